Context: an optimization exercise on an open-source flow, tuned for small area. The choices shown serve that exercise and are no tape-out recipe. In this exercise RTL edits were held to simulation tests only and were not proved equivalent to the original. Order is by start time. A run may have started before the one above it ended, and the first run may already hold edits. The series may have gaps, and a smaller design here may also do less where the tests do not look. No driver is modelled on the clock port, so clocking that relies on it looks cheaper here than on a real chip. Power and IR drop assume default switching activity.

$ cat flow/design.v
package btb_pkg;
  localparam logic [1:0] CTR_SNT   = 2'b00;
  localparam logic [1:0] CTR_WNT   = 2'b01;
  localparam logic [1:0] CTR_WT    = 2'b10;
  localparam logic [1:0] CTR_ST    = 2'b11;
  localparam logic [1:0] CTR_RESET = CTR_WNT;
  localparam logic [1:0] CTR_ALLOC = CTR_WT;
  function automatic logic [31:0] pc_idx(input logic [31:0] pc, input int idx_w);
    logic [31:0] mask;
    mask = (32'd1 << idx_w) - 32'd1;
    pc_idx = (pc >> 2) & mask;
  endfunction
  function automatic logic [31:0] pc_tag(input logic [31:0] pc, input int idx_w);
    pc_tag = pc >> (idx_w + 2);
  endfunction
endpackage
module sat_ctr2
(
  input  logic [1:0] ctr,
  input  logic       taken,
  output logic [1:0] ctr_nxt
);
  always_comb begin
    ctr_nxt = ctr;
    if (taken) begin
      if (ctr != btb_pkg::CTR_ST) ctr_nxt = ctr + 2'd1;
    end else begin
      if (ctr != btb_pkg::CTR_SNT) ctr_nxt = ctr - 2'd1;
    end
  end
endmodule
module btb_predictor
#(
  parameter int ENTRIES = 32
) (
  input  logic        gated_clock_PC,
  input  logic        rst,
  input  logic [31:0] fetch_pc,
  output logic        pred_taken,
  output logic [31:0] pred_target,
  input  logic        upd_valid,
  input  logic [31:0] upd_pc,
  input  logic        upd_taken,
  input  logic [31:0] upd_target,
  input  logic        upd_mispredict,
  input  logic        btb_clear,
  output logic [15:0] mispred_cnt
);
  localparam int IDX_W = $clog2(ENTRIES);
  localparam int TAG_W = 30 - IDX_W;
  logic [ENTRIES-1:0]             valid_q;
  logic [ENTRIES-1:0][TAG_W-1:0]  tag_q;
  logic [ENTRIES-1:0][31:0]       target_q;
  logic [ENTRIES-1:0][1:0]        ctr_q;
  logic [15:0]                    mispred_cnt_q;
  logic [31:0] f_idx_w, f_tag_w, u_idx_w, u_tag_w;
  logic [IDX_W-1:0] f_idx, u_idx;
  logic [TAG_W-1:0] f_tag, u_tag;
  logic f_hit, u_hit;
  logic [1:0] ctr_nxt;
  logic unused_bits;
  assign f_idx_w = btb_pkg::pc_idx(fetch_pc, IDX_W);
  assign f_tag_w = btb_pkg::pc_tag(fetch_pc, IDX_W);
  assign u_idx_w = btb_pkg::pc_idx(upd_pc, IDX_W);
  assign u_tag_w = btb_pkg::pc_tag(upd_pc, IDX_W);
  assign f_idx   = f_idx_w[IDX_W-1:0];
  assign f_tag   = f_tag_w[TAG_W-1:0];
  assign u_idx   = u_idx_w[IDX_W-1:0];
  assign u_tag   = u_tag_w[TAG_W-1:0];
  assign unused_bits = ^{f_idx_w[31:IDX_W], f_tag_w[31:TAG_W], u_idx_w[31:IDX_W], u_tag_w[31:TAG_W]};
  assign f_hit       = valid_q[f_idx] && (tag_q[f_idx] == f_tag);
  assign u_hit       = valid_q[u_idx] && (tag_q[u_idx] == u_tag);
  assign pred_taken  = f_hit & ctr_q[f_idx][1];
  assign pred_target = f_hit ? target_q[f_idx] : 32'd0;
  assign mispred_cnt = mispred_cnt_q;
  sat_ctr2 u_sat_ctr2 (
    .ctr    (ctr_q[u_idx]),
    .taken  (upd_taken),
    .ctr_nxt(ctr_nxt)
  );
  always_ff @(posedge gated_clock_PC or posedge rst) begin
    if (rst) begin
      valid_q       <= '0;
      tag_q         <= '0;
      target_q      <= '0;
      ctr_q         <= {ENTRIES{btb_pkg::CTR_RESET}};
      mispred_cnt_q <= '0;
    end else begin
      if (upd_valid && upd_mispredict && (mispred_cnt_q != 16'hFFFF))
        mispred_cnt_q <= mispred_cnt_q + 16'd1;
      if (btb_clear) begin
        valid_q <= '0;
      end else if (upd_valid) begin
        if (u_hit) begin
          ctr_q[u_idx] <= ctr_nxt;
          if (upd_taken) target_q[u_idx] <= upd_target;
        end else if (upd_taken) begin
          valid_q[u_idx]  <= 1'b1;
          tag_q[u_idx]    <= u_tag;
          target_q[u_idx] <= upd_target;
          ctr_q[u_idx]    <= btb_pkg::CTR_ALLOC;
        end
      end
    end
  end
endmodule
$ cat flow/run.sh
#!/bin/bash
# synth_recipe.tcl (not shown) runs the flow's synth.tcl, then flattens the netlist and writes it again
# the make line also repeats each setting of config.mk as NAME=value (left out here)
make -C /OpenROAD-flow-scripts/flow DESIGN_CONFIG=/design/flow/config.mk WORK_HOME=/design/flow/orfs CLKGATE_MAP_FILE= SYNTH_SCRIPT=/design/flow/synth_recipe.tcl finish
$ cat flow/config.mk
export PLATFORM = sky130hd
export DESIGN_NAME = btb_predictor
export DESIGN_NICKNAME = btb_predictor
export VERILOG_FILES = /design/flow/design.v
export SDC_FILE = /design/flow/constraint.sdc
export NUM_CORES = 4
export LEC_CHECK = 0
export CAP_MARGIN = 20
export CORE_MARGIN = 2
export CORE_UTILIZATION = 40
export SLEW_MARGIN = 20
$ cat flow/constraint.sdc
create_clock -name core_clock -period 10.0 [get_ports {gated_clock_PC}]
set_input_delay 2.0000 -clock core_clock [delete_from_list [all_inputs] [get_ports {gated_clock_PC}]]
set_output_delay 2.0000 -clock core_clock [all_outputs]
set_load 0.01 [all_outputs]
==> results of run 1 <==
-- report_power, final --
part	leakage [nW]	internal [W]	switching, W
clock	3.42	0.00453	0.00339
combinational	16.6	0.00138	0.00128
sequential	26.3	0.00862	0.000555
total	46.3	0.0145	0.00522
-- cell families after synthesis --
kind of cell	count (synthesis)	synth area share
XOR/XNOR	65	0.006038
flip-flops	1936	0.5142
AO/OA/AOI/OAI	1935	0.1680
buffers and inverters	858	0.04131
AND/OR/NAND/NOR	717	0.03799
multiplexers	1237	0.2313
adder cells (fa/ha/maj)	9	0.001141
-- metal layers --
metal	vias to the layer above	part of all wire	wire [um]
li1	26116	-	-
met5	-	0.00078	280
met3	1073	0.12	43470
met1	36747	0.39	140500
met2	4792	0.43	156100
met4	20	0.056	20250
-- placed cells by master (no fill, tap or decap), drive strengths merged, types with 64 or more instances in the layout --
cell type / n
mux4: 717
a22o: 1341
clkdlybuf4s50: 136
nand2: 321
clkbuf: 319
a22oi: 64
buf: 251
a32o: 101
nand3: 73
nor2: 120
dfrtp: 1904
o21ai: 237
mux2: 248
mux2i: 272
-- area by class of cell --
class,instances,share of cell area
flip-flops and latches,1936,0.4584
multi-input cells,3963,0.4008
clock buffers,318,0.05836
well taps,3150,0.03726
repair buffers,388,0.03603
clock inverters,55,0.007299
inverters,49,0.001774
diodes,4,0.00009463
-- synthesized netlist by cell type, types with 29 or more instances --
master	instances
a22oi_1	64
a32o_1	101
xor2_1	36
dfstp_2	32
nand3_1	54
mux2i_1	272
o21ai_0	207
o22ai_1	34
a22o_1	1341
buf_6	47
and2_1	51
clkbuf_1	496
nor2_1	120
mux2_4	38
buf_1	107
xnor2_1	29
buf_4	49
nand2_1	321
mux2_2	210
nor3_1	31
buf_2	110
dfrtp_1	1904
o211ai_1	35
mux4_2	717
inv_1	46
o21ai_1	30
-- worst max-delay path: stages --
cell and delay (ns):
buf_8 0.45, buf_12 0.36, mux4_2 0.56, mux4_2 0.51, mux2i_1 0.52, xor2_1 0.22, nand4_1 0.11, nor3_1 0.22
nand4_1 0.47, buf_4 0.59, nor2_1 0.19, buf_4 0.12, clkdlybuf4s50_1 0.52
-- flip-flops by register name, indices dropped and copies added (netlist names) --
name,cells
valid_q,32
target_q,1024
tag_q,800
mispred_cnt_q,16
ctr_q,64
-- final timing paths --
kind,endpoint,cells after the start
setup / recovery,pred_target[0],13
hold / removal,ctr_q[34]$_DFFE_PP1P_,2
setup reg to reg,tag_q[456]$_DFFE_PP0P_,11
hold reg to reg,ctr_q[34]$_DFFE_PP1P_,2
max in group asynchronous,target_q[281]$_DFFE_PP0P_,5
min in group asynchronous,valid_q[15]$_DFFE_PP0P_,2
-- per-stage QoR --
| stage | cells | hold slack, ns | util | worst slack [ns] |
|---|---|---|---|---|
| floorplan | 6757 | 0.4425 | - | -18.84 |
| global placement | 9478 | 0.4561 | 0.4200 | 1.134 |
| detailed placement | 9480 | 0.4584 | 0.4202 | 1.121 |
| CTS | 9853 | 0.4716 | 0.4498 | 1.109 |
| global route | 9860 | 0.4793 | 0.4506 | 0.7179 |
| finish | 9863 | 0.4703 | 0.4506 | 1.034 |
==> impl_metrics.env, run 1 <==
export IMPL_cts_clk_slew_worst_paths_ns=0.06
export IMPL_slew_headroom=0.1440
export IMPL_rows=178
export IMPL_cts_max_path_buffers=3
export IMPL_synth_flop_cell="dfrtp_1"
export IMPL_wl_per_cell_um=36.57
export IMPL_peakVddDrop_mv=0.1616
export IMPL_timing_setup_tns_ns=0
export IMPL_root_buffer="clkbuf_16"
export IMPL_initial_core_util=0.4017
export IMPL_antenna_found_initial=14
export IMPL_stdcell_area_um2=105800
export IMPL_cp_required_ns=8.00
export IMPL_hpwl_mm=198.2
export IMPL_grt_pass1_wl_mm=517.4
export IMPL_die_area_um2=239600
export IMPL_grtUsageTotal=0.2987
export IMPL_ios=151
export IMPL_n_fill_cell=20778
export IMPL_crit_type="in2out"
export IMPL_arrival_ns=6.97
export IMPL_syn_inst=6757
export IMPL_cp_end_kind="output pin"
export IMPL_seq_area_frac_synth=0.5142
export IMPL_die_height_um=489.5
export IMPL_die_w_um=489.5
export IMPL_drv_slew=0
export IMPL_synth_top_area_frac=0.5053
export IMPL_port_buffers=146
export IMPL_clk_latency_ns=0.89
export IMPL_postPlaceCellArea_um2=98640
export IMPL_crit_start="fetch_pc[2]"
export IMPL_finalSetupViolCount=0
export IMPL_use_met1=0.4056
export IMPL_routed_via_count=68748
export IMPL_worst_pin_slew_ns=1.252
export IMPL_gp_congestion=0.8953
export IMPL_seq_area_um2=48490
export IMPL_cts_tree="done"
export IMPL_worstPathMaxFanout=45
export IMPL_cts_num_sinks=1936
export IMPL_area_growth_pct=12.18
export IMPL_synth_edf_count=0
export IMPL_final_nets=6649
export IMPL_grt_pass1_vias=69072
export IMPL_drtAntennaViolNets=0
export IMPL_synth_nets=6866
export IMPL_maxCapViolCount=0
export IMPL_cellLeakagePower_nw=46.30
export IMPL_finalHoldViolCount=0
export IMPL_clock_skew_ns=0.04915
export IMPL_max_freq_ghz=0.1115
export IMPL_cts_buffers=202
export IMPL_drive_gt1_frac=0.2549
export IMPL_ys_ff_latch=1936
export IMPL_use_met2=0.4308
export IMPL_synth_area_top_cells="dfrtp_1, mux4_2, a22o_1"
export IMPL_overflow=0
export IMPL_coreArea_um2=234700
export IMPL_finalCritPeriodShare=0.8966
export IMPL_wirelength_mm=360.7
export IMPL_hp_class="reg2reg"
export IMPL_postCtsHoldBufs=0
export IMPL_cts_resized=0
export IMPL_met3_usage=0.09620
export IMPL_drt_iter0_drc=9657
export IMPL_reg2reg_from="tag_q[765]$_DFFE_PP0P_"
export IMPL_top_usage_layer="met2"
export IMPL_hold_start="ctr_q[34]$_DFFE_PP1P_"
export IMPL_h_tree_depth=4
export IMPL_rsz0062_at_grt="no"
export IMPL_syn_area_per_cell_um2=13.95
export IMPL_multiInputGateArea_um2=42390
export IMPL_setup_worst_path_start_class="input port"
export IMPL_total_power_w=0.01976
export IMPL_async_flop_share=1.000
export IMPL_grt_max_degree=203
export IMPL_yosys_area_top_type="dfrtp_1"
export IMPL_cts_setup_buffers=0
export IMPL_drtPass1Iterations=6
export IMPL_period_minus_slack_ns=8.966
export IMPL_syn_cell_area_um2=94290
export IMPL_status="timing/DRC/antenna clean"
export IMPL_post_drt_via_cell_ratio=6.970
export IMPL_rrSetupSlack_ns=4.60
export IMPL_drc_errors=0
export IMPL_synth_cell_types=75
export IMPL_power_density_nw_per_um2=186.8
export IMPL_yosysWarnings=2
==> run 2, diff against run 1 <==
==> flow/design.v (replaced) <==
package btb_pkg;
  localparam logic [1:0] CTR_SNT   = 2'b00;
  localparam logic [1:0] CTR_WNT   = 2'b01;
  localparam logic [1:0] CTR_WT    = 2'b10;
  localparam logic [1:0] CTR_ST    = 2'b11;
  localparam logic [1:0] CTR_RESET = CTR_WNT;
  localparam logic [1:0] CTR_ALLOC = CTR_WT;
  function automatic logic [31:0] pc_idx(input logic [31:0] pc, input int idx_w);
    logic [31:0] mask;
    mask = (32'd1 << idx_w) - 32'd1;
    pc_idx = (pc >> 2) & mask;
  endfunction
  function automatic logic [31:0] pc_tag(input logic [31:0] pc, input int idx_w);
    pc_tag = pc >> (idx_w + 2);
  endfunction
endpackage
module sat_ctr2
(
  input  logic [1:0] ctr,
  input  logic       taken,
  output logic [1:0] ctr_nxt
);
  always_comb begin
    ctr_nxt = ctr;
    if (taken) begin
      if (ctr != btb_pkg::CTR_ST) ctr_nxt = ctr + 2'd1;
    end else begin
      if (ctr != btb_pkg::CTR_SNT) ctr_nxt = ctr - 2'd1;
    end
  end
endmodule
module btb_predictor (
  input  logic        gated_clock_PC,
  input  logic        rst,
  input  logic [31:0] fetch_pc,
  output logic        pred_taken,
  output logic [31:0] pred_target,
  input  logic        upd_valid,
  input  logic [31:0] upd_pc,
  input  logic        upd_taken,
  input  logic [31:0] upd_target,
  input  logic        upd_mispredict,
  input  logic        btb_clear,
  output logic [15:0] mispred_cnt
);
  localparam int ENTRIES = 32;
  localparam int TAG_W   = 25;
  logic [ENTRIES-1:0] valid_q;
  logic [TAG_W-1:0]   tag_q    [ENTRIES];
  logic [31:0]        target_q [ENTRIES];
  logic [1:0]         ctr_q    [ENTRIES];
  logic [15:0]        mispred_cnt_q;
  logic [4:0]       f_idx, u_idx;
  logic [TAG_W-1:0] f_tag, u_tag;
  assign f_idx = fetch_pc[6:2];
  assign f_tag = fetch_pc[31:7];
  assign u_idx = upd_pc[6:2];
  assign u_tag = upd_pc[31:7];
  logic [ENTRIES-1:0] f_sel, u_sel;
  always_comb begin
    for (int i = 0; i < ENTRIES; i++) begin
      f_sel[i] = (f_idx == i[4:0]);
      u_sel[i] = (u_idx == i[4:0]);
    end
  end
  logic             f_v, u_v, f_c1;
  logic [TAG_W-1:0] f_t, u_t;
  logic [31:0]      f_tg;
  logic [1:0]       u_c;
  always_comb begin
    f_v = 1'b0; u_v = 1'b0; f_c1 = 1'b0;
    f_t = '0; u_t = '0; f_tg = '0; u_c = '0;
    for (int i = 0; i < ENTRIES; i++) begin
      f_v  = f_v  | (f_sel[i] & valid_q[i]);
      f_t  = f_t  | ({TAG_W{f_sel[i]}} & tag_q[i]);
      f_tg = f_tg | ({32{f_sel[i]}} & target_q[i]);
      f_c1 = f_c1 | (f_sel[i] & ctr_q[i][1]);
      u_v  = u_v  | (u_sel[i] & valid_q[i]);
      u_t  = u_t  | ({TAG_W{u_sel[i]}} & tag_q[i]);
      u_c  = u_c  | ({2{u_sel[i]}} & ctr_q[i]);
    end
  end
  logic f_hit, u_hit;
  assign f_hit       = f_v & (f_t == f_tag);
  assign u_hit       = u_v & (u_t == u_tag);
  assign pred_taken  = f_hit & f_c1;
  assign pred_target = f_tg & {32{f_hit}};
  assign mispred_cnt = mispred_cnt_q;
  logic [1:0] ctr_sat, ctr_new;
  sat_ctr2 u_sat_ctr2 (
    .ctr    (u_c),
    .taken  (upd_taken),
    .ctr_nxt(ctr_sat)
  );
  assign ctr_new = u_hit ? ctr_sat : btb_pkg::CTR_ALLOC;
  logic wr_t, wr_c;
  assign wr_t = upd_valid & ~btb_clear & upd_taken;
  assign wr_c = upd_valid & ~btb_clear & (upd_taken | u_hit);
  always_ff @(posedge gated_clock_PC or posedge rst) begin
    if (rst) begin
      valid_q       <= '0;
      mispred_cnt_q <= '0;
    end else begin
      if (upd_valid && upd_mispredict && (mispred_cnt_q != 16'hFFFF))
        mispred_cnt_q <= mispred_cnt_q + 16'd1;
      if (btb_clear)
        valid_q <= '0;
      else if (wr_t)
        valid_q[u_idx] <= 1'b1;
    end
  end
  always_ff @(posedge gated_clock_PC) begin
    for (int i = 0; i < ENTRIES; i++) begin
      if (wr_t && u_sel[i]) begin
        tag_q[i]    <= u_tag;
        target_q[i] <= upd_target;
      end
      if (wr_c && u_sel[i])
        ctr_q[i] <= ctr_new;
    end
  end
endmodule
==> run 2 against run 1 <==
Now fails the layout checks on setup timing. Hold slack gained 0.032 ns. Area after synthesis shrank 16%. First-iteration DRC count grew 24%. Via count shrank 13%. Global-route usage grew 6.3 points. Largest cell class unchanged. Largest power group unchanged. Highest routed layer unchanged.
==> impl_metrics.env, run 2 <==
export IMPL_drtPass1Iterations=9
export IMPL_cts_max_path_buffers=3
export IMPL_violations="setup timing"
export IMPL_synth_area_top_cells="edfxtp_1, a22oi_1, dfrtp_1"
export IMPL_seq_area_frac_synth=0.7325
export IMPL_cp_required_ns=8.00
export IMPL_utilization=0.4697
export IMPL_coreArea_um2=196800
export IMPL_maxCapViolCount=0
export IMPL_clock_skew_ns=0.05393
export IMPL_grt_pass1_vias=55071
export IMPL_ios=151
export IMPL_cellLeakagePower_nw=29.76
export IMPL_fin_ws_ns=-0.08600
export IMPL_finalSetupViolCount=8
export IMPL_drc_errors=0
export IMPL_synthXorXnorAreaFrac=0.006759
export IMPL_hp_class="reg2reg"
export IMPL_ys_ff_latch=1936
export IMPL_final_nets=5501
export IMPL_synth_edf_count=1888
export IMPL_root_buffer="clkbuf_16"
export IMPL_status="complete, but fails checks"
export IMPL_peakVddDrop_mv=0.1875
export IMPL_worstPathMaxFanout=33
export IMPL_grt_max_degree=62
export IMPL_layout_commonest_cell="edfxtp_1"
export IMPL_async_flop_share=0.02479
export IMPL_cts_buffers=194
export IMPL_worst_pin_slew_ns=1.325
export IMPL_finalHoldViolCount=0
export IMPL_syn_area_per_cell_um2=15.63
export IMPL_cts_clk_slew_worst_paths_ns=0.06
export IMPL_initial_core_util=0.4016
export IMPL_h_tree_depth=4
export IMPL_port_buffers=146
export IMPL_drive_gt1_frac=0.1696
export IMPL_cp_end_kind="output pin"
export IMPL_total_power_w=0.01737
export IMPL_synth_flop_cell="edfxtp_1"
export IMPL_final_cell_mix="edfxtp_1, a22oi_1, buf_4"
export IMPL_yosys_area_top_type="edfxtp_1"
export IMPL_syn_inst=5056
export IMPL_die_w_um=448.5
export IMPL_largest_register_ffs=1024
export IMPL_hpwl_mm=217.8
export IMPL_setup_worst_path_start_class="input port"
export IMPL_finalCritPeriodShare=1.009
export IMPL_post_drt_via_cell_ratio=7.287
export IMPL_post_place_ws_ns=-0.4304
export IMPL_die_height_um=448.5
export IMPL_gp_congestion=1.017
export IMPL_antenna_found_initial=43
export IMPL_cts_num_sinks=1936
export IMPL_drt_iter0_drc=11963
export IMPL_grt_pass1_wl_mm=494.4
export IMPL_synth_nets=5165
export IMPL_yosysWarnings=5
export IMPL_yosysMostFrequentCell="edfxtp_1"
export IMPL_crit_type="in2out"
export IMPL_synth_cell_types=85
export IMPL_power_density_nw_per_um2=187.9
export IMPL_rows=163
export IMPL_routed_via_count=59886
export IMPL_rsz0062_at_grt="no"
export IMPL_overflow=0
export IMPL_synth_compound_area_frac=0.1401
export IMPL_cts_tree="done"
export IMPL_synth_top_area_frac=0.7173
export IMPL_stdcell_area_um2=92440
export IMPL_area_growth_pct=16.95
export IMPL_die_area_um2=201200
export IMPL_wl_per_cell_um=45.74
export IMPL_wirelength_mm=375.9
export IMPL_synth_adder_area_share=0.001108
export IMPL_reg_largest_list="target_q: 1024 flops, tag_q: 800 flops, ctr_q: 64 flops"
export IMPL_syn_cell_area_um2=79040
export IMPL_slew_headroom=0.1149
export IMPL_grtUsageTotal=0.3612
export IMPL_synthTopCellsByCount="edfxtp_1, a22oi_1, nand2_1"
export IMPL_max_freq_ghz=0.09915
export IMPL_postPlaceCellArea_um2=86070
export IMPL_muxShareOfSynthArea=0.02053
export IMPL_arrival_ns=8.09
export IMPL_synth_simple_area_share=0.07565
export IMPL_period_minus_slack_ns=10.09
export IMPL_clk_latency_ns=0.88
export IMPL_top_register="target_q"
export IMPL_drv_slew=0
export IMPL_drtAntennaViolNets=0
export IMPL_synth_comb_area_leader="compound AO/OA/AOI/OAI gates"
export IMPL_timing_setup_tns_ns=-0.2432
==> run 2: timing repair <==
| item | CTS | global route |
|---|---|---|
| setup buffers | 3 | 0 |
| cloned | 0 | 0 |
| endpoints found under the setup margin | 5 | 13 |
| resized for setup | 2 | 3 |
| hold buffers | 0 | 0 |
| pin swaps | 2 | 0 |
==> run 2: power by group <==
| group | internal, W | total (W) | switching [W] |
|---|---|---|---|
| Clock | 0.00407 | 0.00733 | 0.00326 |
| Combinational | 0.000293 | 0.00106 | 0.000771 |
| Sequential | 0.00894 | 0.00897 | 0.0000313 |
==> run 2: cell type report <==
type	instances	area, um^2
well taps	2640	3303
clock buffers	239	5107
repair buffers	510	4634
clock inverters	108	1150
fillers	16993	104400
inverters	39	147.6
flip-flops and latches	1936	57900
multi-input cells	2711	20110
diodes	35	87.58
==> run 2: cell families (layout without fill, tap and decap cells) <==
group / Yosys count / count (layout)
other cells: 0 / 35
fa+ha+maj: 7 / 7
compound gates: 1422 / 1422
flops: 1936 / 1936
mux: 143 / 143
buf+inv: 409 / 896
simple gates: 1078 / 1078
xor+xnor: 61 / 61
==> run 2: worst paths after layout <==
kind / start / slack [ns] / to / cells past startpoint
worst max-delay path: fetch_pc[6] / -0.09 / pred_target[0] / 17
worst min-delay path: mispred_cnt_q[13]$_DFFE_PP0P_ / 0.50 / mispred_cnt_q[13]$_DFFE_PP0P_ / 1
worst max register to register: tag_q[17][24]$_DFFE_PP_ / 5.46 / ctr_q[4][1]$_DFFE_PP_ / 10
worst min register to register: mispred_cnt_q[13]$_DFFE_PP0P_ / 0.50 / mispred_cnt_q[13]$_DFFE_PP0P_ / 1
max in group asynchronous: rst / 7.85 / valid_q[13]$_DFFE_PP0P_ / 2
min in group asynchronous: rst / 1.62 / valid_q[30]$_DFFE_PP0P_ / 2
==> run 2: stage by stage <==
step / instances / hold slack (ns)
3_5_place_dp: 7833 / 0.4915
5_1_grt: 8187 / 0.5303
3_3_place_gp: 7827 / 0.4815
6_report: 8218 / 0.5019
4_1_cts: 8183 / 0.4993
2_1_floorplan: 5056 / 0.4738
==> run 2: routing by layer <==
layer / part of all wire / wire, um / up-vias / global-route usage
li1: - / - / 21796 / -
met1: 0.35 / 131600 / 30241 / 0.4646
met2: 0.42 / 159300 / 6203 / 0.5237
met3: 0.15 / 56810 / 1612 / 0.1282
met4: 0.075 / 28070 / 34 / 0.2165
met5: 0.00061 / 229 / - / 0
==> run 2: worst max-delay path: stages <==
cell and delay, ns:
clkdlybuf4s50_1 0.77, buf_4 0.32, or3_1 0.55, nor2_4 0.70
buf_4 0.61, nand2_1 0.11, nand4_1 0.10, nor4_1 0.08
buf_4 0.17, xnor2_1 0.13, nor4_2 0.50, buf_4 0.23
nand4_4 0.10, buf_12 0.20, a2111oi_1 0.57, buf_4 0.18
clkdlybuf4s50_1 0.52
==> run 3, diff against run 2 <==
--- a/flow/design.v
+++ b/flow/design.v
@@ -45,11 +45,11 @@
 );
   localparam int ENTRIES = 32;
   localparam int TAG_W   = 25;
-  logic [ENTRIES-1:0] valid_q;
-  logic [TAG_W-1:0]   tag_q    [ENTRIES];
-  logic [31:0]        target_q [ENTRIES];
-  logic [1:0]         ctr_q    [ENTRIES];
-  logic [15:0]        mispred_cnt_q;
+  logic [ENTRIES-1:0]            valid_q;
+  logic [ENTRIES-1:0][TAG_W-1:0] tag_q;
+  logic [ENTRIES-1:0][31:0]      target_q;
+  logic [ENTRIES-1:0][1:0]       ctr_q;
+  logic [15:0]                   mispred_cnt_q;
   logic [4:0]       f_idx, u_idx;
   logic [TAG_W-1:0] f_tag, u_tag;
   assign f_idx = fetch_pc[6:2];
@@ -57,34 +57,41 @@
   assign u_idx = upd_pc[6:2];
   assign u_tag = upd_pc[31:7];
   logic [ENTRIES-1:0] f_sel, u_sel;
-  always_comb begin
-    for (int i = 0; i < ENTRIES; i++) begin
-      f_sel[i] = (f_idx == i[4:0]);
-      u_sel[i] = (u_idx == i[4:0]);
-    end
-  end
-  logic             f_v, u_v, f_c1;
+  assign f_sel = 32'd1 << f_idx;
+  assign u_sel = 32'd1 << u_idx;
+  logic [TAG_W-1:0][ENTRIES-1:0] tag_col;
+  logic [31:0][ENTRIES-1:0]      target_col;
+  logic [1:0][ENTRIES-1:0]       ctr_col;
+  for (genvar i = 0; i < ENTRIES; i++) begin : g_col
+    for (genvar b = 0; b < TAG_W; b++) begin : g_t
+      assign tag_col[b][i] = tag_q[i][b];
+    end
+    for (genvar b = 0; b < 32; b++) begin : g_g
+      assign target_col[b][i] = target_q[i][b];
+    end
+    for (genvar b = 0; b < 2; b++) begin : g_c
+      assign ctr_col[b][i] = ctr_q[i][b];
+    end
+  end
+  logic             f_v, u_v, f_c1, f_hit, u_hit;
   logic [TAG_W-1:0] f_t, u_t;
-  logic [31:0]      f_tg;
   logic [1:0]       u_c;
-  always_comb begin
-    f_v = 1'b0; u_v = 1'b0; f_c1 = 1'b0;
-    f_t = '0; u_t = '0; f_tg = '0; u_c = '0;
-    for (int i = 0; i < ENTRIES; i++) begin
-      f_v  = f_v  | (f_sel[i] & valid_q[i]);
-      f_t  = f_t  | ({TAG_W{f_sel[i]}} & tag_q[i]);
-      f_tg = f_tg | ({32{f_sel[i]}} & target_q[i]);
-      f_c1 = f_c1 | (f_sel[i] & ctr_q[i][1]);
-      u_v  = u_v  | (u_sel[i] & valid_q[i]);
-      u_t  = u_t  | ({TAG_W{u_sel[i]}} & tag_q[i]);
-      u_c  = u_c  | ({2{u_sel[i]}} & ctr_q[i]);
-    end
-  end
-  logic f_hit, u_hit;
-  assign f_hit       = f_v & (f_t == f_tag);
-  assign u_hit       = u_v & (u_t == u_tag);
-  assign pred_taken  = f_hit & f_c1;
-  assign pred_target = f_tg & {32{f_hit}};
+  btb_rd32 u_rd_fv  (.s(f_sel), .d(valid_q),    .o(f_v));
+  btb_rd32 u_rd_fc  (.s(f_sel), .d(ctr_col[1]), .o(f_c1));
+  btb_rd32 u_rd_uv  (.s(u_sel), .d(valid_q),    .o(u_v));
+  for (genvar b = 0; b < TAG_W; b++) begin : g_rd_tag
+    btb_rd32 u_rd_ft (.s(f_sel), .d(tag_col[b]), .o(f_t[b]));
+    btb_rd32 u_rd_ut (.s(u_sel), .d(tag_col[b]), .o(u_t[b]));
+  end
+  for (genvar b = 0; b < 2; b++) begin : g_rd_ctr
+    btb_rd32 u_rd_uc (.s(u_sel), .d(ctr_col[b]), .o(u_c[b]));
+  end
+  assign f_hit      = f_v & (f_t == f_tag);
+  assign u_hit      = u_v & (u_t == u_tag);
+  assign pred_taken = f_hit & f_c1;
+  for (genvar b = 0; b < 32; b++) begin : g_rd_tgt
+    btb_rd32_gated u_rd_tg (.s(f_sel), .d(target_col[b]), .h(f_hit), .o(pred_target[b]));
+  end
   assign mispred_cnt = mispred_cnt_q;
   logic [1:0] ctr_sat, ctr_new;
   sat_ctr2 u_sat_ctr2 (
@@ -109,14 +116,108 @@
         valid_q[u_idx] <= 1'b1;
     end
   end
+  logic [ENTRIES-1:0] we_t, we_c, nwe_t, nwe_c;
+  assign we_t  = u_sel & {ENTRIES{wr_t}};
+  assign we_c  = u_sel & {ENTRIES{wr_c}};
+  assign nwe_t = ~we_t;
+  assign nwe_c = ~we_c;
+  logic [ENTRIES-1:0][TAG_W-1:0] tag_d;
+  logic [ENTRIES-1:0][31:0]      target_d;
+  logic [ENTRIES-1:0][1:0]       ctr_d;
+  for (genvar i = 0; i < ENTRIES; i++) begin : g_ent
+    for (genvar b = 0; b < TAG_W; b++) begin : g_tag
+      btb_hold u_hold (.we(we_t[i]), .nwe(nwe_t[i]), .d(u_tag[b]), .q(tag_q[i][b]), .o(tag_d[i][b]));
+    end
+    for (genvar b = 0; b < 32; b++) begin : g_tgt
+      btb_hold u_hold (.we(we_t[i]), .nwe(nwe_t[i]), .d(upd_target[b]), .q(target_q[i][b]), .o(target_d[i][b]));
+    end
+    for (genvar b = 0; b < 2; b++) begin : g_ctr
+      btb_hold u_hold (.we(we_c[i]), .nwe(nwe_c[i]), .d(ctr_new[b]), .q(ctr_q[i][b]), .o(ctr_d[i][b]));
+    end
+  end
   always_ff @(posedge gated_clock_PC) begin
-    for (int i = 0; i < ENTRIES; i++) begin
-      if (wr_t && u_sel[i]) begin
-        tag_q[i]    <= u_tag;
-        target_q[i] <= upd_target;
-      end
-      if (wr_c && u_sel[i])
-        ctr_q[i] <= ctr_new;
-    end
-  end
-endmodule
+    tag_q    <= tag_d;
+    target_q <= target_d;
+    ctr_q    <= ctr_d;
+  end
+endmodule
+module btb_rd32 (
+  input  logic [31:0] s,
+  input  logic [31:0] d,
+  output logic        o
+);
+  logic [10:0] n;
+  logic [2:0]  m;
+  for (genvar g = 0; g < 10; g++) begin : g_aoi
+    btb_aoi222 u_aoi (.a0(s[3*g]), .b0(d[3*g]), .a1(s[3*g+1]), .b1(d[3*g+1]),
+                      .a2(s[3*g+2]), .b2(d[3*g+2]), .o(n[g]));
+  end
+  btb_aoi22 u_aoi_l (.a0(s[30]), .b0(d[30]), .a1(s[31]), .b1(d[31]), .o(n[10]));
+  btb_nand4 u_nd0 (.a(n[0]), .b(n[1]), .c(n[2]),  .d(n[3]), .o(m[0]));
+  btb_nand4 u_nd1 (.a(n[4]), .b(n[5]), .c(n[6]),  .d(n[7]), .o(m[1]));
+  btb_nand3 u_nd2 (.a(n[8]), .b(n[9]), .c(n[10]), .o(m[2]));
+  btb_or3   u_or  (.a(m[0]), .b(m[1]), .c(m[2]), .o(o));
+endmodule
+module btb_rd32_gated (
+  input  logic [31:0] s,
+  input  logic [31:0] d,
+  input  logic        h,
+  output logic        o
+);
+  logic [10:0] n;
+  logic [2:0]  m;
+  for (genvar g = 0; g < 10; g++) begin : g_aoi
+    btb_aoi222 u_aoi (.a0(s[3*g]), .b0(d[3*g]), .a1(s[3*g+1]), .b1(d[3*g+1]),
+                      .a2(s[3*g+2]), .b2(d[3*g+2]), .o(n[g]));
+  end
+  btb_aoi22 u_aoi_l (.a0(s[30]), .b0(d[30]), .a1(s[31]), .b1(d[31]), .o(n[10]));
+  btb_nand4 u_nd0 (.a(n[0]), .b(n[1]), .c(n[2]),  .d(n[3]), .o(m[0]));
+  btb_nand4 u_nd1 (.a(n[4]), .b(n[5]), .c(n[6]),  .d(n[7]), .o(m[1]));
+  btb_nand3 u_nd2 (.a(n[8]), .b(n[9]), .c(n[10]), .o(m[2]));
+  btb_oa31  u_oa  (.a(m[0]), .b(m[1]), .c(m[2]), .h(h), .o(o));
+endmodule
+module btb_aoi222 (
+  input  logic a0, b0, a1, b1, a2, b2,
+  output logic o
+);
+  assign o = ~((a0 & b0) | (a1 & b1) | (a2 & b2));
+endmodule
+module btb_aoi22 (
+  input  logic a0, b0, a1, b1,
+  output logic o
+);
+  assign o = ~((a0 & b0) | (a1 & b1));
+endmodule
+module btb_nand4 (
+  input  logic a, b, c, d,
+  output logic o
+);
+  assign o = ~(a & b & c & d);
+endmodule
+module btb_nand3 (
+  input  logic a, b, c,
+  output logic o
+);
+  assign o = ~(a & b & c);
+endmodule
+module btb_or3 (
+  input  logic a, b, c,
+  output logic o
+);
+  assign o = a | b | c;
+endmodule
+module btb_oa31 (
+  input  logic a, b, c, h,
+  output logic o
+);
+  assign o = (a | b | c) & h;
+endmodule
+module btb_hold (
+  input  logic we,
+  input  logic nwe,
+  input  logic d,
+  input  logic q,
+  output logic o
+);
+  assign o = (d & we) | (q & nwe);
+endmodule
--- a/flow/config.mk
+++ b/flow/config.mk
@@ -9,3 +9,4 @@
 export CORE_MARGIN = 2
 export CORE_UTILIZATION = 40
 export SLEW_MARGIN = 20
+export SYNTH_HIERARCHICAL = 1
==> run 3 against run 2 <==
The run now finishes clean. Clock-buffer cell count up 53. Worst setup slack better by 0.26 ns. Sequential power down 1%. Sequential cell count unchanged. Area after synthesis down 11%. Clock power up 3.3%. Critical path depth down 1. Non-clock buffer count down 101. Maximum frequency up 2.7%. Synthesized cell count up 11%. Cell count up 5.7%.
==> impl_metrics.env, run 3 <==
export IMPL_status="timing/DRC/antenna clean"
export IMPL_cellLeakagePower_nw=32.37
export IMPL_max_freq_ghz=0.1018
export IMPL_syn_cell_area_um2=70220
export IMPL_peakVddDrop_mv=0.1562
export IMPL_n_fill_cell=15509
export IMPL_cts_tree="done"
export IMPL_syn_inst=5615
export IMPL_postCtsHoldBufs=0
export IMPL_cts_resized=0
export IMPL_ys_ff_latch=1936
export IMPL_root_buffer="clkbuf_16"
export IMPL_async_flop_share=0.02479
export IMPL_antenna_found_initial=5
export IMPL_die_area_um2=178900
export IMPL_largest_register_ffs=1024
export IMPL_grt_pass1_wl_mm=448.3
export IMPL_cts_num_sinks=1936
export IMPL_finalSetupViolCount=0
export IMPL_rsz0062_at_grt="no"
export IMPL_cts_buffers=198
export IMPL_arrival_ns=7.83
export IMPL_synth_cell_types=45
export IMPL_area_growth_pct=19.53
export IMPL_cp_slowest_cell="nor2_4"
export IMPL_r2r_end="ctr_q[37]$_DFF_P_"
export IMPL_grt_max_degree=62
export IMPL_stdcell_area_um2=83940
export IMPL_h_tree_depth=4
export IMPL_wl_per_cell_um=36.28
export IMPL_drc_errors=0
export IMPL_crit_top_cell="buf_4"
export IMPL_yosysWarnings=8
export IMPL_synthTopCellsByCount="a22o_1, dfxtp_1, a222oi_1"
export IMPL_r2r_cells=9
export IMPL_cp_end_kind="output pin"
export IMPL_die_height_um=423.0
export IMPL_hpwl_mm=185.9
export IMPL_drtAntennaViolNets=0
export IMPL_wirelength_mm=315.3
export IMPL_cts_clk_slew_worst_paths_ns=0.06
export IMPL_crit_start="fetch_pc[2]"
export IMPL_endpoint="pred_target[2]"
export IMPL_drive_gt1_frac=0.1301
export IMPL_cp_required_ns=8.00
export IMPL_maxCapViolCount=0
export IMPL_power_density_nw_per_um2=210.2
export IMPL_crit_type="in2out"
export IMPL_final_nets=6304
export IMPL_synth_nets=5724
export IMPL_timing_setup_tns_ns=0
export IMPL_finalCritPeriodShare=0.9825
export IMPL_cts_setup_buffers=0
export IMPL_gp_congestion=0.9294
export IMPL_synth_top_area_frac=0.5382
export IMPL_rows=153
export IMPL_synth_flop_cell="dfxtp_1"
export IMPL_yosys_area_top_type="dfxtp_1"
export IMPL_grt_pass1_vias=62492
export IMPL_worstPathMaxFanout=23
export IMPL_grtUsageTotal=0.3337
export IMPL_synth_edf_count=0
export IMPL_top_register="target_q"
export IMPL_initial_core_util=0.4031
export IMPL_finalHoldViolCount=0
export IMPL_hp_class="reg2reg"
export IMPL_reg_largest_list="target_q: 1024 flops, tag_q: 800 flops, ctr_q: 64 flops"
export IMPL_routed_via_count=65585
export IMPL_reg2reg_from="tag_q[229]$_DFF_P_"
export IMPL_critical_path_max_stage_delay_ns=0.79
export IMPL_setup_worst_path_start_class="input port"
export IMPL_overflow=0
export IMPL_coreArea_um2=174200
export IMPL_die_w_um=423.0
export IMPL_synth_area_top_cells="dfxtp_1, a22o_1, a222oi_1"
export IMPL_clk_latency_ns=0.85
export IMPL_drt_iter0_drc=14094
export IMPL_rrSetupSlack_ns=5.33
export IMPL_syn_area_per_cell_um2=12.51
export IMPL_cts_max_path_buffers=3
export IMPL_ios=151
export IMPL_slew_headroom=0.1079
export IMPL_clock_skew_ns=0.08284
export IMPL_drv_slew=0
export IMPL_drtPass1Iterations=17
export IMPL_period_minus_slack_ns=9.825
export IMPL_path_cells="clkdlybuf4s50_1 > nand2_1 > buf_4 > nor2_4 > buf_4 > a222oi_1 > nand4_1 > or3_1 > xnor2_1 > buf_4 > nand4_1 > nor4_4 > buf_12 > buf_4 > o31a_1 > clkdlybuf4s50_1"
export IMPL_port_buffers=146
export IMPL_final_cell_mix="a22o_1, dfxtp_1, a222oi_1"
export IMPL_postPlaceCellArea_um2=77260
export IMPL_worst_pin_slew_ns=1.338
export IMPL_seq_area_frac_synth=0.5553
export IMPL_post_drt_via_cell_ratio=7.548
run 3: area by class of cell:
| type | count | area [um^2] | share of cell area |
|---|---|---|---|
| sequential | 1936 | 39000 | 0.4646 |
| multi-input combinational | 3578 | 31480 | 0.3751 |
| clock buffer | 292 | 5819 | 0.06933 |
| timing repair buffer | 409 | 3588 | 0.04275 |
| tap | 2325 | 2909 | 0.03466 |
| clock inverter | 72 | 814.5 | 0.009704 |
| inverter | 72 | 314.1 | 0.003741 |
| antenna | 5 | 12.51 | 0.0001491 |
run 3: worst min-delay path by stage:
stage                          start               endpoint  slack (ns)  depth (start not counted)
5_1_grt        target_q[568]$_DFF_P_  target_q[568]$_DFF_P_        0.48                          1
2_1_floorplan    target_q[0]$_DFF_P_    target_q[0]$_DFF_P_        0.44                          1
4_1_cts        target_q[891]$_DFF_P_  target_q[891]$_DFF_P_        0.47                          1
6_report       target_q[142]$_DFF_P_  target_q[142]$_DFF_P_        0.47                          1
3_3_place_gp   target_q[783]$_DFF_P_  target_q[783]$_DFF_P_        0.45                          1
3_5_place_dp   target_q[682]$_DFF_P_  target_q[682]$_DFF_P_        0.45                          1
run 3: report_power, final:
| part | internal (W) | switching, W | leakage [nW] | total [W] |
|---|---|---|---|---|
| Sequential | 0.00838 | 0.000461 | 16.1 | 0.00884 |
| Combinational | 0.000622 | 0.000613 | 13.0 | 0.00124 |
| Clock | 0.00428 | 0.00328 | 3.28 | 0.00757 |
| Total | 0.0133 | 0.00436 | 32.4 | 0.0176 |
run 3: layer usage:
metal	vias up	wire length [um]	GRT usage
met3	1043	47020	0.1011
met2	5747	127500	0.4655
met1	32303	120300	0.4523
met4	5	20220	0.1921
li1	26487	-	-
met5	-	312	0.01371
run 3: logic make-up after synthesis:
family | after synthesis | synth area share
AND/OR/NAND/NOR | 585 | 0.04572
AO/OA/AOI/OAI | 2915 | 0.3828
multiplexers | 1 | 0.0001603
flip-flops | 1936 | 0.5553
XOR/XNOR | 68 | 0.008481
buffers and inverters | 101 | 0.005987
adder cells (fa/ha/maj) | 9 | 0.001568
run 3: metrics by stage:
stage	std cells	utilization	setup WS [ns]	total power [W]	hold slack [ns]
after floorplan	5615	-	0.6451	0.009587	0.4411
after CTS	8683	0.4816	0.2791	0.01762	0.4742
after global placement	8317	0.4434	0.3471	0.01012	0.4541
after global routing	8686	0.4818	0.2670	0.01814	0.4806
after detailed placement	8319	0.4435	0.2890	0.01016	0.4530
final	8689	0.4818	0.1749	0.01765	0.4717
run 3: per-module statistics from Yosys, one instance, submodules excluded, excerpt:
module	cells inside	flip-flops and latches
btb_predictor	2419	1936
sat_ctr2	3	0
btb_aoi22	1	0
btb_aoi222	1	0
btb_oa31	1	0
btb_nand4	1	0
btb_or3	1	0
btb_nand3	1	0
run 3: critical path, delay by kind of cell:
family	cells	cell delay, ns
and+or+nand+nor	6	2.49
AOI/OAI and AO/OA	2	0.35
buffers and inverters	7	2.78
xor gates and xnor gates	1	0.15
==> run 4, diff against run 3 <==
--- a/flow/design.v
+++ b/flow/design.v
@@ -146,6 +146,25 @@
   input  logic [31:0] d,
   output logic        o
 );
+  logic [9:0] n;
+  logic [2:0] m;
+  logic       r;
+  for (genvar g = 0; g < 10; g++) begin : g_aoi
+    btb_aoi222 u_aoi (.a0(s[3*g]), .b0(d[3*g]), .a1(s[3*g+1]), .b1(d[3*g+1]),
+                      .a2(s[3*g+2]), .b2(d[3*g+2]), .o(n[g]));
+  end
+  btb_nand4 u_nd0 (.a(n[0]), .b(n[1]), .c(n[2]), .d(n[3]), .o(m[0]));
+  btb_nand4 u_nd1 (.a(n[4]), .b(n[5]), .c(n[6]), .d(n[7]), .o(m[1]));
+  btb_nand2 u_nd2 (.a(n[8]), .b(n[9]), .o(m[2]));
+  btb_or3   u_or  (.a(m[0]), .b(m[1]), .c(m[2]), .o(r));
+  btb_ao221 u_ao  (.a0(s[30]), .b0(d[30]), .a1(s[31]), .b1(d[31]), .c(r), .o(o));
+endmodule
+module btb_rd32_gated (
+  input  logic [31:0] s,
+  input  logic [31:0] d,
+  input  logic        h,
+  output logic        o
+);
   logic [10:0] n;
   logic [2:0]  m;
   for (genvar g = 0; g < 10; g++) begin : g_aoi
@@ -156,24 +175,6 @@
   btb_nand4 u_nd0 (.a(n[0]), .b(n[1]), .c(n[2]),  .d(n[3]), .o(m[0]));
   btb_nand4 u_nd1 (.a(n[4]), .b(n[5]), .c(n[6]),  .d(n[7]), .o(m[1]));
   btb_nand3 u_nd2 (.a(n[8]), .b(n[9]), .c(n[10]), .o(m[2]));
-  btb_or3   u_or  (.a(m[0]), .b(m[1]), .c(m[2]), .o(o));
-endmodule
-module btb_rd32_gated (
-  input  logic [31:0] s,
-  input  logic [31:0] d,
-  input  logic        h,
-  output logic        o
-);
-  logic [10:0] n;
-  logic [2:0]  m;
-  for (genvar g = 0; g < 10; g++) begin : g_aoi
-    btb_aoi222 u_aoi (.a0(s[3*g]), .b0(d[3*g]), .a1(s[3*g+1]), .b1(d[3*g+1]),
-                      .a2(s[3*g+2]), .b2(d[3*g+2]), .o(n[g]));
-  end
-  btb_aoi22 u_aoi_l (.a0(s[30]), .b0(d[30]), .a1(s[31]), .b1(d[31]), .o(n[10]));
-  btb_nand4 u_nd0 (.a(n[0]), .b(n[1]), .c(n[2]),  .d(n[3]), .o(m[0]));
-  btb_nand4 u_nd1 (.a(n[4]), .b(n[5]), .c(n[6]),  .d(n[7]), .o(m[1]));
-  btb_nand3 u_nd2 (.a(n[8]), .b(n[9]), .c(n[10]), .o(m[2]));
   btb_oa31  u_oa  (.a(m[0]), .b(m[1]), .c(m[2]), .h(h), .o(o));
 endmodule
 module btb_aoi222 (
@@ -182,11 +183,23 @@
 );
   assign o = ~((a0 & b0) | (a1 & b1) | (a2 & b2));
 endmodule
+module btb_ao221 (
+  input  logic a0, b0, a1, b1, c,
+  output logic o
+);
+  assign o = (a0 & b0) | (a1 & b1) | c;
+endmodule
 module btb_aoi22 (
   input  logic a0, b0, a1, b1,
   output logic o
 );
   assign o = ~((a0 & b0) | (a1 & b1));
+endmodule
+module btb_nand2 (
+  input  logic a, b,
+  output logic o
+);
+  assign o = ~(a & b);
 endmodule
 module btb_nand4 (
   input  logic a, b, c, d,
==> flow/flow/run.sh (new file) <==
#!/bin/bash
# Own layout flow: the standard ORFS flow (standard.sh), with plain buffers on
# the ports, a clock tree of clkbuf_8 without dummy loads, and an area-recovery
# pass (downsizing off the critical paths) after CTS. Every tool's output stays in
# the ORFS logs under orfs/logs; make's own output goes to flow_make.log here.
set -euo pipefail
here=$(pwd)
bash standard.sh \
  "BUFFER_PORTS_ARGS=-buffer_cell sky130_fd_sc_hd__buf_1" \
  "CTS_ARGS=-sink_clustering_enable -repair_clock_nets -buf_list sky130_fd_sc_hd__clkbuf_8 -sink_clustering_size 16 -sink_clustering_max_diameter 60 -dont_use_dummy_load" \
  "POST_CTS_TCL=$here/flow/post_cts.tcl" \
  finish > "$here/flow_make.log" 2>&1
==> flow/flow/post_cts.tcl (new file) <==
# After CTS and its timing repair: give back area on paths with slack to spare.
log_cmd repair_timing -recover_power 100 -setup_margin 0.1 -verbose
log_cmd detailed_placement
check_placement -verbose
==> flow/standard.sh (new file) <==
#!/bin/bash
# synth_recipe.tcl (not shown) runs the flow's synth.tcl, then flattens the netlist and writes it again
# the make line also repeats each setting of config.mk as NAME=value (left out here)
make -C /OpenROAD-flow-scripts/flow DESIGN_CONFIG=/design/flow/config.mk WORK_HOME=/design/flow/orfs CLKGATE_MAP_FILE= SYNTH_SCRIPT=/design/flow/synth_recipe.tcl "${@:-finish}"
==> flow/config.mk (replaced) <==
export PLATFORM = sky130hd
export DESIGN_NAME = btb_predictor
export DESIGN_NICKNAME = btb_predictor
export VERILOG_FILES = /design/flow/design.v
export SDC_FILE = /design/flow/constraint.sdc
export NUM_CORES = 4
export LEC_CHECK = 0
export CAP_MARGIN = 5
export CORE_MARGIN = 2
export CORE_UTILIZATION = 55
export PLACE_DENSITY = 0.65
export SLEW_MARGIN = 5
export SYNTH_HIERARCHICAL = 1
removed: flow/run.sh
==> run 4 against run 3 <==
The layout now fails its checks (capacitance limit, slew limit). Hold slack improved by 0.0076 ns. Register-to-register slack lost 0.07 ns. Synthesized cell count stayed put. Cell count is 10% lower.
==> impl_metrics.env, run 4 <==
export IMPL_die_height_um=360.8
export IMPL_slew_headroom=-0.03078
export IMPL_status="complete, but fails checks"
export IMPL_port_buffers=146
export IMPL_critical_path_max_stage_delay_ns=0.72
export IMPL_arrival_ns=7.89
export IMPL_grt_pass1_vias=61234
export IMPL_synth_area_top_cells="dfxtp_1, a22o_1, a222oi_1"
export IMPL_worst_pin_slew_ns=1.546
export IMPL_setup_worst_path_start_class="input port"
export IMPL_gp_congestion=0.9643
export IMPL_timing_setup_tns_ns=0
export IMPL_crit_start="fetch_pc[6]"
export IMPL_post_place_ws_ns=0.9862
export IMPL_cts_clk_slew_worst_paths_ns=0.07
export IMPL_total_power_w=0.01387
export IMPL_syn_area_per_cell_um2=12.47
export IMPL_violations="capacitance limit, slew limit"
export IMPL_fin_ws_ns=0.1122
export IMPL_cp_end_kind="output pin"
export IMPL_drtPass1Iterations=17
export IMPL_synth_flop_cell="dfxtp_1"
export IMPL_initial_core_util=0.5562
export IMPL_synth_edf_count=0
export IMPL_cellLeakagePower_nw=29.73
export IMPL_drv_slew=18
export IMPL_rsz0062_at_grt="no"
export IMPL_reg_largest_list="target_q: 1024 flops, tag_q: 800 flops, ctr_q: 64 flops"
export IMPL_stdcell_area_um2=77630
export IMPL_syn_cell_area_um2=70020
export IMPL_synth_nets=5724
export IMPL_clock_skew_ns=0.05075
export IMPL_seq_area_um2=39000
export IMPL_syn_inst=5615
export IMPL_synthXorXnorAreaFrac=0.008506
export IMPL_synth_comb_area_leader="compound AO/OA/AOI/OAI gates"
export IMPL_area_growth_pct=10.88
export IMPL_routed_via_count=65997
export IMPL_ys_ff_latch=1936
export IMPL_reg2reg_from="tag_q[585]$_DFF_P_"
export IMPL_multiInputGateArea_um2=31110
export IMPL_synthTopCellsByCount="a22o_1, dfxtp_1, a222oi_1"
export IMPL_coreArea_um2=125900
export IMPL_cp_slowest_cell="nand2b_1"
export IMPL_ios=151
export IMPL_period_minus_slack_ns=9.888
export IMPL_max_freq_ghz=0.1011
export IMPL_synth_top_area_frac=0.5398
export IMPL_cts_num_sinks=1936
export IMPL_hpwl_mm=175.9
export IMPL_worstPathMaxFanout=32
export IMPL_synth_adder_area_share=0.001573
export IMPL_drc_errors=0
export IMPL_hp_class="reg2reg"
export IMPL_post_drt_via_cell_ratio=8.441
export IMPL_hold_start="target_q[374]$_DFF_P_"
export IMPL_postPlaceCellArea_um2=75220
export IMPL_die_area_um2=130200
export IMPL_synth_compound_area_frac=0.3819
export IMPL_final_nets=6273
export IMPL_grt_max_degree=62
export IMPL_cts_tree="done"
export IMPL_largest_register_ffs=1024
export IMPL_die_w_um=360.8
export IMPL_maxCapViolCount=2
export IMPL_clk_latency_ns=0.97
export IMPL_crit_type="in2out"
export IMPL_finalHoldViolCount=0
export IMPL_cp_required_ns=8.00
export IMPL_wl_per_cell_um=40.03
export IMPL_grt_pass1_wl_mm=440.8
export IMPL_n_fill_cell=10182
export IMPL_muxShareOfSynthArea=0.0001608
export IMPL_path_cells="buf_1 > nand2b_1 > nor2_4 > a222oi_1 > nand4_1 > or3_1 > a221o_1 > xnor2_1 > nand4_1 > or4_1 > nor4_1 > buf_12 > o31a_1 > buf_1"
export IMPL_final_cell_mix="a22o_1, dfxtp_1, a222oi_1"
export IMPL_yosys_area_top_type="dfxtp_1"
export IMPL_utilization=0.6166
export IMPL_drtAntennaViolNets=0
export IMPL_peakVddDrop_mv=0.1599
export IMPL_power_density_nw_per_um2=178.6
export IMPL_synth_cell_types=46
export IMPL_wirelength_mm=313.0
export IMPL_finalSetupViolCount=0
export IMPL_top_register="target_q"
export IMPL_async_flop_share=0.02479
export IMPL_finalCritPeriodShare=0.9888
export IMPL_antenna_found_initial=11
export IMPL_drive_gt1_frac=0.09559
export IMPL_yosysWarnings=8
export IMPL_rows=130
export IMPL_grtUsageTotal=0.4572
export IMPL_seq_area_frac_synth=0.5570
export IMPL_overflow=0
export IMPL_drt_iter0_drc=17365
export IMPL_synth_simple_area_share=0.04487
-- run 4: cell count changes in the layout (fill, tap and decap cells not counted), moves of 55 or more --
cell	previous run	this run
clkdlybuf4s50_1	136	0
a22oi_2	87	32
clkbuf_8	49	146
nand2_1	27	94
clkinv_2	72	4
nand3_1	133	78
clkbuf_16	199	0
buf_1	0	139
a221o_1	0	55
-- run 4: worst paths after layout --
kind	end	slack (ns)	cells after the start
setup / recovery	pred_target[15]	0.11	14
hold / removal	target_q[374]$_DFF_P_	0.48	1
setup reg to reg	ctr_q[59]$_DFF_P_	5.26	10
hold reg to reg	target_q[374]$_DFF_P_	0.48	1
max in group asynchronous	valid_q[27]$_DFFE_PP0P_	8.52	3
min in group asynchronous	valid_q[6]$_DFFE_PP0P_	0.97	2
-- run 4: modules after synthesis, one instance, submodules excluded, excerpt --
| module | copies in the design | area (um^2) | cells inside | flip-flops and latches |
|---|---|---|---|---|
| btb_predictor | 1 | 41720 | 2419 | 1936 |
| sat_ctr2 | 1 | 26.28 | 3 | 0 |
| btb_aoi22 | 32 | 12.51 | 1 | 0 |
| btb_ao221 | 55 | 10.01 | 1 | 0 |
| btb_aoi222 | 870 | 10.01 | 1 | 0 |
| btb_hold | 1888 | 8.758 | 1 | 0 |
| btb_oa31 | 32 | 8.758 | 1 | 0 |
| btb_nand4 | 174 | 6.256 | 1 | 0 |
| btb_or3 | 55 | 6.256 | 1 | 0 |
| btb_nand3 | 32 | 5.005 | 1 | 0 |
| btb_nand2 | 55 | 3.754 | 1 | 0 |
-- run 4: per-layer routing --
metal,global-route usage,up-vias,share of wire
li1,-,26187,-
met1,0.6203,31875,0.37
met2,0.6195,6517,0.39
met3,0.1640,1404,0.17
met4,0.2721,14,0.073
met5,0,-,0.00031
-- run 4: power by group --
part / total [W] / switching (W) / internal [W]
sequential: 0.00883 / 0.000456 / 0.00837
clock: 0.00383 / 0.00252 / 0.00131
combinational: 0.00121 / 0.000613 / 0.000600
-- run 4: area by class of cell --
type | instances | area share
flip-flops and latches | 1936 | 0.5023
well taps | 1650 | 0.02659
repair buffers | 430 | 0.03999
clock buffers | 146 | 0.02588
diodes | 7 | 0.0002256
multi-input cells | 3578 | 0.4007
inverters | 72 | 0.004287
-- run 4: worst max-delay path: cells and delay by family --
kind            cells  cell delay, ns
compound gates      3            1.28
xor+xnor            1            0.16
buf+inv             3            0.72
simple gates        7            3.65
-- run 4: logic make-up (layout without fill, tap and decap cells) --
kind of cell	after synthesis	count (layout)
and+or+nand+nor	585	585
buffers and inverters	101	648
xor gates and xnor gates	68	68
muxes	1	1
DFF	1936	1936
adders and majority gates	9	9
AOI/OAI and AO/OA	2915	2915
other	0	7
-- run 4: through the flow --
step | hold slack [ns] | instances
3_5_place_dp | 0.4532 | 7638
5_1_grt | 0.4907 | 7815
2_1_floorplan | 0.4411 | 5615
3_3_place_gp | 0.4544 | 7638
6_report | 0.4793 | 7819
==> run 5, diff against run 4 <==
--- a/flow/design.v
+++ b/flow/design.v
@@ -56,8 +56,15 @@
   assign f_tag = fetch_pc[31:7];
   assign u_idx = upd_pc[6:2];
   assign u_tag = upd_pc[31:7];
-  logic [ENTRIES-1:0] f_sel, u_sel;
-  assign f_sel = 32'd1 << f_idx;
+  logic [ENTRIES-1:0] f_sel, f_sel_g, u_sel;
+  logic [7:0]         f_lo_n;
+  logic [3:0]         f_hi_n;
+  assign f_lo_n = ~(8'd1 << f_idx[2:0]);
+  assign f_hi_n = ~(4'd1 << f_idx[4:3]);
+  for (genvar i = 0; i < ENTRIES; i++) begin : g_fdec
+    btb_nor2 u_sel_t (.a(f_hi_n[i/8]), .b(f_lo_n[i%8]), .o(f_sel[i]));
+    btb_nor2 u_sel_g (.a(f_hi_n[i/8]), .b(f_lo_n[i%8]), .o(f_sel_g[i]));
+  end
   assign u_sel = 32'd1 << u_idx;
   logic [TAG_W-1:0][ENTRIES-1:0] tag_col;
   logic [31:0][ENTRIES-1:0]      target_col;
@@ -90,7 +97,7 @@
   assign u_hit      = u_v & (u_t == u_tag);
   assign pred_taken = f_hit & f_c1;
   for (genvar b = 0; b < 32; b++) begin : g_rd_tgt
-    btb_rd32_gated u_rd_tg (.s(f_sel), .d(target_col[b]), .h(f_hit), .o(pred_target[b]));
+    btb_rd32_gated u_rd_tg (.s(f_sel_g), .d(target_col[b]), .h(f_hit), .o(pred_target[b]));
   end
   assign mispred_cnt = mispred_cnt_q;
   logic [1:0] ctr_sat, ctr_new;
@@ -146,18 +153,17 @@
   input  logic [31:0] d,
   output logic        o
 );
-  logic [9:0] n;
-  logic [2:0] m;
-  logic       r;
+  logic [10:0] n;
+  logic [2:0]  m;
   for (genvar g = 0; g < 10; g++) begin : g_aoi
     btb_aoi222 u_aoi (.a0(s[3*g]), .b0(d[3*g]), .a1(s[3*g+1]), .b1(d[3*g+1]),
                       .a2(s[3*g+2]), .b2(d[3*g+2]), .o(n[g]));
   end
-  btb_nand4 u_nd0 (.a(n[0]), .b(n[1]), .c(n[2]), .d(n[3]), .o(m[0]));
-  btb_nand4 u_nd1 (.a(n[4]), .b(n[5]), .c(n[6]), .d(n[7]), .o(m[1]));
-  btb_nand2 u_nd2 (.a(n[8]), .b(n[9]), .o(m[2]));
-  btb_or3   u_or  (.a(m[0]), .b(m[1]), .c(m[2]), .o(r));
-  btb_ao221 u_ao  (.a0(s[30]), .b0(d[30]), .a1(s[31]), .b1(d[31]), .c(r), .o(o));
+  btb_aoi22 u_aoi_l (.a0(s[30]), .b0(d[30]), .a1(s[31]), .b1(d[31]), .o(n[10]));
+  btb_nand4 u_nd0 (.a(n[0]), .b(n[1]), .c(n[2]),  .d(n[3]), .o(m[0]));
+  btb_nand4 u_nd1 (.a(n[4]), .b(n[5]), .c(n[6]),  .d(n[7]), .o(m[1]));
+  btb_nand3 u_nd2 (.a(n[8]), .b(n[9]), .c(n[10]), .o(m[2]));
+  btb_or3   u_or  (.a(m[0]), .b(m[1]), .c(m[2]), .o(o));
 endmodule
 module btb_rd32_gated (
   input  logic [31:0] s,
@@ -183,23 +189,17 @@
 );
   assign o = ~((a0 & b0) | (a1 & b1) | (a2 & b2));
 endmodule
-module btb_ao221 (
-  input  logic a0, b0, a1, b1, c,
-  output logic o
-);
-  assign o = (a0 & b0) | (a1 & b1) | c;
-endmodule
 module btb_aoi22 (
   input  logic a0, b0, a1, b1,
   output logic o
 );
   assign o = ~((a0 & b0) | (a1 & b1));
 endmodule
-module btb_nand2 (
+module btb_nor2 (
   input  logic a, b,
   output logic o
 );
-  assign o = ~(a & b);
+  assign o = ~(a | b);
 endmodule
 module btb_nand4 (
   input  logic a, b, c, d,
--- a/flow/flow/run.sh
+++ b/flow/flow/run.sh
@@ -1,8 +1,8 @@
 #!/bin/bash
 # Own layout flow: the standard ORFS flow (standard.sh), with plain buffers on
 # the ports, a clock tree of clkbuf_8 without dummy loads, and an area-recovery
-# pass (downsizing off the critical paths) after CTS. Every tool's output stays in
-# the ORFS logs under orfs/logs; make's own output goes to flow_make.log here.
+# pass (downsizing off the critical paths) after CTS. Every tool's output stays
+# in the ORFS logs under orfs/logs; make's own output goes to flow_make.log here.
 set -euo pipefail
 here=$(pwd)
 bash standard.sh \
==> flow/flow/post_cts.tcl (replaced) <==
# After CTS and its timing repair: give back area on paths with slack to spare.
log_cmd repair_timing -recover_power 100 -setup_margin 0.3 -verbose
log_cmd detailed_placement
check_placement -verbose
==> flow/config.mk (replaced) <==
export PLATFORM = sky130hd
export DESIGN_NAME = btb_predictor
export DESIGN_NICKNAME = btb_predictor
export VERILOG_FILES = /design/flow/design.v
export SDC_FILE = /design/flow/constraint.sdc
export NUM_CORES = 4
export LEC_CHECK = 0
export CAP_MARGIN = 20
export CORE_MARGIN = 2
export CORE_UTILIZATION = 65
export PLACE_DENSITY = 0.75
export SETUP_SLACK_MARGIN = 0.2
export SLEW_MARGIN = 20
export SYNTH_HIERARCHICAL = 1
==> run 5 against run 4 <==
The run now finishes clean. Sequential power hardly changed. First-iteration DRC count is 10% lower. Clock-buffer cell count stayed put. Register-to-register slack better by 0.31 ns. Hold slack worse by 0.0049 ns. Cell count is 2.9% lower. Clock skew is 0.00055 ns higher. Global-route usage is 2.6 points higher.
==> impl_metrics.env, run 5 <==
export IMPL_fin_ws_ns=0.6406
export IMPL_rsz0062_at_grt="no"
export IMPL_holdPathStages=1
export IMPL_coreArea_um2=107200
export IMPL_async_flop_share=0.02479
export IMPL_die_w_um=332.9
export IMPL_wirelength_mm=282.4
export IMPL_largest_register_ffs=1024
export IMPL_die_area_um2=110800
export IMPL_drtPass1Iterations=17
export IMPL_final_cell_mix="a22o_1, dfxtp_1, a222oi_1"
export IMPL_syn_cell_area_um2=70310
export IMPL_synth_edf_count=0
export IMPL_max_freq_ghz=0.1068
export IMPL_postPlaceCellArea_um2=74870
export IMPL_cts_tree="done"
export IMPL_synth_nets=5756
export IMPL_gp_congestion=1.024
export IMPL_clock_skew_ns=0.05129
export IMPL_timing_setup_tns_ns=0
export IMPL_cp_required_ns=8.00
export IMPL_power_density_nw_per_um2=177.4
export IMPL_grt_max_degree=63
export IMPL_finalSetupViolCount=0
export IMPL_r2r_cells=9
export IMPL_n_fill_cell=7693
export IMPL_port_buffers=146
export IMPL_cts_clk_slew_worst_paths_ns=0.04
export IMPL_synth_flop_cell="dfxtp_1"
export IMPL_clk_latency_ns=0.90
export IMPL_synth_top_area_frac=0.5376
export IMPL_yosys_area_top_type="dfxtp_1"
export IMPL_ios=151
export IMPL_initial_core_util=0.6558
export IMPL_post_place_ws_ns=1.301
export IMPL_worst_pin_slew_ns=1.276
export IMPL_ys_ff_latch=1936
export IMPL_hpwl_mm=153.5
export IMPL_total_power_w=0.01380
export IMPL_routed_via_count=65592
export IMPL_rrSetupSlack_ns=5.57
export IMPL_crit_type="in2out"
export IMPL_wl_per_cell_um=37.19
export IMPL_maxCapViolCount=0
export IMPL_cp_end_kind="output pin"
export IMPL_syn_area_per_cell_um2=12.45
export IMPL_peakVddDrop_mv=0.1719
export IMPL_cellLeakagePower_nw=29.82
export IMPL_reg_largest_list="target_q: 1024 flops, tag_q: 800 flops, ctr_q: 64 flops"
export IMPL_post_drt_via_cell_ratio=8.638
export IMPL_yosysWarnings=8
export IMPL_drc_errors=0
export IMPL_arrival_ns=7.36
export IMPL_status="timing/DRC/antenna clean"
export IMPL_die_height_um=332.9
export IMPL_synth_cell_types=44
export IMPL_slew_headroom=0.1476
export IMPL_finalHoldViolCount=0
export IMPL_seq_area_frac_synth=0.5547
export IMPL_grt_pass1_wl_mm=407.2
export IMPL_cts_num_sinks=1936
export IMPL_period_minus_slack_ns=9.359
export IMPL_hp_class="reg2reg"
export IMPL_final_nets=6296
export IMPL_drive_gt1_frac=0.1067
export IMPL_syn_inst=5647
export IMPL_stdcell_area_um2=77800
export IMPL_synthTopCellsByCount="a22o_1, dfxtp_1, a222oi_1"
export IMPL_grt_pass1_vias=61941
export IMPL_worstPathMaxFanout=32
export IMPL_finalCritPeriodShare=0.9359
export IMPL_antenna_found_initial=19
export IMPL_grtUsageTotal=0.4831
export IMPL_overflow=0
export IMPL_drtAntennaViolNets=0
export IMPL_rows=120
export IMPL_drt_iter0_drc=15555
export IMPL_synth_area_top_cells="dfxtp_1, a22o_1, a222oi_1"
export IMPL_setup_worst_path_start_class="input port"
export IMPL_area_growth_pct=10.66
export IMPL_top_register="target_q"
export IMPL_drv_slew=0
[run 5: worst paths after layout]
kind                                           endpoint                   from
min reg2reg                       target_q[680]$_DFF_P_  target_q[680]$_DFF_P_
max                                     pred_target[31]            fetch_pc[4]
min in group asynchronous  mispred_cnt_q[3]$_DFFE_PP0P_                    rst
min                               target_q[680]$_DFF_P_  target_q[680]$_DFF_P_
max reg2reg                           ctr_q[61]$_DFF_P_     tag_q[537]$_DFF_P_
max in group asynchronous       valid_q[25]$_DFFE_PP0P_                    rst
[run 5: critical path, cell delays in order]
cell,delay (ns)
buf_1,0.22
nor2_1,0.08
nand2_1,0.65
nor2_2,0.36
buf_4,0.30
a222oi_1,0.37
nand4_1,0.48
or3_1,0.65
xor2_1,0.18
nor4_1,0.27
nand3_1,0.14
nor3_1,0.59
buf_12,0.33
o31a_1,0.45
buf_1,0.22
[run 5: layout make-up]
class,count,area (um^2),area share
Clock buffer,146,2009,0.02583
Inverter,76,286.5,0.003683
Tap cell,1403,1755,0.02256
Timing Repair Buffer,420,3357,0.04315
Sequential cell,1936,39000,0.5012
Antenna cell,5,12.51,0.0001608
Multi-Input combinational cell,3607,31380,0.4034
[run 5: stage by stage]
stage                     std cells  utilization  hold slack [ns]
final                          7593       0.7257           0.4744
after global routing           7589       0.7257           0.4907
after detailed placement       7399       0.6984           0.4532
after global placement         7399       0.6984           0.4545
after floorplan                5647            -           0.4411
[run 5: kinds of logic (layout without fill, tap and decap cells)]
kind of cell	after synthesis	count (layout)	synth area share
AO/OA/AOI/OAI	2915	2915	0.3820
flip-flops	1936	1936	0.5547
AND/OR/NAND/NOR	617	617	0.04732
buffers and inverters	104	642	0.006211
XOR/XNOR	65	65	0.008097
adder cells (fa/ha/maj)	9	9	0.001566
multiplexers	1	1	0.0001602
other	0	5	0
[run 5: modules after synthesis (local to each module, per instance), excerpt]
module,area (um^2),cells,flops+latches
btb_predictor,41560,2387,1936
btb_nand3,5.005,1,0
btb_or3,6.256,1,0
btb_aoi222,10.01,1,0
btb_nor2,3.754,1,0
btb_oa31,8.758,1,0
btb_aoi22,12.51,1,0
btb_nand4,6.256,1,0
btb_hold,8.758,1,0
sat_ctr2,26.28,3,0
[run 5: per-layer routing]
metal | vias up | global-route usage | part of all wire
li1 | 26280 | - | -
met1 | 31302 | 0.6333 | 0.35
met2 | 6612 | 0.6653 | 0.40
met3 | 1374 | 0.1578 | 0.17
met4 | 24 | 0.3508 | 0.087
met5 | - | 0.003040 | 0.00056
[run 5: power breakdown]
part | switching (W) | internal [W] | total (W)
sequential | 0.000467 | 0.00837 | 0.00884
combinational | 0.000623 | 0.000586 | 0.00121
clock | 0.00244 | 0.00131 | 0.00375
total | 0.00353 | 0.0103 | 0.0138
==> run 6, diff against run 5 <==
--- a/flow/config.mk
+++ b/flow/config.mk
@@ -7,8 +7,8 @@
 export LEC_CHECK = 0
 export CAP_MARGIN = 20
 export CORE_MARGIN = 2
-export CORE_UTILIZATION = 65
-export PLACE_DENSITY = 0.75
+export CORE_UTILIZATION = 60
+export PLACE_DENSITY = 0.7
 export SETUP_SLACK_MARGIN = 0.2
 export SLEW_MARGIN = 20
 export SYNTH_HIERARCHICAL = 1
==> run 6 against run 5 <==
Still clean. Global-route usage decreased by 3.1 points. Clock power up 1%. Core utilization shrank 5.7 points. Power rose by 0.27%. Area after synthesis stayed put. Hold slack about the same. Clock skew increased by 0.034 ns. First-iteration DRC count decreased by 0.26%. Largest cell class unchanged.
==> impl_metrics.env, run 6 <==
export IMPL_finalHoldViolCount=0
export IMPL_cp_required_ns=8.00
export IMPL_maxCapViolCount=0
export IMPL_grtUsageTotal=0.4519
export IMPL_cts_tree="done"
export IMPL_die_height_um=346.3
export IMPL_clk_latency_ns=0.93
export IMPL_synthTopCellsByCount="a22o_1, dfxtp_1, a222oi_1"
export IMPL_synth_nets=5756
export IMPL_wirelength_mm=286.0
export IMPL_finalSetupViolCount=0
export IMPL_rsz0062_at_grt="no"
export IMPL_reg_largest_list="target_q: 1024 flops, tag_q: 800 flops, ctr_q: 64 flops"
export IMPL_peakVddDrop_mv=0.1428
export IMPL_ios=151
export IMPL_gp_congestion=0.9909
export IMPL_cp_slowest_cell="nor2_2"
export IMPL_max_freq_ghz=0.1095
export IMPL_wl_per_cell_um=37.19
export IMPL_synth_area_top_cells="dfxtp_1, a22o_1, a222oi_1"
export IMPL_clock_skew_ns=0.08555
export IMPL_crit_type="in2out"
export IMPL_die_area_um2=119900
export IMPL_antenna_found_initial=12
export IMPL_grt_pass1_wl_mm=410.8
export IMPL_largest_register_ffs=1024
export IMPL_post_drt_via_cell_ratio=8.415
export IMPL_yosys_area_top_type="dfxtp_1"
export IMPL_syn_area_per_cell_um2=12.45
export IMPL_finalCritPeriodShare=0.9133
export IMPL_critPathBufInv=3
export IMPL_path_cells="buf_1 > nand3b_1 > nor2_2 > a222oi_1 > nand4_1 > or3_1 > xor2_1 > nor4_1 > nand4_1 > nor3_2 > buf_12 > o31a_1 > buf_1"
export IMPL_synth_top_area_frac=0.5376
export IMPL_drtPass1Iterations=17
export IMPL_period_minus_slack_ns=9.133
export IMPL_cp_end_kind="output pin"
export IMPL_cts_clk_slew_worst_paths_ns=0.04
export IMPL_synth_flop_cell="dfxtp_1"
export IMPL_synth_cell_types=44
export IMPL_overflow=0
export IMPL_drt_iter0_drc=15514
export IMPL_coreArea_um2=116200
export IMPL_port_buffers=146
export IMPL_worst_pin_slew_ns=1.256
export IMPL_syn_inst=5647
export IMPL_grt_pass1_vias=60962
export IMPL_area_growth_pct=10.49
export IMPL_critical_path_max_stage_delay_ns=1.20
export IMPL_worstPathMaxFanout=32
export IMPL_arrival_ns=7.13
export IMPL_die_w_um=346.3
export IMPL_drtAntennaViolNets=0
export IMPL_final_cell_mix="a22o_1, dfxtp_1, a222oi_1"
export IMPL_seq_area_frac_synth=0.5547
export IMPL_cts_num_sinks=1936
export IMPL_routed_via_count=64728
export IMPL_timing_setup_tns_ns=0
export IMPL_drive_gt1_frac=0.1057
export IMPL_yosysWarnings=8
export IMPL_rows=125
export IMPL_initial_core_util=0.6050
export IMPL_async_flop_share=0.02479
export IMPL_syn_cell_area_um2=70310
export IMPL_power_density_nw_per_um2=178.2
export IMPL_synth_edf_count=0
export IMPL_critPathTopFamily="simple AND/OR/NAND/NOR gates"
export IMPL_cellLeakagePower_nw=29.63
export IMPL_drv_slew=0
export IMPL_ys_ff_latch=1936
export IMPL_final_nets=6272
export IMPL_drc_errors=0
export IMPL_slew_headroom=0.1624
export IMPL_top_register="target_q"
export IMPL_setup_worst_path_start_class="input port"
export IMPL_status="timing/DRC/antenna clean"
export IMPL_hpwl_mm=156.7
export IMPL_grt_max_degree=63
export IMPL_hp_class="reg2reg"
export IMPL_fin_hold_ws_ns=0.4745
-- run 6: cell counts after synthesis --
No cell type changed its count.
-- run 6: per-module statistics from Yosys (local to each module, per instance), excerpt --
| module | copies in the design | flops+latches | cells | cell area [um^2] |
|---|---|---|---|---|
| btb_aoi222 | 870 | 0 | 1 | 10.01 |
| btb_hold | 1888 | 0 | 1 | 8.758 |
| btb_nand4 | 174 | 0 | 1 | 6.256 |
| btb_nand3 | 87 | 0 | 1 | 5.005 |
| btb_oa31 | 32 | 0 | 1 | 8.758 |
| btb_nor2 | 64 | 0 | 1 | 3.754 |
| btb_predictor | 1 | 1936 | 2387 | 41560 |
| sat_ctr2 | 1 | 0 | 3 | 26.28 |
-- run 6: path summary, 6_finish.rpt --
check                                          endpoint                   from  slack, ns  cells after the start
max in group asynchronous        valid_q[0]$_DFFE_PP0P_                    rst       8.16                      3
max                                     pred_target[21]            fetch_pc[2]       0.87                     13
min in group asynchronous  mispred_cnt_q[3]$_DFFE_PP0P_                    rst       1.28                      3
min                               target_q[767]$_DFF_P_  target_q[767]$_DFF_P_       0.47                      1
max reg2reg                            ctr_q[5]$_DFF_P_     tag_q[312]$_DFF_P_       5.71                      9
min reg2reg                       target_q[767]$_DFF_P_  target_q[767]$_DFF_P_       0.47                      1
-- run 6: power breakdown --
| part | internal, W | total (W) | switching [W] |
|---|---|---|---|
| Combinational | 0.000584 | 0.00120 | 0.000621 |
| Clock | 0.00133 | 0.00380 | 0.00247 |
| Sequential | 0.00837 | 0.00883 | 0.000461 |
| Total | 0.0103 | 0.0138 | 0.00355 |
-- run 6: per-stage QoR --
stage | total power [W] | utilization | cells | setup WS, ns | instance area [um^2]
after floorplan | 0.009598 | - | 5647 | 1.184 | 70310
final | 0.01384 | 0.6685 | 7692 | 0.8672 | 77680
after global routing | 0.01422 | 0.6683 | 7686 | 0.8823 | 77660
after detailed placement | 0.01013 | 0.6452 | 7500 | 1.225 | 74970
after global placement | 0.01009 | 0.6452 | 7500 | 1.222 | 74970
-- run 6: cells by family after synthesis --
| logic type | share of synthesized area |
|---|---|
| AO/OA/AOI/OAI | 0.3820 |
| buffers and inverters | 0.006211 |
| adder cells (fa/ha/maj) | 0.001566 |
| flip-flops | 0.5547 |
| XOR/XNOR | 0.008097 |
| AND/OR/NAND/NOR | 0.04732 |
| multiplexers | 0.0001602 |
-- run 6: layout make-up --
class                      count  area [um^2]
inverter                      76        286.5
antenna                        7        17.52
sequential                  1936        39000
multi-input combinational   3607        31440
clock buffer                 148         2037
fill                        8916        38530
timing repair buffer         394         2997
tap                         1524         1907
-- run 6: metal layers --
metal / GRT usage / wire length [um] / up-vias
met3: 0.1304 / 42800 / 1185
met4: 0.3059 / 22190 / 12
met1: 0.5991 / 104500 / 31313
met2: 0.6370 / 116500 / 5990
met5: 0 / 67 / -
li1: - / - / 26228
==> run 7, diff against run 6 <==
--- a/flow/flow/run.sh
+++ b/flow/flow/run.sh
@@ -7,6 +7,6 @@
 here=$(pwd)
 bash standard.sh \
   "BUFFER_PORTS_ARGS=-buffer_cell sky130_fd_sc_hd__buf_1" \
-  "CTS_ARGS=-sink_clustering_enable -repair_clock_nets -buf_list sky130_fd_sc_hd__clkbuf_8 -sink_clustering_size 16 -sink_clustering_max_diameter 60 -dont_use_dummy_load" \
+  "CTS_ARGS=-sink_clustering_enable -repair_clock_nets -buf_list sky130_fd_sc_hd__clkbuf_8 -sink_clustering_size 17 -sink_clustering_max_diameter 70 -dont_use_dummy_load" \
   "POST_CTS_TCL=$here/flow/post_cts.tcl" \
   finish > "$here/flow_make.log" 2>&1
==> flow/flow/post_cts.tcl (replaced) <==
foreach inst [[ord::get_db_block] getInsts] {
  if {[[$inst getMaster] getName] eq "sky130_fd_sc_hd__a22oi_2"} {
    replace_cell [get_cells [$inst getName]] sky130_fd_sc_hd__a22oi_1
  }
}
estimate_parasitics -placement
log_cmd repair_timing -recover_power 100 -setup_margin 0.3 -verbose
log_cmd detailed_placement
check_placement -verbose
==> run 7 against run 6 <==
Still clean. Sequential power hardly changed. Hold slack better by 0.0047 ns. First-iteration DRC count is 5.4% lower. Cell count is 0.21% lower. Sequential cell count stayed put. Die area stayed put. Clock-buffer cell count is 13 lower. Critical endpoint unchanged. Largest cell class unchanged.
==> impl_metrics.env, run 7 <==
export IMPL_status="timing/DRC/antenna clean"
export IMPL_reg2reg_from="tag_q[314]$_DFF_P_"
export IMPL_hpwl_mm=156.7
export IMPL_stdcell_area_um2=77090
export IMPL_synth_nets=5756
export IMPL_utilization=0.6634
export IMPL_synth_area_top_cells="dfxtp_1, a22o_1, a222oi_1"
export IMPL_cp_required_ns=8.00
export IMPL_path_cells="buf_1 > or3b_1 > nor2_4 > buf_4 > a222oi_1 > nand4_1 > or3_1 > xor2_1 > nor4_1 > nand4_1 > nor3_2 > buf_12 > o31a_1 > buf_1"
export IMPL_syn_area_per_cell_um2=12.45
export IMPL_grt_pass1_vias=60859
export IMPL_ios=151
export IMPL_reg_largest_list="target_q: 1024 flops, tag_q: 800 flops, ctr_q: 64 flops"
export IMPL_clk_latency_ns=0.89
export IMPL_area_growth_pct=9.647
export IMPL_cts_num_sinks=1936
export IMPL_final_nets=6258
export IMPL_drtPass1Iterations=14
export IMPL_finalSetupViolCount=0
export IMPL_hold_start="ctr_q[16]$_DFF_P_"
export IMPL_critPathTopFamily="simple AND/OR/NAND/NOR gates"
export IMPL_critical_path_max_stage_delay_ns=0.76
export IMPL_antenna_found_initial=10
export IMPL_synth_edf_count=0
export IMPL_gp_congestion=0.9909
export IMPL_finalHoldViolCount=0
export IMPL_period_minus_slack_ns=9.272
export IMPL_die_height_um=346.3
export IMPL_coreArea_um2=116200
export IMPL_cp_end_kind="output pin"
export IMPL_postPlaceCellArea_um2=74970
export IMPL_syn_cell_area_um2=70310
export IMPL_final_cell_mix="a22o_1, dfxtp_1, a222oi_1"
export IMPL_clock_skew_ns=0.06352
export IMPL_rows=125
export IMPL_cp_slowest_cell="or3b_1"
export IMPL_wl_per_cell_um=37.24
export IMPL_slew_headroom=0.1793
export IMPL_grt_max_degree=63
export IMPL_drive_gt1_frac=0.08947
export IMPL_power_density_nw_per_um2=177.5
export IMPL_top_register="target_q"
export IMPL_timing_setup_tns_ns=0
export IMPL_wirelength_mm=285.8
export IMPL_rsz0062_at_grt="no"
export IMPL_yosysWarnings=8
export IMPL_critPathBufInv=4
export IMPL_finalCritPeriodShare=0.9272
export IMPL_arrival_ns=7.27
export IMPL_maxCapViolCount=0
export IMPL_seq_area_frac_synth=0.5547
export IMPL_cts_clk_slew_worst_paths_ns=0.09
export IMPL_die_w_um=346.3
export IMPL_synth_top_area_frac=0.5376
export IMPL_synth_flop_cell="dfxtp_1"
export IMPL_routed_via_count=64710
export IMPL_setup_worst_path_start_class="input port"
export IMPL_grt_pass1_wl_mm=410.3
export IMPL_largest_register_ffs=1024
export IMPL_max_freq_ghz=0.1079
export IMPL_synth_cell_types=44
export IMPL_ys_ff_latch=1936
export IMPL_drt_iter0_drc=14671
export IMPL_post_drt_via_cell_ratio=8.430
export IMPL_rrSetupSlack_ns=5.67
export IMPL_yosys_area_top_type="dfxtp_1"
export IMPL_synthTopCellsByCount="a22o_1, dfxtp_1, a222oi_1"
export IMPL_crit_type="in2out"
export IMPL_async_flop_share=0.02479
export IMPL_crit_start="fetch_pc[2]"
export IMPL_die_area_um2=119900
export IMPL_hp_class="reg2reg"
export IMPL_peakVddDrop_mv=0.1461
export IMPL_worstPathMaxFanout=32
export IMPL_grtUsageTotal=0.4508
export IMPL_drtAntennaViolNets=0
export IMPL_drc_errors=0
export IMPL_worst_pin_slew_ns=1.230
export IMPL_syn_inst=5647
export IMPL_cellLeakagePower_nw=29.52
export IMPL_overflow=0
export IMPL_fin_hold_ws_ns=0.4792
export IMPL_initial_core_util=0.6050
export IMPL_cts_tree="done"
export IMPL_port_buffers=146
export IMPL_drv_slew=0
-- run 7: path summary, 6_finish.rpt --
path,end,cells past startpoint
max in group asynchronous,valid_q[23]$_DFFE_PP0P_,3
hold / removal,ctr_q[16]$_DFF_P_,1
setup / recovery,pred_target[21],14
min in group asynchronous,mispred_cnt_q[3]$_DFFE_PP0P_,3
hold reg to reg,ctr_q[16]$_DFF_P_,1
setup reg to reg,ctr_q[5]$_DFF_P_,9
-- run 7: layout make-up --
cell class	instances	area [um^2]
Sequential cell	1936	39000
Timing Repair Buffer	393	3017
Fill cell	8979	39120
Inverter	76	286.5
Clock buffer	135	1858
Tap cell	1524	1907
Antenna cell	5	12.51
Multi-Input combinational cell	3607	31010
-- run 7: per-module statistics from Yosys (local to each module, per instance), excerpt --
module	cell area, um^2	copies in the design	flip-flops and latches	cells
btb_aoi222	10.01	870	0	1
sat_ctr2	26.28	1	0	3
btb_nand4	6.256	174	0	1
btb_aoi22	12.51	87	0	1
btb_hold	8.758	1888	0	1
btb_or3	6.256	55	0	1
btb_predictor	41560	1	1936	2387
btb_nand3	5.005	87	0	1
btb_oa31	8.758	32	0	1
btb_nor2	3.754	64	0	1
-- run 7: metrics by stage --
step / total power [W] / instances / setup slack, ns
after floorplan: 0.009598 / 5647 / 1.184
after global placement: 0.01009 / 7500 / 1.222
after detailed placement: 0.01013 / 7500 / 1.225
after global routing: 0.01406 / 7672 / 0.8006
final: 0.01368 / 7676 / 0.7281
-- run 7: power breakdown --
part / total, W / internal [W] / switching, W
Clock: 0.00365 / 0.00122 / 0.00243
Combinational: 0.00120 / 0.000581 / 0.000619
Sequential: 0.00883 / 0.00837 / 0.000453
-- run 7: cells by family (layout without fill, tap and decap cells) --
group	after synthesis	count (layout)	share of synthesized area
buffers and inverters	104	604	0.006211
XOR/XNOR	65	65	0.008097
multiplexers	1	1	0.0001602
adder cells (fa/ha/maj)	9	9	0.001566
flip-flops	1936	1936	0.5547
AND/OR/NAND/NOR	617	617	0.04732
AO/OA/AOI/OAI	2915	2915	0.3820
other	0	5	0
-- run 7: per-layer routing --
layer	global-route usage	share of wire	vias to the layer above	wire [um]
li1	-	-	26196	-
met1	0.5987	0.36	31336	103900
met2	0.6326	0.41	6042	115800
met3	0.1287	0.15	1126	43230
met4	0.3104	0.079	10	22700
met5	0.003601	0.00071	-	204
==> run 8, diff against run 7 <==
--- a/flow/flow/run.sh
+++ b/flow/flow/run.sh
@@ -7,6 +7,6 @@
 here=$(pwd)
 bash standard.sh \
   "BUFFER_PORTS_ARGS=-buffer_cell sky130_fd_sc_hd__buf_1" \
-  "CTS_ARGS=-sink_clustering_enable -repair_clock_nets -buf_list sky130_fd_sc_hd__clkbuf_8 -sink_clustering_size 17 -sink_clustering_max_diameter 70 -dont_use_dummy_load" \
+  "CTS_ARGS=-sink_clustering_enable -repair_clock_nets -buf_list sky130_fd_sc_hd__clkbuf_8 -sink_clustering_size 16 -sink_clustering_max_diameter 60 -dont_use_dummy_load" \
   "POST_CTS_TCL=$here/flow/post_cts.tcl" \
   finish > "$here/flow_make.log" 2>&1
==> run 8 against run 7 <==
First-iteration DRC count is 4.2% higher. Area after synthesis is the same. Hold slack got worse by 0.0031 ns. Cell count grew 0.22%. Sequential power hardly changed. Via count about the same. Non-clock buffer count is 1 higher. Global-route usage grew 0.11 points. Critical path type unchanged.
==> impl_metrics.env, run 8 <==
export IMPL_status="timing/DRC/antenna clean"
export IMPL_coreArea_um2=116200
export IMPL_period_minus_slack_ns=9.178
export IMPL_timing_setup_tns_ns=0
export IMPL_max_freq_ghz=0.1090
export IMPL_die_w_um=346.3
export IMPL_port_buffers=146
export IMPL_grtUsageTotal=0.4520
export IMPL_final_nets=6272
export IMPL_overflow=0
export IMPL_top_register="target_q"
export IMPL_drc_errors=0
export IMPL_maxCapViolCount=0
export IMPL_crit_type="in2out"
export IMPL_hp_class="reg2reg"
export IMPL_syn_area_per_cell_um2=12.45
export IMPL_worst_pin_slew_ns=1.262
export IMPL_grt_pass1_wl_mm=410.8
export IMPL_critPathBufInv=3
export IMPL_drt_iter0_drc=15291
export IMPL_drv_slew=0
export IMPL_synth_cell_types=44
export IMPL_grt_max_degree=63
export IMPL_yosys_area_top_type="dfxtp_1"
export IMPL_finalSetupViolCount=0
export IMPL_cts_clk_slew_worst_paths_ns=0.04
export IMPL_syn_inst=5647
export IMPL_drive_gt1_frac=0.09154
export IMPL_cp_required_ns=8.00
export IMPL_die_area_um2=119900
export IMPL_synth_area_top_cells="dfxtp_1, a22o_1, a222oi_1"
export IMPL_stdcell_area_um2=77250
export IMPL_wl_per_cell_um=37.19
export IMPL_grt_pass1_vias=60966
export IMPL_rows=125
export IMPL_ys_ff_latch=1936
export IMPL_cellLeakagePower_nw=29.61
export IMPL_cp_end_kind="output pin"
export IMPL_rsz0062_at_grt="no"
export IMPL_hpwl_mm=156.7
export IMPL_setup_worst_path_start_class="input port"
export IMPL_syn_cell_area_um2=70310
export IMPL_path_cells="buf_1 > nand3b_1 > nor2_2 > a222oi_1 > nand4_1 > or3_1 > xor2_1 > nor4_1 > nand4_1 > nor3_2 > buf_12 > o31a_1 > buf_1"
export IMPL_slew_headroom=0.1570
export IMPL_cts_num_sinks=1936
export IMPL_final_cell_mix="a22o_1, dfxtp_1, a222oi_1"
export IMPL_synthTopCellsByCount="a22o_1, dfxtp_1, a222oi_1"
export IMPL_power_density_nw_per_um2=178.9
export IMPL_reg_largest_list="target_q: 1024 flops, tag_q: 800 flops, ctr_q: 64 flops"
export IMPL_fin_hold_ws_ns=0.4760
export IMPL_clock_skew_ns=0.07914
export IMPL_critical_path_max_stage_delay_ns=1.21
export IMPL_clk_latency_ns=0.92
export IMPL_ios=151
export IMPL_critPathTopFamily="simple AND/OR/NAND/NOR gates"
export IMPL_synth_edf_count=0
export IMPL_finalHoldViolCount=0
export IMPL_synth_top_area_frac=0.5376
export IMPL_gp_congestion=0.9909
export IMPL_finalCritPeriodShare=0.9178
export IMPL_peakVddDrop_mv=0.1415
export IMPL_antenna_found_initial=14
export IMPL_post_drt_via_cell_ratio=8.416
export IMPL_worstPathMaxFanout=32
export IMPL_async_flop_share=0.02479
export IMPL_die_height_um=346.3
export IMPL_largest_register_ffs=1024
export IMPL_arrival_ns=7.18
export IMPL_seq_area_frac_synth=0.5547
export IMPL_cts_tree="done"
export IMPL_wirelength_mm=286.1
export IMPL_area_growth_pct=9.870
export IMPL_synth_flop_cell="dfxtp_1"
export IMPL_synth_nets=5756
export IMPL_initial_core_util=0.6050
export IMPL_total_power_w=0.01382
export IMPL_yosysWarnings=8
export IMPL_drtPass1Iterations=13
export IMPL_drtAntennaViolNets=0
export IMPL_routed_via_count=64747
export IMPL_postPlaceCellArea_um2=74970
export IMPL_cp_slowest_cell="nor2_2"
## run 8: cell counts after synthesis
No cell type changed its count.
## run 8: where the power goes
group          internal [W]  total, W  switching (W)
Clock               0.00133   0.00379        0.00246
Sequential          0.00837   0.00883       0.000452
Combinational      0.000580   0.00120       0.000620
## run 8: logic make-up after synthesis
kind of cell | share of synthesized area
AO/OA/AOI/OAI | 0.3820
AND/OR/NAND/NOR | 0.04732
XOR/XNOR | 0.008097
adder cells (fa/ha/maj) | 0.001566
flip-flops | 0.5547
buffers and inverters | 0.006211
multiplexers | 0.0001602
## run 8: path summary, 6_finish.rpt
path,start,endpoint,slack (ns),cells after the start
hold reg to reg,target_q[767]$_DFF_P_,target_q[767]$_DFF_P_,0.48,1
max in group asynchronous,rst,valid_q[9]$_DFFE_PP0P_,8.16,3
hold / removal,target_q[767]$_DFF_P_,target_q[767]$_DFF_P_,0.48,1
setup / recovery,fetch_pc[2],pred_target[21],0.82,13
min in group asynchronous,rst,mispred_cnt_q[3]$_DFFE_PP0P_,1.28,3
setup reg to reg,tag_q[95]$_DFF_P_,ctr_q[4]$_DFF_P_,5.74,9
## run 8: through the flow
step / utilization / worst slack [ns] / cells
2_1_floorplan: - / 1.184 / 5647
3_3_place_gp: 0.6452 / 1.222 / 7500
3_5_place_dp: 0.6452 / 1.225 / 7500
5_1_grt: 0.6646 / 0.8638 / 7688
6_report: 0.6647 / 0.8216 / 7693
## run 8: metal layers
layer  part of all wire  global-route usage  routed length [um]  vias up
li1                   -                   -                   -    26225
met1               0.36              0.5999              103800    31220
met2               0.41              0.6354              116400     6096
met3               0.15              0.1291               42870     1194
met4              0.080              0.3101               22900       12
met5            0.00034                   0                  96        -
## run 8: cell type report
class	count	area (um^2)
Antenna cell	8	20.02
Clock buffer	148	2037
Fill cell	8983	38960
Inverter	76	286.5
Multi-Input combinational cell	3607	31000
Sequential cell	1936	39000
Tap cell	1524	1907
Timing Repair Buffer	394	2997
## run 8: modules after synthesis (local to each module, per instance), excerpt
module / area, um^2 / cells inside / flip-flops and latches
btb_aoi22: 12.51 / 1 / 0
btb_aoi222: 10.01 / 1 / 0
btb_hold: 8.758 / 1 / 0
btb_nand3: 5.005 / 1 / 0
btb_nand4: 6.256 / 1 / 0
btb_nor2: 3.754 / 1 / 0
btb_oa31: 8.758 / 1 / 0
btb_or3: 6.256 / 1 / 0
btb_predictor: 41560 / 2387 / 1936
sat_ctr2: 26.28 / 3 / 0
==> run 9, diff against run 8 <==
--- a/flow/flow/run.sh
+++ b/flow/flow/run.sh
@@ -7,6 +7,6 @@
 here=$(pwd)
 bash standard.sh \
   "BUFFER_PORTS_ARGS=-buffer_cell sky130_fd_sc_hd__buf_1" \
-  "CTS_ARGS=-sink_clustering_enable -repair_clock_nets -buf_list sky130_fd_sc_hd__clkbuf_8 -sink_clustering_size 16 -sink_clustering_max_diameter 60 -dont_use_dummy_load" \
+  "CTS_ARGS=-sink_clustering_enable -repair_clock_nets -buf_list sky130_fd_sc_hd__clkbuf_8 -sink_clustering_size 17 -sink_clustering_max_diameter 70 -dont_use_dummy_load" \
   "POST_CTS_TCL=$here/flow/post_cts.tcl" \
   finish > "$here/flow_make.log" 2>&1
==> flow/flow/post_cts.tcl (replaced) <==
set lib_cells {}
foreach inst [[ord::get_db_block] getInsts] {
  set m [[$inst getMaster] getName]
  if {![regexp {^sky130_fd_sc_hd__(a\w+|o\w+|nand\w+|nor\w+|xor\w+|xnor\w+|and\w+|or\w+|mux\w+)_(2|4)$} $m -> base drv]} continue
  set small sky130_fd_sc_hd__${base}_1
  if {[[ord::get_db] findMaster $small] eq "NULL"} continue
  replace_cell [get_cells [$inst getName]] $small
}
estimate_parasitics -placement
log_cmd repair_timing -recover_power 100 -setup_margin 0.3 -verbose
log_cmd detailed_placement
check_placement -verbose
==> run 9 against run 8 <==
Area after synthesis did not move. Sequential power about the same. Synthesized cell count did not move. Worst setup slack got worse by 0.081 ns. Wire length grew 0.19%. Global-route usage is 0.13 points lower. Non-clock buffer count increased by 38. Die area stayed put. Register-to-register slack worse by 0.08 ns.
==> impl_metrics.env, run 9 <==
export IMPL_status="timing/DRC/antenna clean"
export IMPL_fin_ws_ns=0.7411
export IMPL_wirelength_mm=286.6
export IMPL_cp_required_ns=8.00
export IMPL_intPower_w=0.01018
export IMPL_area_growth_pct=10.44
export IMPL_post_drt_via_cell_ratio=8.396
export IMPL_synthXorXnorAreaFrac=0.008097
export IMPL_post_place_ws_ns=1.225
export IMPL_peakVddDrop_mv=0.1437
export IMPL_cts_clk_slew_worst_paths_ns=0.08
export IMPL_worst_pin_slew_ns=1.301
export IMPL_drc_errors=0
export IMPL_synth_edf_count=0
export IMPL_antenna_found_initial=9
export IMPL_drive_gt1_frac=0.08794
export IMPL_grtUsageTotal=0.4507
export IMPL_drtPass1Iterations=13
export IMPL_reg2reg_from="tag_q[539]$_DFF_P_"
export IMPL_critPathTopFamily="simple AND/OR/NAND/NOR gates"
export IMPL_hpwl_mm=156.7
export IMPL_ys_ff_latch=1936
export IMPL_critical_path_max_stage_delay_ns=0.70
export IMPL_synth_simple_area_share=0.04732
export IMPL_critPathBufInv=4
export IMPL_p_clk_frac=0.267
export IMPL_cp_slowest_cell="or3b_1"
export IMPL_drt_iter0_drc=15334
export IMPL_cts_num_sinks=1936
export IMPL_syn_area_per_cell_um2=12.45
export IMPL_synth_nets=5756
export IMPL_setup_worst_path_start_class="input port"
export IMPL_synth_compound_area_frac=0.3820
export IMPL_max_freq_ghz=0.1080
export IMPL_drtAntennaViolNets=0
export IMPL_power_frac_seq=0.645
export IMPL_synth_flop_cell="dfxtp_1"
export IMPL_grt_pass1_vias=60783
export IMPL_period_minus_slack_ns=9.259
export IMPL_r2r_end="ctr_q[59]$_DFF_P_"
export IMPL_reg_largest_list="target_q: 1024 flops, tag_q: 800 flops, ctr_q: 64 flops"
export IMPL_use_met2=0.6302
export IMPL_seq_area_frac_synth=0.5547
export IMPL_final_cell_mix="a22o_1, dfxtp_1, a222oi_1"
export IMPL_die_height_um=346.3
export IMPL_dp_cells=7500
export IMPL_arrival_ns=7.26
export IMPL_grt_pass1_wl_mm=410.0
export IMPL_routed_via_count=64738
export IMPL_crit_type="in2out"
export IMPL_timing_setup_tns_ns=0
export IMPL_muxShareOfSynthArea=0.0001602
export IMPL_hold_end="target_q[754]$_DFF_P_"
export IMPL_die_area_um2=119900
export IMPL_synth_top_area_frac=0.5376
export IMPL_finalNonFillerCells=7711
export IMPL_netSwitchingPower_w=0.003509
export IMPL_rrSetupSlack_ns=5.66
export IMPL_overflow=0
export IMPL_hold_start="target_q[754]$_DFF_P_"
export IMPL_clock_skew_ns=0.06756
export IMPL_use_met1=0.5972
export IMPL_port_buffers=146
export IMPL_synth_comb_area_leader="compound AO/OA/AOI/OAI gates"
export IMPL_yosysWarnings=8
export IMPL_synthTopCellsByCount="a22o_1, dfxtp_1, a222oi_1"
export IMPL_comb_power_share=0.088
export IMPL_coreArea_um2=116200
export IMPL_ios=151
export IMPL_finalCritPeriodShare=0.9259
export IMPL_met3_usage=0.1299
export IMPL_final_nets=6297
export IMPL_worstPathMaxFanout=32
export IMPL_cellLeakagePower_nw=29.84
export IMPL_syn_inst=5647
export IMPL_cts_tree="done"
export IMPL_r2r_cells=10
export IMPL_drv_slew=0
export IMPL_finalHoldViolCount=0
export IMPL_clk_latency_ns=0.89
export IMPL_power_density_nw_per_um2=176.3
export IMPL_synth_cell_types=44
export IMPL_largest_register_ffs=1024
export IMPL_rows=125
export IMPL_die_w_um=346.3
export IMPL_synth_area_top_cells="dfxtp_1, a22o_1, a222oi_1"
export IMPL_async_flop_share=0.02479
export IMPL_p_sw_frac=0.2564
export IMPL_utilization=0.6682
export IMPL_slew_headroom=0.1297
export IMPL_cp_end_kind="output pin"
export IMPL_top_register="target_q"
export IMPL_wl_per_cell_um=37.17
export IMPL_yosys_area_top_type="dfxtp_1"
export IMPL_maxCapViolCount=0
export IMPL_path_cells="buf_1 > or3b_1 > nor2_2 > buf_4 > a222oi_1 > nand4_1 > or3_1 > xor2_1 > nor4_1 > nand4_1 > nor3_1 > buf_12 > o31a_1 > buf_1"
export IMPL_top_usage_layer="met2"
export IMPL_n_fill_cell=8947
export IMPL_finalSetupViolCount=0
export IMPL_initial_core_util=0.6050
export IMPL_hp_class="reg2reg"
export IMPL_gp_congestion=0.9909
export IMPL_total_power_w=0.01369
export IMPL_rsz0062_at_grt="no"
export IMPL_grt_max_degree=63
export IMPL_holdPathStages=1
export IMPL_synth_adder_area_share=0.001566
export IMPL_syn_cell_area_um2=70310
==> run 9: logic make-up (layout without fill, tap and decap cells) <==
| logic type | after synthesis | count (layout) |
|---|---|---|
| simple gates | 617 | 617 |
| fa+ha+maj | 9 | 9 |
| flops | 1936 | 1936 |
| buf+inv | 104 | 643 |
| compound gates | 2915 | 2915 |
| mux | 1 | 1 |
| xor+xnor | 65 | 65 |
| other cells | 0 | 1 |
==> run 9: final cells by class <==
type	instances	area, um^2	area share
repair buffers	432	3851	0.04960
multi-input cells	3607	30740	0.3959
clock buffers	135	1858	0.02393
diodes	1	2.502	0.00003223
inverters	76	286.5	0.003690
well taps	1524	1907	0.02456
flip-flops and latches	1936	39000	0.5023
==> run 9: layer usage <==
metal,part of all wire,vias up
met5,0.00037,-
met4,0.078,10
met3,0.15,1089
met2,0.41,6094
met1,0.36,31265
li1,-,26280
==> run 9: how the worst max path moves through the flow <==
stage	from	endpoint	slack, ns	cells after the start
global placement	fetch_pc[4]	pred_target[21]	1.22	14
detailed placement	fetch_pc[4]	pred_target[21]	1.22	14
global route	fetch_pc[2]	pred_target[21]	0.70	14
finish	fetch_pc[2]	pred_target[21]	0.74	14
floorplan	fetch_pc[2]	pred_target[0]	1.18	10
==> run 9: power by group through the flow <==
stage                     Clock, W  Sequential [W]  Combinational (W)
after floorplan                  0         0.00887           0.000731
after global placement           0         0.00896            0.00112
after detailed placement         0         0.00897            0.00116
after global routing       0.00391         0.00889            0.00126
final                      0.00366         0.00883            0.00120
==> run 9: per-module statistics from Yosys, one instance, submodules excluded, excerpt <==
module / cells inside / copies in the design / flops+latches
btb_hold: 1 / 1888 / 0
btb_oa31: 1 / 32 / 0
btb_predictor: 2387 / 1 / 1936
btb_aoi222: 1 / 870 / 0
sat_ctr2: 3 / 1 / 0
btb_nand4: 1 / 174 / 0
btb_or3: 1 / 55 / 0
btb_aoi22: 1 / 87 / 0
btb_nand3: 1 / 87 / 0
btb_nor2: 1 / 64 / 0
==> run 9: metrics by stage <==
| step | hold WS [ns] | instance area, um^2 |
|---|---|---|
| 5_1_grt | 0.4924 | 77640 |
| 3_5_place_dp | 0.4532 | 74970 |
| 6_report | 0.4815 | 77640 |
| 3_3_place_gp | 0.4546 | 74970 |
| 2_1_floorplan | 0.4411 | 70310 |
==> run 10, diff against run 9 <==
--- a/flow/design.v
+++ b/flow/design.v
@@ -56,14 +56,13 @@
   assign f_tag = fetch_pc[31:7];
   assign u_idx = upd_pc[6:2];
   assign u_tag = upd_pc[31:7];
-  logic [ENTRIES-1:0] f_sel, f_sel_g, u_sel;
+  logic [ENTRIES-1:0] f_sel, u_sel;
   logic [7:0]         f_lo_n;
   logic [3:0]         f_hi_n;
   assign f_lo_n = ~(8'd1 << f_idx[2:0]);
   assign f_hi_n = ~(4'd1 << f_idx[4:3]);
   for (genvar i = 0; i < ENTRIES; i++) begin : g_fdec
     btb_nor2 u_sel_t (.a(f_hi_n[i/8]), .b(f_lo_n[i%8]), .o(f_sel[i]));
-    btb_nor2 u_sel_g (.a(f_hi_n[i/8]), .b(f_lo_n[i%8]), .o(f_sel_g[i]));
   end
   assign u_sel = 32'd1 << u_idx;
   logic [TAG_W-1:0][ENTRIES-1:0] tag_col;
@@ -97,7 +96,7 @@
   assign u_hit      = u_v & (u_t == u_tag);
   assign pred_taken = f_hit & f_c1;
   for (genvar b = 0; b < 32; b++) begin : g_rd_tgt
-    btb_rd32_gated u_rd_tg (.s(f_sel_g), .d(target_col[b]), .h(f_hit), .o(pred_target[b]));
+    btb_rd32_gated u_rd_tg (.s(f_sel), .d(target_col[b]), .h(f_hit), .o(pred_target[b]));
   end
   assign mispred_cnt = mispred_cnt_q;
   logic [1:0] ctr_sat, ctr_new;
==> flow/flow/post_cts.tcl (replaced) <==
foreach inst [[ord::get_db_block] getInsts] {
  if {[[$inst getMaster] getName] eq "sky130_fd_sc_hd__a22oi_2"} {
    replace_cell [get_cells [$inst getName]] sky130_fd_sc_hd__a22oi_1
  }
}
estimate_parasitics -placement
log_cmd repair_timing -recover_power 100 -setup_margin 0.3 -verbose
log_cmd detailed_placement
check_placement -verbose
==> run 10 against run 9 <==
Clock power increased by 1%. Worst setup slack worse by 0.39 ns. Power rose by 0.24%. Wire length up 6.0%. Hold slack worse by 0.0035 ns. Register-to-register slack improved by 0.02 ns. Sequential cell count unchanged. Final area shrank 0.35%. Maximum frequency decreased by 4.1%. Non-clock buffer count down 2. Die area is 0.17% lower. Area after synthesis down 0.17%.
==> impl_metrics.env, run 10 <==
export IMPL_cellLeakagePower_nw=29.71
export IMPL_postPlaceCellArea_um2=75090
export IMPL_crit_start="fetch_pc[4]"
export IMPL_top_register="target_q"
export IMPL_die_area_um2=119700
export IMPL_final_nets=6264
export IMPL_dp_cells=7501
export IMPL_cts_clk_slew_worst_paths_ns=0.04
export IMPL_hp_class="reg2reg"
export IMPL_seq_area_um2=39000
export IMPL_gp_congestion=1.021
export IMPL_drc_errors=0
export IMPL_grtUsageTotal=0.4856
export IMPL_finalNonFillerCells=7690
export IMPL_rows=125
export IMPL_holdPathStages=1
export IMPL_rsz0062_at_grt="no"
export IMPL_multiInputGateArea_um2=30870
export IMPL_synthTopCellsByCount="a22o_1, dfxtp_1, a222oi_1"
export IMPL_drv_slew=0
export IMPL_cp_slowest_cell="clkbuf_2"
export IMPL_yosys_area_top_type="dfxtp_1"
export IMPL_port_buffers=146
export IMPL_synth_flop_cell="dfxtp_1"
export IMPL_arrival_ns=7.65
export IMPL_max_freq_ghz=0.1036
export IMPL_reg2reg_from="tag_q[14]$_DFF_P_"
export IMPL_path_cells="buf_1 > or3b_2 > nor2_4 > clkbuf_2 > a222oi_1 > nand4_1 > or3_1 > xor2_1 > nor4_1 > nand4_1 > nor3_2 > buf_12 > o31a_1 > buf_1"
export IMPL_r2r_cells=9
export IMPL_final_cell_mix="a22o_1, dfxtp_1, a222oi_1"
export IMPL_synth_edf_count=0
export IMPL_syn_area_per_cell_um2=12.50
export IMPL_n_fill_cell=8946
export IMPL_power_density_nw_per_um2=177.3
export IMPL_timing_setup_tns_ns=0
export IMPL_cts_num_sinks=1936
export IMPL_grt_pass1_wl_mm=435.5
export IMPL_finalCritPeriodShare=0.9653
export IMPL_hpwl_mm=171.3
export IMPL_period_minus_slack_ns=9.653
export IMPL_syn_cell_area_um2=70190
export IMPL_total_power_w=0.01372
export IMPL_async_flop_share=0.02479
export IMPL_cp_end_kind="output pin"
export IMPL_synth_nets=5724
export IMPL_cp_depth=14
export IMPL_cts_tree="done"
export IMPL_initial_core_util=0.6048
export IMPL_drtAntennaViolNets=0
export IMPL_drt_iter0_drc=16036
export IMPL_grt_max_degree=63
export IMPL_syn_inst=5615
export IMPL_die_w_um=346.0
export IMPL_finalSetupViolCount=0
export IMPL_slew_headroom=0.1507
export IMPL_overflow=0
export IMPL_reg_largest_list="target_q: 1024 flops, tag_q: 800 flops, ctr_q: 64 flops"
export IMPL_critical_path_max_stage_delay_ns=1.06
export IMPL_cp_required_ns=8.00
export IMPL_critPathTopFamily="simple AND/OR/NAND/NOR gates"
export IMPL_stdcell_area_um2=77370
export IMPL_utilization=0.6667
export IMPL_ys_ff_latch=1936
export IMPL_synth_top_area_frac=0.5385
export IMPL_ios=151
export IMPL_area_growth_pct=10.23
export IMPL_worstPathMaxFanout=32
export IMPL_synth_area_top_cells="dfxtp_1, a22o_1, a222oi_1"
export IMPL_antenna_found_initial=14
export IMPL_wirelength_mm=303.9
export IMPL_yosysWarnings=8
export IMPL_grt_pass1_vias=62296
export IMPL_seq_area_frac_synth=0.5556
export IMPL_peakVddDrop_mv=0.1404
export IMPL_synth_cell_types=44
export IMPL_die_height_um=346.0
export IMPL_coreArea_um2=116000
export IMPL_clock_skew_ns=0.06494
export IMPL_clk_latency_ns=0.90
export IMPL_drive_gt1_frac=0.08906
export IMPL_post_drt_via_cell_ratio=8.627
export IMPL_maxCapViolCount=0
export IMPL_drtPass1Iterations=14
export IMPL_critPathBufInv=4
export IMPL_largest_register_ffs=1024
export IMPL_finalHoldViolCount=0
export IMPL_hold_start="target_q[991]$_DFF_P_"
export IMPL_crit_type="in2out"
export IMPL_routed_via_count=66338
export IMPL_wl_per_cell_um=39.51
export IMPL_status="timing/DRC/antenna clean"
export IMPL_setup_worst_path_start_class="input port"
export IMPL_worst_pin_slew_ns=1.274
-- run 10: final timing paths --
path | end | slack [ns]
max | pred_target[9] | 0.35
min | target_q[991]$_DFF_P_ | 0.48
max reg2reg | ctr_q[3]$_DFF_P_ | 5.68
min reg2reg | target_q[991]$_DFF_P_ | 0.48
max in group asynchronous | valid_q[21]$_DFFE_PP0P_ | 8.44
min in group asynchronous | mispred_cnt_q[2]$_DFFE_PP0P_ | 1.07
-- run 10: where the power goes --
| group | internal (W) | switching [W] |
|---|---|---|
| Combinational | 0.000582 | 0.000606 |
| Clock | 0.00123 | 0.00247 |
| Sequential | 0.00837 | 0.000461 |
-- run 10: logic make-up after synthesis --
kind of cell | count (synthesis) | share of synthesized area
xor gates and xnor gates | 65 | 0.008111
adders and majority gates | 9 | 0.001569
muxes | 1 | 0.0001604
DFF | 1936 | 0.5556
AOI/OAI and AO/OA | 2915 | 0.3826
and+or+nand+nor | 585 | 0.04569
buffers and inverters | 104 | 0.006221
-- run 10: cell type report --
type / instances / share of cell area
timing repair buffer: 430 / 0.04329
inverter: 76 / 0.004415
multi-input combinational: 3575 / 0.3990
sequential: 1936 / 0.5040
tap: 1524 / 0.02465
antenna: 13 / 0.0004205
clock buffer: 136 / 0.02419
-- run 10: worst reg2reg max path: cells and delay by family, from the launching register on --
kind	cells	cell delay [ns]
flops	1	0.35
simple gates	6	2.75
xor+xnor	1	0.35
compound gates	2	0.74
-- run 10: layer usage --
layer	global-route usage	wire length (um)
met4	0.3111	23190
met1	0.6437	108700
met2	0.6596	118400
met3	0.1833	53240
met5	0.006002	282
-- run 10: through the flow --
stage | hold WS [ns] | worst slack, ns
after floorplan | 0.4411 | 0.5602
after global routing | 0.4857 | 0.4919
after detailed placement | 0.4538 | 1.190
after global placement | 0.4545 | 1.223
final | 0.4781 | 0.3471
-- run 10: Yosys stat by module, one instance, submodules excluded, excerpt --
module         flip-flops and latches  area [um^2]  cells inside  times used
btb_nor2                            0        3.754             1          32
btb_aoi222                          0        10.01             1         870
btb_or3                             0        6.256             1          55
btb_aoi22                           0        12.51             1          87
btb_oa31                            0        8.758             1          32
sat_ctr2                            0        26.28             3           1
btb_nand3                           0        5.005             1          87
btb_hold                            0        8.758             1        1888
btb_predictor                    1936        41560          2387           1
btb_nand4                           0        6.256             1         174

[afterwards: timing with drivers on the ports]
The flow's constraints put no driver on any port. The routed layouts listed below were extracted and timed again, unchanged, in two steps. Step 1: set_driving_cell puts a clkbuf_16 on gated_clock_PC and a buf_2 on each other input, an assumption about the parent block. Step 2 moves the port delays by t, midway between the first and last clock arrival at a register: inputs arrive t later, outputs are due t later. That takes back most of the time a late clock gives input paths. a / b / c = ideal / step 1 / step 2; a / b = the first two.
run | t (ns) | setup slack, ns | worst hold slack (ns) | worst setup path after step 2
run 1 | 0.962 | 1.034 / 0.982 / 0.982 | 0.470 / 0.470 / 0.470 | input to output
run 2 | 0.935 | -0.086 / -0.108 / -0.108 | 0.502 / 0.502 / 0.502 | input to output
run 3 | 0.903 | 0.175 / 0.149 / 0.149 | 0.472 / 0.472 / 0.472 | input to output
run 4 | 1.032 | 0.112 / 0.023 / 0.023 | 0.479 / 0.479 / 0.479 | input to output
run 5 | 0.946 | 0.641 / 0.464 / 0.464 | 0.474 / 0.474 / 0.474 | input to output
run 6 | 0.957 | 0.867 / 0.694 / 0.694 | 0.474 / 0.474 / 0.474 | input to output
run 7 | 0.943 | 0.728 / 0.553 / 0.553 | 0.479 / 0.479 / 0.479 | input to output
run 8 | 0.950 | 0.822 / 0.657 / 0.657 | 0.476 / 0.476 / 0.476 | input to output
run 9 | 0.941 | 0.741 / 0.577 / 0.577 | 0.482 / 0.482 / 0.482 | input to output
run 10 | 0.949 | 0.347 / 0.208 / 0.208 | 0.478 / 0.478 / 0.478 | input to output
For run 5, which loses most, drivers alone change the setup slack by -0.177 ns; drivers and shift together by -0.177 ns.
